Context: an optimization exercise on an open-source flow, tuned for a short achievable clock period. The choices shown serve that exercise and are no tape-out recipe. RTL that was checked went through simulation tests only; none was proved equivalent to the original. Runs are listed by start time; runs that overlapped did not see each other's results, and the first one shown may already differ from the original design. The series may have gaps, and a smaller design here may also do less where the tests do not look. Function not checked in run 1: the RTL went through the layout flow alone. The clock port is modelled as an ideal driver; clocking choices that lean on that would not hold on a real chip. Power figures rest on the tool's default switching activity, not on a simulated workload.

File: flow/config.mk
export PLATFORM = sky130hd
export DESIGN_NAME = id_issue_stage
export DESIGN_NICKNAME = id_issue_stage
export VERILOG_FILES = /design/flow/design.v
export SDC_FILE = /design/flow/constraint.sdc
export NUM_CORES = 4
export LEC_CHECK = 0
export CAP_MARGIN = 20
export CORE_MARGIN = 2
export CORE_UTILIZATION = 30
export PLACE_DENSITY = 0.4
export SLEW_MARGIN = 20
File: flow/constraint.sdc
create_clock -name core_clock -period 9.0 [get_ports {clk}]
set_input_delay 1.8000 -clock core_clock [delete_from_list [all_inputs] [get_ports {clk}]]
set_output_delay 1.8000 -clock core_clock [all_outputs]
set_load 0.01 [all_outputs]
File: flow/design.v
package cpu_pkg;
    localparam logic [5:0] OP_RTYPE = 6'b000000;
    localparam logic [5:0] OP_ADDIU = 6'b001001;
    localparam logic [5:0] OP_ANDI  = 6'b001100;
    localparam logic [5:0] OP_LW    = 6'b100011;
    localparam logic [5:0] OP_SW    = 6'b101011;
    localparam logic [5:0] OP_BEQ   = 6'b000100;
    localparam logic [5:0] OP_BNE   = 6'b000101;
    localparam int OP_HI  = 31;
    localparam int OP_LO  = 26;
    localparam int RS_HI  = 25;
    localparam int RS_LO  = 21;
    localparam int RT_HI  = 20;
    localparam int RT_LO  = 16;
    localparam int RD_HI  = 15;
    localparam int RD_LO  = 11;
    localparam int SH_HI  = 10;
    localparam int SH_LO  = 6;
    localparam int IMM_HI = 15;
    localparam int IMM_LO = 0;
    typedef enum logic [1:0] {
        BSEL_RT   = 2'd0,
        BSEL_SEXT = 2'd1,
        BSEL_ZEXT = 2'd2
    } bsel_e;
    typedef struct packed {
        logic [4:0] rs;
        logic [4:0] rt;
        logic [4:0] dest;
        logic       wen;
        bsel_e      bsel;
    } decode_t;
endpackage
module reg_file_2r1w #(
    parameter int XLEN  = 32,
    parameter int NREGS = 32
) (
    input  logic            clk,
    input  logic            rst_n,
    input  logic [4:0]      ra0,
    output logic [XLEN-1:0] rd0,
    input  logic [4:0]      ra1,
    output logic [XLEN-1:0] rd1,
    input  logic            we,
    input  logic [4:0]      wa,
    input  logic [XLEN-1:0] wd
);
    logic [XLEN-1:0] regs_q [NREGS];
    logic [XLEN-1:0] regs_d [NREGS];
    always_comb begin
        for (int i = 0; i < NREGS; i++) regs_d[i] = regs_q[i];
        if (we && wa != 5'd0) regs_d[wa] = wd;
        regs_d[0] = '0;
    end
    always_ff @(posedge clk or negedge rst_n) begin
        if (!rst_n) begin
            for (int i = 0; i < NREGS; i++) regs_q[i] <= '0;
        end else begin
            for (int i = 0; i < NREGS; i++) regs_q[i] <= regs_d[i];
        end
    end
    assign rd0 = (ra0 == 5'd0) ? '0 : ((we && wa == ra0) ? wd : regs_q[ra0]);
    assign rd1 = (ra1 == 5'd0) ? '0 : ((we && wa == ra1) ? wd : regs_q[ra1]);
endmodule
module id_issue_stage
#(
    parameter int XLEN  = 32,
    parameter int NREGS = 32
) (
    input  logic            clk,
    input  logic            rst_n,
    input  logic            in_valid,
    output logic            in_ready,
    input  logic [31:0]     in_instr,
    output logic            out_valid,
    input  logic            out_ready,
    output logic [31:0]     Instruction,
    output logic [XLEN-1:0] A,
    output logic [XLEN-1:0] B,
    output logic [4:0]      shamt,
    output logic [XLEN-1:0] store_data,
    output logic [4:0]      dest,
    output logic            dest_wen,
    input  logic            wb_en,
    input  logic [4:0]      wb_addr,
    input  logic [XLEN-1:0] wb_data,
    input  logic            flush
);
    cpu_pkg::decode_t         dec;
    logic [XLEN-1:0] rs_val;
    logic [XLEN-1:0] rt_val;
    logic [XLEN-1:0] b_val;
    logic [15:0]     imm;
    always_comb begin
        dec.rs   = in_instr[cpu_pkg::RS_HI:cpu_pkg::RS_LO];
        dec.rt   = in_instr[cpu_pkg::RT_HI:cpu_pkg::RT_LO];
        dec.dest = in_instr[cpu_pkg::RT_HI:cpu_pkg::RT_LO];
        dec.wen  = 1'b0;
        dec.bsel = cpu_pkg::BSEL_RT;
        case (in_instr[cpu_pkg::OP_HI:cpu_pkg::OP_LO])
            cpu_pkg::OP_RTYPE: begin
                dec.dest = in_instr[cpu_pkg::RD_HI:cpu_pkg::RD_LO];
                dec.wen  = 1'b1;
            end
            cpu_pkg::OP_ADDIU, cpu_pkg::OP_LW: begin
                dec.bsel = cpu_pkg::BSEL_SEXT;
                dec.wen  = 1'b1;
            end
            cpu_pkg::OP_ANDI: begin
                dec.bsel = cpu_pkg::BSEL_ZEXT;
                dec.wen  = 1'b1;
            end
            cpu_pkg::OP_SW:                   dec.bsel = cpu_pkg::BSEL_SEXT;
            cpu_pkg::OP_BEQ, cpu_pkg::OP_BNE: dec.bsel = cpu_pkg::BSEL_RT;
            default:                          dec.bsel = cpu_pkg::BSEL_RT;
        endcase
        if (dec.dest == 5'd0) dec.wen = 1'b0;
        if (!dec.wen) dec.dest = 5'd0;
    end
    assign imm = in_instr[cpu_pkg::IMM_HI:cpu_pkg::IMM_LO];
    reg_file_2r1w #(.XLEN(XLEN), .NREGS(NREGS)) u_rf (
        .clk   (clk),
        .rst_n (rst_n),
        .ra0   (dec.rs),
        .rd0   (rs_val),
        .ra1   (dec.rt),
        .rd1   (rt_val),
        .we    (wb_en),
        .wa    (wb_addr),
        .wd    (wb_data)
    );
    always_comb begin
        b_val = rt_val;
        case (dec.bsel)
            cpu_pkg::BSEL_SEXT: b_val = {{(XLEN-16){imm[15]}}, imm};
            cpu_pkg::BSEL_ZEXT: b_val = {{(XLEN-16){1'b0}}, imm};
            default:   b_val = rt_val;
        endcase
    end
    logic [NREGS-1:0] busy_q, busy_d, busy_eff, wb_mask;
    logic             stall, accept;
    logic            out_valid_q, out_valid_d;
    logic [31:0]     instr_q, instr_d;
    logic [XLEN-1:0] a_q, a_d;
    logic [XLEN-1:0] b_q, b_d;
    logic [4:0]      shamt_q, shamt_d;
    logic [XLEN-1:0] store_q, store_d;
    logic [4:0]      dest_q, dest_d;
    logic            dest_wen_q, dest_wen_d;
    always_comb begin
        wb_mask = '0;
        if (wb_en) wb_mask[wb_addr] = 1'b1;
    end
    assign busy_eff = busy_q & ~wb_mask;
    assign stall    = in_valid & (busy_eff[dec.rs] | busy_eff[dec.rt] |
                                  (dec.wen & busy_eff[dec.dest]));
    assign in_ready = (!out_valid_q | out_ready) & !stall & !flush;
    assign accept   = in_valid & in_ready;
    always_comb begin
        out_valid_d = out_valid_q;
        instr_d     = instr_q;
        a_d         = a_q;
        b_d         = b_q;
        shamt_d     = shamt_q;
        store_d     = store_q;
        dest_d      = dest_q;
        dest_wen_d  = dest_wen_q;
        busy_d      = busy_q & ~wb_mask;
        if (flush && out_valid_q && dest_wen_q) busy_d[dest_q] = 1'b0;
        if (flush) begin
            out_valid_d = 1'b0;
        end else if (accept) begin
            out_valid_d = 1'b1;
            instr_d     = in_instr;
            a_d         = rs_val;
            b_d         = b_val;
            shamt_d     = in_instr[cpu_pkg::SH_HI:cpu_pkg::SH_LO];
            store_d     = rt_val;
            dest_d      = dec.dest;
            dest_wen_d  = dec.wen;
            if (dec.wen) busy_d[dec.dest] = 1'b1;
        end else if (out_ready) begin
            out_valid_d = 1'b0;
        end
    end
    always_ff @(posedge clk or negedge rst_n) begin
        if (!rst_n) begin
            out_valid_q <= 1'b0;
            instr_q     <= '0;
            a_q         <= '0;
            b_q         <= '0;
            shamt_q     <= '0;
            store_q     <= '0;
            dest_q      <= '0;
            dest_wen_q  <= 1'b0;
            busy_q      <= '0;
        end else begin
            out_valid_q <= out_valid_d;
            instr_q     <= instr_d;
            a_q         <= a_d;
            b_q         <= b_d;
            shamt_q     <= shamt_d;
            store_q     <= store_d;
            dest_q      <= dest_d;
            dest_wen_q  <= dest_wen_d;
            busy_q      <= busy_d;
        end
    end
    assign out_valid   = out_valid_q;
    assign Instruction = instr_q;
    assign A           = a_q;
    assign B           = b_q;
    assign shamt       = shamt_q;
    assign store_data  = store_q;
    assign dest        = dest_q;
    assign dest_wen    = dest_wen_q;
endmodule
File: flow/run.sh
#!/bin/bash
# synth_recipe.tcl (not shown) runs the flow's synth.tcl, then flattens the netlist and writes it again
# the make line also repeats each setting of config.mk as NAME=value (left out here)
make -C /OpenROAD-flow-scripts/flow DESIGN_CONFIG=/design/flow/config.mk WORK_HOME=/design/flow/orfs CLKGATE_MAP_FILE= SYNTH_SCRIPT=/design/flow/synth_recipe.tcl finish
==> run summary, run 1 <==
- Max Buffers Root-to-Sink: 3
- Gate power share: 0.234
- PortBufs: 215
- Internal: ~0.012 W
- Clock sink count: between 1000 and 1500
- Die width: approximately 450 um
- H-tree levels: 4
- WL final: roughly 350000 um
- Fill cells: a little under 20000
- Main synth FF type: dfrtp_1
- Largest family of logic cells by synthesized area: multiplexers
- Mapped Area: 59000 um^2
- Fmax: approximately 0.12 GHz
- Setup bufs post-CTS: 0
- Final Cycle Share: 0.925
- Area delta synth->final: 19.4%
- Die height: roughly 450 um
- # rows: 162
- WL per Instance: between 40 and 50 um
- Initial DRC Count: about 8200
- Register bit total from synthesis: around 1200
- Critical path cell sequence: clkdlybuf4s50_1 > inv_1 > ha_1 > nor3b_1 > ha_1 > nor2b_1 > nand2_1 > o31ai_1 > a2bb2oi_1 > o32ai_1 > or4_4 > a221oi_4 > o21ai_1 > a21boi_0 > clkdlybuf4s50_1
- First-pass GRT wire length: 463000 um
- Synth async-reset ratio: 1.00
- Seq pwr share: 0.441
- Slowest cell delay on critical path: roughly 0.60 ns
- Switch share: 0.328
- Clock Latency Late Sink: just over 0.8 ns
- Setup TNS Final: 0 ns
- Final GP Congestion: around 0.92
- Adder-cell share of the synthesized area: 0.00297
- Clock power share: 0.325
- Slew Viols, Final: 0
- Sw Pwr: 0.00597 W
- Setup Viol. Count Final: 0
- Hold_buf cts: 0
- Unrepaired setup endpoints after global routing: no
- Register area share after synthesis: 0.492
- Vias per inst: about 6.5
- CTS tree: done
- Startpoint Class: input pin
- Num CTS Buffers: ~140
- Vias in the first global route: 50600
- Share of cells above drive strength 1: 0.320
- Period minus WS final: approximately 8.3 ns
- Pwr dens: roughly 260 nW/um^2
- Ports: roughly 220
- Via count: between 50000 and 60000
- DRC: 0
- CP max FO: 6
- Slowest stage cell on the critical path: o31ai_1
- Root buffer selected by CTS: clkbuf_16
- Detailed placement HPWL: 210000 um
- Cell count after synthesis: ~5000
- Initial antenna violation count: 26
- Worst-Margin Slew: 1.37 ns
- Syn Area/Cell: approximately 12 um^2
- Largest net degree at the start of global routing: between 150 and 200
- Critical path capture point type: output pin
- Cts repair resizes: 0
- Compound-Gate Fraction of Synth Area: 0.170
- Number of max-cap violations: 0
- YS warnings: 4
- Synth top area share: 0.492
- DRT Pass-1 Iters: 7
- Final #Nets: between 5000 and 6000
- Core area: 195000 um^2
- Gr usage total: 0.339
- Grt ovf: 0
- Post-synth EDFFs: 0
- Synth area leader: dfrtp_1
- Xor/xnor cell area share of the yosys netlist: 0.00325
- Leakage: between 20 and 30 nW
- Mux contribution to synthesized area: 0.222
- Fin worst setup slack: approximately 0.67 ns
- Main area contributors after synthesis: dfrtp_1, mux2_2, a22oi_1
- Clock skew: roughly 0.031 ns
- Die area: 200000 um^2
- Worst vdd ir: 149 uV
- Post-route ant nets: 0
- Hold/Removal Path Class: reg2reg
- Final hold viol count: 0
- Slew margin rel.: 0.0843
- CP required: roughly 7 ns
- Unique cell type count in the Yosys netlist: 87
- Simple-gate share of the synthesized area: 0.0730
- Starting density of the core: 0.302
- Worst slack at placement: 0.705 ns
- Crit path DAT: between 6 and 7 ns
- WS Path Type: in2out
- Clock-pin slew on the worst setup and hold paths: ~0.06 ns
- Status: finished clean
registers in the layout, summed over array words and instances (netlist names):
| signal | flops |
|---|---|
| store_q | 32 |
| shamt_q | 4 |
| b_q | 32 |
| busy_q | 32 |
| out_valid_q | 1 |
| a_q | 32 |
| dest_q | 5 |
| dest_wen_q | 1 |
| instr_q | 28 |
| u_rf.regs_q | 992 |
stage by stage:
stage          total power (W)  hold slack (ns)  std cells   util  instance area [um^2]
3_5_place_dp            0.0122            0.475       7746  0.337                 65700
3_3_place_gp            0.0122            0.471       7740  0.336                 65600
6_report                0.0182            0.489       8011  0.361                 70400
5_1_grt                 0.0188            0.507       7999  0.361                 70400
4_1_cts                 0.0181            0.490       7997  0.361                 70400
2_1_floorplan          0.00986            0.487       5116      -                 59000
final timing paths:
path / start / to / slack (ns) / cells after the start
setup reg to reg: busy_q[24] / a_q[19] / 5.23 / 9
setup / recovery: wb_addr[0] / in_ready / 0.67 / 15
min in group asynchronous: rst_n / store_q[17] / 0.97 / 1
max in group asynchronous: rst_n / u_rf.regs_q[25][7] / 5.99 / 3
hold reg to reg: store_q[15] / store_q[15] / 0.49 / 1
hold / removal: store_q[15] / store_q[15] / 0.49 / 1
critical path: cells and delay by family:
kind                     cells  cell delay, ns
buffers and inverters        3            1.23
AND/OR/NAND/NOR              4            1.22
adder cells (fa/ha/maj)      2            0.56
AO/OA/AOI/OAI                6            1.71
placed cells by master (no fill, tap or decap), drive strengths merged, types with 136 or more instances in the layout:
cell / n
clkbuf: 218
a22oi: 735
nand2: 190
dfrtp: 1159
nor2: 171
mux2: 1102
clkdlybuf4s50: 202
buf: 291
nand4: 136
o21ai: 166
synthesized netlist by cell type (20+ instances only):
cell      instances
dfrtp_1        1159
mux2_2         1071
a22oi_1         734
clkbuf_1        396
nand2_1         190
nor2_1          171
o21ai_0         145
nand4_1         136
a21oi_1         117
nand3_1          94
a221oi_1         92
mux2i_1          67
a222oi_1         66
buf_1            63
nor3_1           62
inv_1            53
a22o_1           46
nor4_1           36
mux2_1           31
and3_1           24
nand2b_1         21
o21ai_1          20
layout make-up:
cell class	instances	area [um^2]	share of cell area
clock buffers	217	4290	0.0609
diodes	13	32.5	0.000462
inverters	54	203	0.00288
repair buffers	494	4660	0.0661
flip-flops and latches	1159	29000	0.412
clock inverters	34	368	0.00522
multi-input cells	3416	28600	0.406
well taps	2624	3280	0.0466
power by group through the flow:
stage,clock [W],combinational (W),sequential [W]
6_report,0.00590,0.00426,0.00801
5_1_grt,0.00617,0.00448,0.00816
4_1_cts,0.00598,0.00422,0.00795
3_5_place_dp,0,0.00421,0.00803
3_3_place_gp,0,0.00415,0.00802
2_1_floorplan,0,0.00220,0.00767
cell families (layout without fill, tap and decap cells):
logic type / Yosys count / in the layout
buf+inv: 541 / 799
flops: 1159 / 1159
compound gates: 1370 / 1370
xor+xnor: 21 / 21
other cells: 0 / 13
mux: 1170 / 1170
simple gates: 841 / 841
fa+ha+maj: 14 / 14
routing by layer:
| layer | vias up | global-route usage | share of wire |
|---|---|---|---|
| met2 | 3713 | 0.508 | 0.43 |
| met4 | 14 | 0.166 | 0.054 |
| li1 | 20100 | - | - |
| met5 | - | 0 | 0.00027 |
| met3 | 952 | 0.0895 | 0.10 |
| met1 | 27600 | 0.452 | 0.41 |
==> run 2, diff against run 1 <==
==> flow/design.v (replaced) <==
package cpu_pkg;
    localparam logic [5:0] OP_RTYPE = 6'b000000;
    localparam logic [5:0] OP_ADDIU = 6'b001001;
    localparam logic [5:0] OP_ANDI  = 6'b001100;
    localparam logic [5:0] OP_LW    = 6'b100011;
    localparam logic [5:0] OP_SW    = 6'b101011;
    localparam logic [5:0] OP_BEQ   = 6'b000100;
    localparam logic [5:0] OP_BNE   = 6'b000101;
    localparam int OP_HI  = 31;
    localparam int OP_LO  = 26;
    localparam int RS_HI  = 25;
    localparam int RS_LO  = 21;
    localparam int RT_HI  = 20;
    localparam int RT_LO  = 16;
    localparam int RD_HI  = 15;
    localparam int RD_LO  = 11;
    localparam int SH_HI  = 10;
    localparam int SH_LO  = 6;
    localparam int IMM_HI = 15;
    localparam int IMM_LO = 0;
    typedef enum logic [1:0] {
        BSEL_RT   = 2'd0,
        BSEL_SEXT = 2'd1,
        BSEL_ZEXT = 2'd2
    } bsel_e;
    typedef struct packed {
        logic [4:0] rs;
        logic [4:0] rt;
        logic [4:0] dest;
        logic       wen;
        bsel_e      bsel;
    } decode_t;
endpackage
module reg_file_2r1w #(
    parameter int XLEN  = 32,
    parameter int NREGS = 32
) (
    input  logic            clk,
    input  logic            rst_n,
    input  logic [4:0]      ra0,
    output logic [XLEN-1:0] rd0,
    input  logic [4:0]      ra1,
    output logic [XLEN-1:0] rd1,
    input  logic            we,
    input  logic [4:0]      wa,
    input  logic [XLEN-1:0] wd
);
    logic [XLEN-1:0] regs_q [NREGS];
    assign regs_q[0] = '0;
    for (genvar i = 1; i < NREGS; i++) begin : g_reg
        always_ff @(posedge clk or negedge rst_n) begin
            if (!rst_n)                 regs_q[i] <= '0;
            else if (we && wa == 5'(i)) regs_q[i] <= wd;
        end
    end
    logic byp0, byp1;
    assign byp0 = we && (wa == ra0) && (ra0 != 5'd0);
    assign byp1 = we && (wa == ra1) && (ra1 != 5'd0);
    assign rd0 = byp0 ? wd : regs_q[ra0];
    assign rd1 = byp1 ? wd : regs_q[ra1];
endmodule
module id_issue_stage
#(
    parameter int XLEN  = 32,
    parameter int NREGS = 32
) (
    input  logic            clk,
    input  logic            rst_n,
    input  logic            in_valid,
    output logic            in_ready,
    input  logic [31:0]     in_instr,
    output logic            out_valid,
    input  logic            out_ready,
    output logic [31:0]     Instruction,
    output logic [XLEN-1:0] A,
    output logic [XLEN-1:0] B,
    output logic [4:0]      shamt,
    output logic [XLEN-1:0] store_data,
    output logic [4:0]      dest,
    output logic            dest_wen,
    input  logic            wb_en,
    input  logic [4:0]      wb_addr,
    input  logic [XLEN-1:0] wb_data,
    input  logic            flush
);
    logic [5:0]  op;
    logic [4:0]  rs, rt, rd;
    logic [15:0] imm;
    logic        is_r, wen, bsext, bzext;
    logic [4:0]  dst;
    assign op  = in_instr[cpu_pkg::OP_HI:cpu_pkg::OP_LO];
    assign rs  = in_instr[cpu_pkg::RS_HI:cpu_pkg::RS_LO];
    assign rt  = in_instr[cpu_pkg::RT_HI:cpu_pkg::RT_LO];
    assign rd  = in_instr[cpu_pkg::RD_HI:cpu_pkg::RD_LO];
    assign imm = in_instr[cpu_pkg::IMM_HI:cpu_pkg::IMM_LO];
    assign is_r  = (op == cpu_pkg::OP_RTYPE);
    assign bsext = (op == cpu_pkg::OP_ADDIU) || (op == cpu_pkg::OP_LW) || (op == cpu_pkg::OP_SW);
    assign bzext = (op == cpu_pkg::OP_ANDI);
    assign dst   = is_r ? rd : rt;
    assign wen   = (is_r || op == cpu_pkg::OP_ADDIU || op == cpu_pkg::OP_LW ||
                    op == cpu_pkg::OP_ANDI) && (dst != 5'd0);
    logic [XLEN-1:0] rs_val, rt_val;
    reg_file_2r1w #(.XLEN(XLEN), .NREGS(NREGS)) u_rf (
        .clk   (clk),
        .rst_n (rst_n),
        .ra0   (rs),
        .rd0   (rs_val),
        .ra1   (rt),
        .rd1   (rt_val),
        .we    (wb_en),
        .wa    (wb_addr),
        .wd    (wb_data)
    );
    logic [NREGS-1:0] busy_q;
    logic [NREGS-1:1] busy_d;
    logic             out_valid_q;
    logic             dest_wen_q;
    logic [4:0]       dest_q;
    assign busy_q[0] = 1'b0;
    logic b_rs, b_rt, b_rd, stall, slot_free, accept;
    assign b_rs = busy_q[rs] & ~(wb_en & (wb_addr == rs));
    assign b_rt = busy_q[rt] & ~(wb_en & (wb_addr == rt));
    assign b_rd = busy_q[rd] & ~(wb_en & (wb_addr == rd));
    assign stall     = in_valid & (b_rs | b_rt | (is_r & b_rd));
    assign slot_free = ~out_valid_q | out_ready;
    assign in_ready  = slot_free & ~stall & ~flush;
    assign accept    = in_valid & in_ready;
    always_comb begin
        for (int i = 1; i < NREGS; i++) begin
            busy_d[i] = busy_q[i];
            if (wb_en && wb_addr == 5'(i)) busy_d[i] = 1'b0;
            if (flush && out_valid_q && dest_wen_q && dest_q == 5'(i)) busy_d[i] = 1'b0;
            if (accept && wen && dst == 5'(i)) busy_d[i] = 1'b1;
        end
    end
    always_ff @(posedge clk or negedge rst_n) begin
        if (!rst_n) begin
            out_valid_q <= 1'b0;
            busy_q[NREGS-1:1] <= '0;
        end else begin
            out_valid_q <= accept | (out_valid_q & ~out_ready & ~flush);
            busy_q[NREGS-1:1] <= busy_d;
        end
    end
    logic [31:0]     instr_q;
    logic [XLEN-1:0] a_q, b_q, store_q;
    logic [4:0]      shamt_q;
    always_ff @(posedge clk) begin
        if (slot_free) begin
            instr_q    <= in_instr;
            a_q        <= rs_val;
            b_q        <= bsext ? {{(XLEN-16){imm[15]}}, imm} :
                          bzext ? {{(XLEN-16){1'b0}}, imm} : rt_val;
            shamt_q    <= in_instr[cpu_pkg::SH_HI:cpu_pkg::SH_LO];
            store_q    <= rt_val;
            dest_q     <= wen ? dst : 5'd0;
            dest_wen_q <= wen;
        end
    end
    assign out_valid   = out_valid_q;
    assign Instruction = instr_q;
    assign A           = a_q;
    assign B           = b_q;
    assign shamt       = shamt_q;
    assign store_data  = store_q;
    assign dest        = dest_q;
    assign dest_wen    = dest_wen_q;
endmodule
--- a/flow/config.mk
+++ b/flow/config.mk
@@ -5,8 +5,10 @@
 export SDC_FILE = /design/flow/constraint.sdc
 export NUM_CORES = 4
 export LEC_CHECK = 0
+export ABC_CLOCK_PERIOD_IN_PS = 2000
 export CAP_MARGIN = 20
 export CORE_MARGIN = 2
-export CORE_UTILIZATION = 30
-export PLACE_DENSITY = 0.4
+export CORE_UTILIZATION = 40
+export PLACE_DENSITY = 0.5
+export SETUP_SLACK_MARGIN = 4.0
 export SLEW_MARGIN = 20
==> run summary, run 2 <==
- Main area contributors after synthesis: dfrtp_1, mux2_2, edfxtp_1
- Initial DRC Count: 10500
- Max Buffers Root-to-Sink: 3
- Detailed placement HPWL: about 180000 um
- WL per Instance: ~44 um
- Slowest stage cell on the critical path: mux4_2
- Leading cell type in the layout, fill and taps excluded: dfrtp_1
- Register area share after synthesis: 0.504
- Die height: just under 400 um
- Setup Viol. Count Final: 0
- Leakage: 30.4 nW
- # rows: 140
- FF+latch area: ~30000 um^2
- Pwr dens: between 200 and 250 nW/um^2
- Root buffer selected by CTS: clkbuf_16
- Synth top area share: 0.436
- Final Cycle Share: 0.578
- CP bufs+invs: 3
- Top cell by count, worst path: nand3_4
- Internal: between 0.01 and 0.015 W
- Final GP Congestion: 0.952
- Hold_buf cts: 0
- Fmax: 0.192 GHz
- Largest net degree at the start of global routing: 162
- Max FFs per register: 992
- Period minus WS final: between 5 and 6 ns
- Clock Latency Late Sink: roughly 0.8 ns
- Synth area leader: dfrtp_1
- Fill cells: 13500
- WS Path Type: in2out
- Vias in the first global route: 49500
- Via count: between 50000 and 60000
- Number of max-cap violations: 0
- Most frequent cells after synthesis: dfrtp_1, mux2_2, a22oi_1
- Hold/Removal Path Class: reg2reg
- Crit path DAT: between 3 and 4 ns
- Clock skew: approximately 0.019 ns
- Status: finished clean
- Critical path origin: in_instr[17]
- Grt ovf: 0
- CP max FO: 27
- Largest reg by FF count: u_rf.regs_q
- Top cell family by delay on the critical path: simple AND/OR/NAND/NOR gates
- Critical path capture point type: output pin
- Switch share: 0.294
- Cell count after synthesis: between 5000 and 6000
- Post-route ant nets: 0
- Gate power share: 0.150
- Top-count cell post-synth: dfrtp_1
- Clock sink count: between 1000 and 1500
- Die width: just under 400 um
- CP required: between 7 and 8 ns
- H-tree levels: 4
- Area after DPL: between 60000 and 70000 um^2
- Share of cells above drive strength 1: 0.311
- Sw Pwr: 0.00441 W
- Critical path cell sequence: buf_2 > buf_12 > mux4_2 > a32oi_2 > nand4_1 > nand3_4 > nand3_4 > a21oi_4 > buf_6
- Ports: roughly 220
- Starting density of the core: 0.403
- Final instance area: roughly 68000 um^2
- Gr usage total: 0.411
- Initial antenna violation count: 29
- Worst setup path end: in_ready
- Worst vdd ir: a little over 200 uV
- WL final: 316000 um
- Unrepaired setup endpoints after global routing: yes
- Core area: ~150000 um^2
- Commonest non-fill, non-tap cells in the layout: dfrtp_1, mux2_2, a22oi_1
- First-pass GRT wire length: 428000 um
- Worst-Margin Slew: 1.29 ns
- Multi-input gate area: between 20000 and 30000 um^2
- Die area: between 150000 and 200000 um^2
- Clock power share: 0.371
- Synth async-reset ratio: 0.884
- Final #Nets: approximately 5200
- Setup TNS Final: 0 ns
- PortBufs: between 200 and 250
- R2R depth: 5
- Register bit total from synthesis: around 1200
- FF-to-FF setup slack: around 6.5 ns
- Worst reg2reg path endpoint: a_q[18]
- Reg2Reg Launch Point: u_rf.regs_q[25][18]
- Vias per inst: between 7 and 8
- Post-synth EDFFs: approximately 130
- Clock-pin slew on the worst setup and hold paths: roughly 0.050 ns
- Final Power: around 0.015 W
- Slew margin rel.: 0.140
- DRC: 0
- Area delta synth->final: 15.4%
- Startpoint Class: input pin
- YS warnings: 3
- Seq pwr share: 0.479
- Num CTS Buffers: between 100 and 150
- Unique cell type count in the Yosys netlist: roughly 70
- Main synth FF type: dfrtp_1
- Worst path depth: 9
- Final hold viol count: 0
- CTS tree: done
- Mapped Area: 58800 um^2
- Syn Area/Cell: roughly 12 um^2
- Slew Viols, Final: 0
- Slowest cell delay on critical path: around 0.35 ns
- DRT Pass-1 Iters: 10
run 2: cells by family (layout without fill, tap and decap cells):
logic type	after synthesis	in the layout	share of synthesized area
compound gates	904	904	0.118
xor+xnor	17	17	0.00253
buf+inv	562	676	0.0394
flops	1158	1158	0.504
mux	1038	1038	0.202
other cells	0	24	0
simple gates	1399	1400	0.135
run 2: worst register-to-register path: stages (launching register included):
cell and delay [ns]:
dfrtp_1 0.40, and3_1 0.15, a2111oi_0 0.65, nand3_1 0.14, nor4_1 0.76, o21ai_0 0.17
run 2: worst min path at each step:
stage	start	end	slack (ns)	cells past startpoint
6_report	u_rf.regs_q[24][19]	u_rf.regs_q[24][19]	0.52	1
5_1_grt	u_rf.regs_q[11][24]	u_rf.regs_q[11][24]	0.53	1
4_1_cts	u_rf.regs_q[17][4]	u_rf.regs_q[17][4]	0.52	1
3_5_place_dp	u_rf.regs_q[17][4]	u_rf.regs_q[17][4]	0.50	1
3_3_place_gp	u_rf.regs_q[7][6]	u_rf.regs_q[7][6]	0.50	1
2_1_floorplan	u_rf.regs_q[1][0]	u_rf.regs_q[1][0]	0.49	1
run 2: cell type report:
| class | instances | area share |
|---|---|---|
| flip-flops and latches | 1158 | 0.437 |
| multi-input cells | 3359 | 0.405 |
| repair buffers | 424 | 0.0577 |
| clock buffers | 201 | 0.0575 |
| well taps | 1917 | 0.0353 |
| clock inverters | 45 | 0.00634 |
| diodes | 24 | 0.000885 |
| inverters | 6 | 0.000387 |
run 2: routing by layer:
| metal | part of all wire | wire length (um) | track usage |
|---|---|---|---|
| met1 | 0.39 | 123000 | 0.552 |
| met2 | 0.40 | 126000 | 0.553 |
| met3 | 0.14 | 45100 | 0.160 |
| met4 | 0.069 | 21900 | 0.244 |
| met5 | 0.00034 | 108 | 0 |
run 2: stage by stage:
stage	utilization	setup slack (ns)	hold slack, ns	instances
after floorplan	-	3.89	0.485	5078
after global placement	0.432	1.67	0.498	6835
after detailed placement	0.433	1.68	0.505	6838
after CTS	0.465	3.81	0.517	7096
after global routing	0.465	3.73	0.533	7111
final	0.466	3.80	0.524	7134
run 2: timing repair:
item,4_1_cts,5_1_grt
setup buffers,9,14
gates resized for setup,113,26
gates cloned,3,0
pin swaps,9,10
setup endpoints to repair,94,10
run 2: power groups by stage:
stage / combinational (W) / sequential [W] / clock, W
3_5_place_dp: 0.00219 / 0.00722 / 0
5_1_grt: 0.00237 / 0.00727 / 0.00581
6_report: 0.00226 / 0.00720 / 0.00558
3_3_place_gp: 0.00214 / 0.00722 / 0
4_1_cts: 0.00220 / 0.00714 / 0.00560
2_1_floorplan: 0.00124 / 0.00696 / 0
==> run 3, diff against run 2 <==
--- a/flow/design.v
+++ b/flow/design.v
@@ -117,13 +117,32 @@
     logic             dest_wen_q;
     logic [4:0]       dest_q;
     assign busy_q[0] = 1'b0;
-    logic b_rs, b_rt, b_rd, stall, slot_free, accept;
-    assign b_rs = busy_q[rs] & ~(wb_en & (wb_addr == rs));
-    assign b_rt = busy_q[rt] & ~(wb_en & (wb_addr == rt));
-    assign b_rd = busy_q[rd] & ~(wb_en & (wb_addr == rd));
-    assign stall     = in_valid & (b_rs | b_rt | (is_r & b_rd));
+    logic [3:0] lk_t_rs, lk_t_rt, lk_t_rd;
+    logic [2:0] lk_ne_a, lk_ne_b;
+    logic       slot_free, accept;
+    busy_lookup u_lk_rs (.busy(busy_q), .x(rs), .wb_en(wb_en), .wb_addr(wb_addr),
+                         .t(lk_t_rs), .ne_a(lk_ne_a[0]), .ne_b(lk_ne_b[0]));
+    busy_lookup u_lk_rt (.busy(busy_q), .x(rt), .wb_en(wb_en), .wb_addr(wb_addr),
+                         .t(lk_t_rt), .ne_a(lk_ne_a[1]), .ne_b(lk_ne_b[1]));
+    busy_lookup u_lk_rd (.busy(busy_q), .x(rd), .wb_en(wb_en), .wb_addr(wb_addr),
+                         .t(lk_t_rd), .ne_a(lk_ne_a[2]), .ne_b(lk_ne_b[2]));
+    ready_gate u_rdy (
+        .op        (op),
+        .xh_rs     (rs[4:3]),
+        .xh_rt     (rt[4:3]),
+        .xh_rd     (rd[4:3]),
+        .in_valid  (in_valid),
+        .out_valid (out_valid_q),
+        .out_ready (out_ready),
+        .flush     (flush),
+        .t_rs      (lk_t_rs),
+        .t_rt      (lk_t_rt),
+        .t_rd      (lk_t_rd),
+        .ne_a      (lk_ne_a),
+        .ne_b      (lk_ne_b),
+        .in_ready  (in_ready)
+    );
     assign slot_free = ~out_valid_q | out_ready;
-    assign in_ready  = slot_free & ~stall & ~flush;
     assign accept    = in_valid & in_ready;
     always_comb begin
         for (int i = 1; i < NREGS; i++) begin
@@ -166,3 +185,125 @@
     assign dest        = dest_q;
     assign dest_wen    = dest_wen_q;
 endmodule
+module busy_lookup (
+    input  logic [31:0] busy,
+    input  logic [4:0]  x,
+    input  logic        wb_en,
+    input  logic [4:0]  wb_addr,
+    output logic [3:0]  t,
+    output logic        ne_a,
+    output logic        ne_b
+);
+    logic [31:0] l0;
+    logic [15:0] l1;
+    logic [7:0]  l2;
+    logic [4:0]  e;
+    for (genvar i = 0; i < 32; i++) begin : g_l0
+        gate_inv u (.a(busy[i]), .y(l0[i]));
+    end
+    for (genvar i = 0; i < 16; i++) begin : g_l1
+        gate_mux2i u (.a0(l0[2*i]), .a1(l0[2*i+1]), .s(x[0]), .y(l1[i]));
+    end
+    for (genvar i = 0; i < 8; i++) begin : g_l2
+        gate_mux2i u (.a0(l1[2*i]), .a1(l1[2*i+1]), .s(x[1]), .y(l2[i]));
+    end
+    for (genvar i = 0; i < 4; i++) begin : g_l3
+        gate_mux2i u (.a0(l2[2*i]), .a1(l2[2*i+1]), .s(x[2]), .y(t[i]));
+    end
+    for (genvar i = 0; i < 5; i++) begin : g_eq
+        gate_xnor2 u (.a(x[i]), .b(wb_addr[i]), .y(e[i]));
+    end
+    gate_nand3 u_na (.a(e[0]), .b(e[1]), .c(e[2]), .y(ne_a));
+    gate_nand3 u_nb (.a(e[3]), .b(e[4]), .c(wb_en), .y(ne_b));
+endmodule
+module operand_ok (
+    input  logic [1:0] xh,
+    input  logic       gate,
+    input  logic       ne_a,
+    input  logic       ne_b,
+    input  logic [3:0] t,
+    output logic       ok_lo,
+    output logic       ok_hi
+);
+    logic [1:0] xhn;
+    logic [3:0] g;
+    gate_inv u_n3 (.a(xh[0]), .y(xhn[0]));
+    gate_inv u_n4 (.a(xh[1]), .y(xhn[1]));
+    gate_o2111a u_g0 (.a1(ne_a), .a2(ne_b), .b1(gate), .c1(xhn[1]), .d1(xhn[0]), .y(g[0]));
+    gate_o2111a u_g1 (.a1(ne_a), .a2(ne_b), .b1(gate), .c1(xhn[1]), .d1(xh[0]),  .y(g[1]));
+    gate_o2111a u_g2 (.a1(ne_a), .a2(ne_b), .b1(gate), .c1(xh[1]),  .d1(xhn[0]), .y(g[2]));
+    gate_o2111a u_g3 (.a1(ne_a), .a2(ne_b), .b1(gate), .c1(xh[1]),  .d1(xh[0]),  .y(g[3]));
+    gate_a22oi u_lo (.a1(t[0]), .a2(g[0]), .b1(t[1]), .b2(g[1]), .y(ok_lo));
+    gate_a22oi u_hi (.a1(t[2]), .a2(g[2]), .b1(t[3]), .b2(g[3]), .y(ok_hi));
+endmodule
+module ready_gate (
+    input  logic [5:0] op,
+    input  logic [1:0] xh_rs,
+    input  logic [1:0] xh_rt,
+    input  logic [1:0] xh_rd,
+    input  logic       in_valid,
+    input  logic       out_valid,
+    input  logic       out_ready,
+    input  logic       flush,
+    input  logic [3:0] t_rs,
+    input  logic [3:0] t_rt,
+    input  logic [3:0] t_rd,
+    input  logic [2:0] ne_a,
+    input  logic [2:0] ne_b,
+    output logic       in_ready
+);
+    logic iv_r, nblk, n1, n2;
+    logic [2:0] ok_lo, ok_hi;
+    gate_ivr  u_ivr (.op(op), .iv(in_valid), .y(iv_r));
+    gate_nblk u_blk (.ov(out_valid), .ordy(out_ready), .fl(flush), .y(nblk));
+    operand_ok u_rs (.xh(xh_rs), .gate(in_valid), .ne_a(ne_a[0]), .ne_b(ne_b[0]), .t(t_rs),
+                     .ok_lo(ok_lo[0]), .ok_hi(ok_hi[0]));
+    operand_ok u_rt (.xh(xh_rt), .gate(in_valid), .ne_a(ne_a[1]), .ne_b(ne_b[1]), .t(t_rt),
+                     .ok_lo(ok_lo[1]), .ok_hi(ok_hi[1]));
+    operand_ok u_rd (.xh(xh_rd), .gate(iv_r),     .ne_a(ne_a[2]), .ne_b(ne_b[2]), .t(t_rd),
+                     .ok_lo(ok_lo[2]), .ok_hi(ok_hi[2]));
+    gate_nand4 u_n1 (.a(ok_lo[0]), .b(ok_hi[0]), .c(ok_lo[1]), .d(ok_hi[1]), .y(n1));
+    gate_nand3 u_n2 (.a(ok_lo[2]), .b(ok_hi[2]), .c(nblk), .y(n2));
+    gate_nor2  u_rdy (.a(n1), .b(n2), .y(in_ready));
+endmodule
+module gate_inv (input logic a, output logic y);
+    assign y = ~a;
+endmodule
+module gate_mux2i (input logic a0, input logic a1, input logic s, output logic y);
+    assign y = ~(s ? a1 : a0);
+endmodule
+module gate_xnor2 (input logic a, input logic b, output logic y);
+    assign y = ~(a ^ b);
+endmodule
+module gate_nand3 (input logic a, input logic b, input logic c, output logic y);
+    assign y = ~(a & b & c);
+endmodule
+module gate_o2111a (input logic a1, input logic a2, input logic b1, input logic c1,
+                    input logic d1, output logic y);
+    assign y = (a1 | a2) & b1 & c1 & d1;
+endmodule
+module gate_nand4 (input logic a, input logic b, input logic c, input logic d, output logic y);
+    assign y = ~(a & b & c & d);
+endmodule
+module gate_nor2 (input logic a, input logic b, output logic y);
+    assign y = ~(a | b);
+endmodule
+module gate_a22oi (input logic a1, input logic a2, input logic b1, input logic b2,
+                   output logic y);
+    assign y = ~((a1 & a2) | (b1 & b2));
+endmodule
+module gate_ivr (input logic [5:0] op, input logic iv, output logic y);
+    logic za, zb;
+    gate_nor3 u_za (.a(op[0]), .b(op[1]), .c(op[2]), .y(za));
+    gate_nor3 u_zb (.a(op[3]), .b(op[4]), .c(op[5]), .y(zb));
+    gate_and3 u_y  (.a(za), .b(zb), .c(iv), .y(y));
+endmodule
+module gate_nor3 (input logic a, input logic b, input logic c, output logic y);
+    assign y = ~(a | b | c);
+endmodule
+module gate_and3 (input logic a, input logic b, input logic c, output logic y);
+    assign y = a & b & c;
+endmodule
+module gate_nblk (input logic ov, input logic ordy, input logic fl, output logic y);
+    assign y = (~ov | ordy) & ~fl;
+endmodule
==> flow/config.mk (replaced) <==
export PLATFORM = sky130hd
export DESIGN_NAME = id_issue_stage
export DESIGN_NICKNAME = id_issue_stage
export VERILOG_FILES = /design/flow/design.v
export SDC_FILE = /design/flow/constraint.sdc
export NUM_CORES = 4
export LEC_CHECK = 0
export CAP_MARGIN = 20
export CORE_MARGIN = 2
export CORE_UTILIZATION = 30
export PLACE_DENSITY = 0.4
export SETUP_SLACK_MARGIN = 4.5
export SLEW_MARGIN = 20
export SYNTH_HIERARCHICAL = 1
==> run summary, run 3 <==
- Status: finished clean
- Die area: between 200000 and 250000 um^2
- Synth area leader: dfrtp_1
- Fill cells: a little under 20000
- Clock skew: ~0.042 ns
- DRC: 0
- Hold_buf cts: 0
- Worst-Margin Slew: about 1.3 ns
- Top cell by count, worst path: buf_2
- Die height: around 450 um
- Slew margin rel.: 0.157
- CP bufs+invs: 5
- Clock power share: 0.378
- Via count: around 53000
- Register area share after synthesis: 0.494
- WL final: 347000 um
- Starting density of the core: 0.301
- Fin util: 0.359
- Pwr dens: approximately 220 nW/um^2
- Startpoint Class: input pin
- Initial antenna violation count: between 40 and 50
- Most frequent cells after synthesis: dfrtp_1, mux2_2, a22oi_1
- Crit path DAT: around 3.3 ns
- Clock-pin slew on the worst setup and hold paths: approximately 0.05 ns
- Sw Pwr: around 0.0048 W
- Mapped Area: between 60000 and 70000 um^2
- Leading cell type in the layout, fill and taps excluded: dfrtp_1
- WL per Instance: roughly 43 um
- Hold/Removal Path Class: reg2reg
- Switch share: 0.303
- Grt peak-use layer: met2
- Gate power share: 0.155
- Final #Nets: about 5300
- Met2 Use GR: 0.491
- Detailed placement HPWL: 205000 um
- Leakage: approximately 31 nW
- Number of max-cap violations: 0
- Fmax: between 0.15 and 0.2 GHz
- Commonest non-fill, non-tap cells in the layout: dfrtp_1, mux2_2, a22oi_1
- Worst vdd ir: between 150 and 200 uV
- Unrepaired setup endpoints after global routing: yes
- First-pass GRT wire length: approximately 460000 um
- Gr usage total: 0.330
- DP Cell Count: approximately 7700
- Main synth FF type: dfrtp_1
- CP max FO: 13
- Vias per inst: about 6.6
- Main area contributors after synthesis: dfrtp_1, mux2_2, a22oi_1
- Critical path cell sequence: buf_2 > buf_12 > buf_4 > inv_1 > o2111a_1 > a22oi_2 > nand4_1 > nor2_2 > buf_2
- Top-count cell post-synth: dfrtp_1
- Hold_ws: between 0.5 and 0.6 ns
- Syn Area/Cell: 11.9 um^2
- Cell count after synthesis: ~5100
- Area delta synth->final: 19.3%
- Largest net degree at the start of global routing: 160
- Max FFs per register: about 990
- CTS tree: done
- Critical path capture point type: output pin
- Num CTS Buffers: around 150
- Root buffer selected by CTS: clkbuf_16
- CP required: approximately 7.2 ns
- Slowest stage cell on the critical path: buf_4
- Largest reg by FF count: u_rf.regs_q
- Synth async-reset ratio: 0.884
- Period minus WS final: 5.08 ns
- Seq pwr share: 0.467
- Post-route ant nets: 0
- Post-synth EDFFs: between 100 and 150
- Final std cells w/o fill: 8017
- Vias in the first global route: a little over 50000
- Clock sink count: about 1200
- WS Path Type: in2out
- Final Cycle Share: 0.565
- Initial DRC Count: between 8000 and 9000
- # rows: about 160
- Clock Latency Late Sink: about 0.82 ns
- Max Buffers Root-to-Sink: 3
- DRT Pass-1 Iters: 9
- Synth top area share: 0.427
- Final GP Congestion: approximately 0.91
- Slew Viols, Final: 0
- Setup TNS Final: 0 ns
- Core area: around 200000 um^2
- Grt ovf: 0
- Final hold viol count: 0
- Ports: ~220
- GR met1 Demand/Resource: 0.432
- YS warnings: 9
- H-tree levels: 4
- Internal: between 0.01 and 0.015 W
- Register bit total from synthesis: roughly 1200
- Slowest cell delay on critical path: 0.31 ns
- Share of cells above drive strength 1: 0.338
- Met3 usage: 0.0911
- Setup Viol. Count Final: 0
- PortBufs: 215
- Unique cell type count in the Yosys netlist: 91
- Top cell family by delay on the critical path: buffers and inverters
- Die width: roughly 450 um
[run 3: layer usage]
metal	routed length (um)	share of wire
met1	139000	0.40
met2	148000	0.43
met3	36500	0.11
met4	23300	0.067
met5	46	0.00013
[run 3: cells by family after synthesis]
logic type             count (synthesis)  share of synthesized area
AO/OA/AOI/OAI                       1004                      0.136
XOR/XNOR                              25                    0.00365
buffers and inverters                589                     0.0459
flip-flops                          1158                      0.494
multiplexers                        1116                      0.207
other                                  1                  0.0000625
AND/OR/NAND/NOR                     1165                      0.113
[run 3: per-module statistics from Yosys, one instance, submodules excluded, excerpt]
module	copies in the design	cell area (um^2)
gate_a22oi	6	12.5
gate_and3	1	6.26
gate_inv	102	3.75
gate_mux2i	84	10.0
gate_nblk	1	12.5
gate_nor3	2	10.0
gate_o2111a	12	11.3
gate_xnor2	15	8.76
id_issue_stage	1	6790
[run 3: worst paths after layout]
check | slack, ns | depth (start not counted) | to | from
hold reg to reg | 0.52 | 1 | u_rf.regs_q[4][0] | u_rf.regs_q[4][0]
hold / removal | 0.52 | 1 | u_rf.regs_q[4][0] | u_rf.regs_q[4][0]
setup reg to reg | 6.30 | 12 | busy_q[13] | busy_q[7]
max in group asynchronous | 5.81 | 3 | u_rf.regs_q[7][5] | rst_n
min in group asynchronous | 1.02 | 1 | u_rf.regs_q[13][26] | rst_n
setup / recovery | 3.92 | 9 | in_ready | in_instr[19]
[run 3: what timing repair did]
action,4_1_cts,5_1_grt
setup endpoints to repair,495,36
gates cloned,7,1
gates resized for setup,196,43
hold endpoints to repair,0,0
setup buffers,38,7
pin swaps,30,17
[run 3: final cells by class]
class | count | area [um^2] | area share
clock inverters | 49 | 494 | 0.00690
clock buffers | 214 | 4270 | 0.0597
multi-input cells | 3314 | 28700 | 0.400
diodes | 30 | 75.1 | 0.00105
repair buffers | 483 | 4690 | 0.0655
inverters | 113 | 424 | 0.00593
well taps | 2656 | 3320 | 0.0464
flip-flops and latches | 1158 | 29600 | 0.414
[run 3: power groups by stage]
stage               clock network [W]  registers, W  logic (W)
floorplan                           0       0.00698    0.00128
global placement                    0       0.00740    0.00229
detailed placement                  0       0.00737    0.00233
CTS                           0.00603       0.00729    0.00240
global route                  0.00624       0.00741    0.00255
finish                        0.00595       0.00735    0.00244
[run 3: per-stage QoR]
step                setup slack [ns]  area, um^2  power, W
global route                    3.89       71500    0.0162
floorplan                       4.46       60000   0.00825
global placement                2.04       65500   0.00969
finish                          3.92       71600    0.0157
detailed placement              2.41       65500   0.00971
CTS                             3.91       71300    0.0157
==> run 4, diff against run 3 <==
==> flow/flow/run.sh (new file) <==
#!/bin/bash
# Own layout flow: the standard flow (standard.sh) with one addition, a POST_CTS_TCL hook
# (flow/post_cts.tcl) that runs a further timing repair pass and greedy sizing of the cells on
# the worst setup paths after clock tree synthesis. Synthesis is the standard one, unchanged.
# Each stage's full output goes to a log file in this folder.
set -euo pipefail
W=$(pwd)
bash standard.sh synth > "$W/synth.log" 2>&1
POST_CTS_TCL="$W/flow/post_cts.tcl" bash standard.sh floorplan place cts > "$W/place_cts.log" 2>&1
bash standard.sh finish > "$W/route_finish.log" 2>&1
==> flow/flow/post_cts.tcl (new file) <==
# Runs at the end of ORFS's CTS step (POST_CTS_TCL), after its own timing repair: one more
# timing repair pass, then greedy sizing of the cells on the worst setup paths, then
# legalisation. The clock tree is not touched.
source [file join [file dirname [info script]] size_crit.tcl]
estimate_parasitics -placement
puts "post_cts: before [sc_worst_slack]"
repair_timing -setup -setup_margin $::env(SETUP_SLACK_MARGIN) -match_cell_footprint -verbose
puts "post_cts: after repair_timing [sc_worst_slack]"
size_critical 30
detailed_placement
check_placement -verbose
estimate_parasitics -placement
puts "post_cts: after legalisation [sc_worst_slack]"
==> flow/flow/size_crit.tcl (new file) <==
# Greedy gate sizing on the worst setup paths: for each cell on them, try every
# cell of the same function and keep the one that gives the best worst slack. Repeats until
# no move helps. Sequential cells and clock-tree cells are left alone. Ends with legalisation.
proc sc_worst_slack {} {
  estimate_parasitics -placement
  set p [lindex [find_timing_paths -sort_by_slack -group_path_count 1 -path_delay max] 0]
  return [get_property $p slack]
}

proc sc_path_insts { {npaths 6} } {
  set insts {}
  foreach p [find_timing_paths -sort_by_slack -group_path_count $npaths \
               -endpoint_path_count $npaths -unique_paths_to_endpoint -path_delay max] {
    foreach pt [get_property $p points] {
      set pin [get_property $pt pin]
      if { [get_property $pin is_port] } { continue }
      set name [get_full_name [get_cells -of_objects $pin]]
      if { [lsearch -exact $insts $name] < 0 } { lappend insts $name }
    }
  }
  return $insts
}

proc sc_usable { cellname } {
  foreach pat {*lpflow* *probe* *dlygate* *clkdlybuf* *dlymetal* *dlxbn* } {
    if { [string match $pat $cellname] } { return 0 }
  }
  return 1
}

proc size_critical { {max_passes 12} } {
  sta::make_equiv_cells [get_libs *]
  set ws [sc_worst_slack]
  puts "size_critical: start worst slack [format %.4f $ws]"
  for { set pass 0 } { $pass < $max_passes } { incr pass } {
    set improved 0
    foreach name [sc_path_insts] {
      set inst [get_cells $name]
      set lc [get_lib_cells -of_objects $inst]
      set cur [get_name $lc]
      if { [regexp {__(df|edf|sdf|dl|conb)} $cur] } { continue }
      if { [string match "*clkbuf*" $cur] || [string match "*clkinv*" $cur] } { continue }
      set best $cur
      set best_ws $ws
      foreach eq [sta::find_equiv_cells $lc] {
        set en [get_name $eq]
        if { $en eq $cur || ![sc_usable $en] } { continue }
        replace_cell $inst $eq
        set w [sc_worst_slack]
        if { $w > $best_ws + 0.0005 } { set best $en; set best_ws $w }
      }
      replace_cell $inst [lindex [get_lib_cells */$best] 0]
      if { $best ne $cur } {
        puts "size_critical: $name $cur -> $best ws [format %.4f $best_ws]"
        set ws $best_ws
        set improved 1
      }
    }
    if { !$improved } { break }
  }
  puts "size_critical: end worst slack [format %.4f [sc_worst_slack]]"
}
==> flow/standard.sh (new file) <==
#!/bin/bash
# synth_recipe.tcl (not shown) runs the flow's synth.tcl, then flattens the netlist and writes it again
# the make line also repeats each setting of config.mk as NAME=value (left out here)
make -C /OpenROAD-flow-scripts/flow DESIGN_CONFIG=/design/flow/config.mk WORK_HOME=/design/flow/orfs CLKGATE_MAP_FILE= SYNTH_SCRIPT=/design/flow/synth_recipe.tcl "${@:-finish}"
removed: flow/run.sh
==> run summary, run 4 <==
- Status: finished clean
- Clock power share: 0.379
- Clock Latency Late Sink: approximately 0.84 ns
- Critical path capture point type: output pin
- Synth area leader: dfrtp_1
- Register area share after synthesis: 0.494
- Fmax: between 0.15 and 0.2 GHz
- Synth async-reset ratio: 0.884
- Most frequent cells after synthesis: dfrtp_1, mux2_2, a22oi_1
- Gate power share: 0.155
- PortBufs: between 200 and 250
- Unrepaired setup endpoints after global routing: yes
- Final hold viol count: 0
- Setup Viol. Count Final: 0
- Hold/Removal Path Class: reg2reg
- Cell count after synthesis: ~5100
- Largest reg by FF count: u_rf.regs_q
- Grt ovf: 0
- Commonest non-fill, non-tap cells in the layout: dfrtp_1, mux2_2, a22oi_1
- WL final: roughly 350000 um
- Via count: 52500
- First-pass GRT wire length: between 400000 and 500000 um
- Mapped Area: about 60000 um^2
- Top-count cell post-synth: dfrtp_1
- Slew Viols, Final: 0
- Starting density of the core: 0.301
- Worst vdd ir: about 200 uV
- Die height: roughly 450 um
- Ports: between 200 and 250
- Switch share: 0.304
- Syn Area/Cell: 11.9 um^2
- Main area contributors after synthesis: dfrtp_1, mux2_2, a22oi_1
- Vias per inst: between 6 and 7
- Detailed placement HPWL: slightly above 200000 um
- Area delta synth->final: 19.3%
- Die area: slightly above 200000 um^2
- Clock sink count: roughly 1200
- CP required: 7.20 ns
- Main synth FF type: dfrtp_1
- Clock skew: 0.0401 ns
- Worst-Margin Slew: approximately 1.3 ns
- Leakage: 31.3 nW
- Initial DRC Count: 8371
- Fill cells: 19500
- WS Path Type: in2out
- Synth top area share: 0.427
- Post-route ant nets: 0
- Core area: approximately 200000 um^2
- CTS tree: done
- Post-synth EDFFs: 134
- Final GP Congestion: between 0.9 and 1
- Slew margin rel.: 0.116
- Period minus WS final: around 5.0 ns
- Seq pwr share: 0.467
- Max FFs per register: between 900 and 1000
- Pwr dens: between 200 and 250 nW/um^2
- Initial antenna violation count: 48
- DRT Pass-1 Iters: 7
- # rows: 164
- Final Cycle Share: 0.559
- Share of cells above drive strength 1: 0.338
- Gr usage total: 0.330
- CP max FO: 4
- Setup TNS Final: 0 ns
- Multi-input gate area: 28700 um^2
- DRC: 0
- Die width: roughly 450 um
- Startpoint Class: input pin
- WL per Instance: around 43 um
- Crit path DAT: between 3 and 4 ns
- Number of max-cap violations: 0
- YS warnings: 9
- Largest net degree at the start of global routing: 160
- Clock-pin slew on the worst setup and hold paths: approximately 0.05 ns
- Final #Nets: 5289
- Sw Pwr: approximately 0.0048 W
- Vias in the first global route: just over 50000
- FF+latch area: between 20000 and 30000 um^2
- Internal: between 0.01 and 0.015 W
- Final Power: approximately 0.016 W
- Register bit total from synthesis: approximately 1200
- Leading cell type in the layout, fill and taps excluded: dfrtp_1
- Unique cell type count in the Yosys netlist: just over 90
run 4: cell types whose count changed in the layout (fill, tap and decap cells not counted), moves of 2 or more:
cell,change
diode_2,+4
nor4_1,+3
a2111oi_0,-2
a2111oi_1,+2
buf_2,-2
nor4_2,-2
run 4: Yosys stat by module (local to each module, per instance), a selection:
module,times used,cells inside,area (um^2),flops+latches
gate_o2111a,12,1,11.3,0
gate_nblk,1,2,12.5,0
gate_nor3,2,1,10.0,0
gate_nand3,7,1,5.00,0
gate_nor2,1,1,3.75,0
gate_mux2i,84,1,10.0,0
gate_and3,1,1,6.26,0
gate_a22oi,6,1,12.5,0
gate_nand4,1,1,6.26,0
gate_xnor2,15,1,8.76,0
id_issue_stage,1,394,6790,166
gate_inv,102,1,3.75,0
run 4: through the flow:
stage	worst slack (ns)	util	cell area, um^2	instances	hold WS (ns)
2_1_floorplan	4.46	-	60000	5060	0.473
3_3_place_gp	2.04	0.329	65500	7667	0.499
3_5_place_dp	2.41	0.329	65500	7670	0.505
5_1_grt	3.93	0.359	71600	7998	0.532
6_report	3.97	0.359	71600	8020	0.519
run 4: metal layers:
metal,track usage,up-vias,wire length [um]
li1,-,19800,-
met1,0.432,27500,139000
met2,0.490,3936,148000
met3,0.0939,1206,36300
met4,0.180,14,23000
met5,0.00213,-,82
run 4: final timing paths:
check | depth (start not counted) | from | slack, ns | to
worst max-delay path | 9 | wb_addr[2] | 3.97 | in_ready
worst min-delay path | 1 | u_rf.regs_q[4][0] | 0.52 | u_rf.regs_q[4][0]
worst max register to register | 12 | busy_q[7] | 6.27 | busy_q[13]
worst min register to register | 1 | u_rf.regs_q[4][0] | 0.52 | u_rf.regs_q[4][0]
max in group asynchronous | 3 | rst_n | 5.85 | u_rf.regs_q[1][5]
min in group asynchronous | 1 | rst_n | 1.01 | u_rf.regs_q[13][26]
run 4: layout make-up:
type | count | area share
Multi-Input combinational cell | 3313 | 0.400
Clock buffer | 214 | 0.0597
Timing Repair Buffer | 483 | 0.0657
Tap cell | 2656 | 0.0464
Clock inverter | 49 | 0.00690
Antenna cell | 34 | 0.00119
Inverter | 113 | 0.00592
Sequential cell | 1158 | 0.414
run 4: kinds of logic (layout without fill, tap and decap cells):
family | Yosys count | count (layout) | share of synthesized area
mux | 1116 | 1116 | 0.207
xor+xnor | 25 | 25 | 0.00365
buf+inv | 589 | 859 | 0.0459
compound gates | 1004 | 1004 | 0.136
other cells | 1 | 37 | 0.0000625
flops | 1158 | 1158 | 0.494
simple gates | 1165 | 1165 | 0.113
run 4: worst max-delay path, cell delays in order:
cell and delay [ns]:
buf_8 0.11, buf_12 0.13, xnor2_2 0.14, nand3_2 0.13
o2111a_1 0.30, a22oi_4 0.20, nand4_4 0.14, nor2_4 0.16
buf_6 0.11
run 4: power by group through the flow:
stage               Sequential [W]  Clock [W]  Combinational, W
floorplan                  0.00698          0           0.00128
global placement           0.00740          0           0.00229
detailed placement         0.00737          0           0.00233
global route               0.00741    0.00625           0.00255
finish                     0.00735    0.00597           0.00243
==> run 5, diff against run 4 <==
--- a/flow/design.v
+++ b/flow/design.v
@@ -117,15 +117,15 @@
     logic             dest_wen_q;
     logic [4:0]       dest_q;
     assign busy_q[0] = 1'b0;
-    logic [3:0] lk_t_rs, lk_t_rt, lk_t_rd;
+    logic [3:0] lk_tn_rs, lk_tn_rt, lk_tn_rd;
     logic [2:0] lk_ne_a, lk_ne_b;
     logic       slot_free, accept;
     busy_lookup u_lk_rs (.busy(busy_q), .x(rs), .wb_en(wb_en), .wb_addr(wb_addr),
-                         .t(lk_t_rs), .ne_a(lk_ne_a[0]), .ne_b(lk_ne_b[0]));
+                         .tn(lk_tn_rs), .ne_a(lk_ne_a[0]), .ne_b(lk_ne_b[0]));
     busy_lookup u_lk_rt (.busy(busy_q), .x(rt), .wb_en(wb_en), .wb_addr(wb_addr),
-                         .t(lk_t_rt), .ne_a(lk_ne_a[1]), .ne_b(lk_ne_b[1]));
+                         .tn(lk_tn_rt), .ne_a(lk_ne_a[1]), .ne_b(lk_ne_b[1]));
     busy_lookup u_lk_rd (.busy(busy_q), .x(rd), .wb_en(wb_en), .wb_addr(wb_addr),
-                         .t(lk_t_rd), .ne_a(lk_ne_a[2]), .ne_b(lk_ne_b[2]));
+                         .tn(lk_tn_rd), .ne_a(lk_ne_a[2]), .ne_b(lk_ne_b[2]));
     ready_gate u_rdy (
         .op        (op),
         .xh_rs     (rs[4:3]),
@@ -135,9 +135,9 @@
         .out_valid (out_valid_q),
         .out_ready (out_ready),
         .flush     (flush),
-        .t_rs      (lk_t_rs),
-        .t_rt      (lk_t_rt),
-        .t_rd      (lk_t_rd),
+        .tn_rs     (lk_tn_rs),
+        .tn_rt     (lk_tn_rt),
+        .tn_rd     (lk_tn_rd),
         .ne_a      (lk_ne_a),
         .ne_b      (lk_ne_b),
         .in_ready  (in_ready)
@@ -190,25 +190,21 @@
     input  logic [4:0]  x,
     input  logic        wb_en,
     input  logic [4:0]  wb_addr,
-    output logic [3:0]  t,
+    output logic [3:0]  tn,
     output logic        ne_a,
     output logic        ne_b
 );
-    logic [31:0] l0;
     logic [15:0] l1;
     logic [7:0]  l2;
     logic [4:0]  e;
-    for (genvar i = 0; i < 32; i++) begin : g_l0
-        gate_inv u (.a(busy[i]), .y(l0[i]));
-    end
     for (genvar i = 0; i < 16; i++) begin : g_l1
-        gate_mux2i u (.a0(l0[2*i]), .a1(l0[2*i+1]), .s(x[0]), .y(l1[i]));
+        gate_mux2i u (.a0(busy[2*i]), .a1(busy[2*i+1]), .s(x[0]), .y(l1[i]));
     end
     for (genvar i = 0; i < 8; i++) begin : g_l2
         gate_mux2i u (.a0(l1[2*i]), .a1(l1[2*i+1]), .s(x[1]), .y(l2[i]));
     end
     for (genvar i = 0; i < 4; i++) begin : g_l3
-        gate_mux2i u (.a0(l2[2*i]), .a1(l2[2*i+1]), .s(x[2]), .y(t[i]));
+        gate_mux2i u (.a0(l2[2*i]), .a1(l2[2*i+1]), .s(x[2]), .y(tn[i]));
     end
     for (genvar i = 0; i < 5; i++) begin : g_eq
         gate_xnor2 u (.a(x[i]), .b(wb_addr[i]), .y(e[i]));
@@ -221,20 +217,20 @@
     input  logic       gate,
     input  logic       ne_a,
     input  logic       ne_b,
-    input  logic [3:0] t,
+    input  logic [3:0] tn,
     output logic       ok_lo,
     output logic       ok_hi
 );
     logic [1:0] xhn;
-    logic [3:0] g;
+    logic [3:0] gn;
     gate_inv u_n3 (.a(xh[0]), .y(xhn[0]));
     gate_inv u_n4 (.a(xh[1]), .y(xhn[1]));
-    gate_o2111a u_g0 (.a1(ne_a), .a2(ne_b), .b1(gate), .c1(xhn[1]), .d1(xhn[0]), .y(g[0]));
-    gate_o2111a u_g1 (.a1(ne_a), .a2(ne_b), .b1(gate), .c1(xhn[1]), .d1(xh[0]),  .y(g[1]));
-    gate_o2111a u_g2 (.a1(ne_a), .a2(ne_b), .b1(gate), .c1(xh[1]),  .d1(xhn[0]), .y(g[2]));
-    gate_o2111a u_g3 (.a1(ne_a), .a2(ne_b), .b1(gate), .c1(xh[1]),  .d1(xh[0]),  .y(g[3]));
-    gate_a22oi u_lo (.a1(t[0]), .a2(g[0]), .b1(t[1]), .b2(g[1]), .y(ok_lo));
-    gate_a22oi u_hi (.a1(t[2]), .a2(g[2]), .b1(t[3]), .b2(g[3]), .y(ok_hi));
+    gate_o2111ai u_g0 (.a1(ne_a), .a2(ne_b), .b1(gate), .c1(xhn[1]), .d1(xhn[0]), .y(gn[0]));
+    gate_o2111ai u_g1 (.a1(ne_a), .a2(ne_b), .b1(gate), .c1(xhn[1]), .d1(xh[0]),  .y(gn[1]));
+    gate_o2111ai u_g2 (.a1(ne_a), .a2(ne_b), .b1(gate), .c1(xh[1]),  .d1(xhn[0]), .y(gn[2]));
+    gate_o2111ai u_g3 (.a1(ne_a), .a2(ne_b), .b1(gate), .c1(xh[1]),  .d1(xh[0]),  .y(gn[3]));
+    gate_o22a u_lo (.a1(tn[0]), .a2(gn[0]), .b1(tn[1]), .b2(gn[1]), .y(ok_lo));
+    gate_o22a u_hi (.a1(tn[2]), .a2(gn[2]), .b1(tn[3]), .b2(gn[3]), .y(ok_hi));
 endmodule
 module ready_gate (
     input  logic [5:0] op,
@@ -245,9 +241,9 @@
     input  logic       out_valid,
     input  logic       out_ready,
     input  logic       flush,
-    input  logic [3:0] t_rs,
-    input  logic [3:0] t_rt,
-    input  logic [3:0] t_rd,
+    input  logic [3:0] tn_rs,
+    input  logic [3:0] tn_rt,
+    input  logic [3:0] tn_rd,
     input  logic [2:0] ne_a,
     input  logic [2:0] ne_b,
     output logic       in_ready
@@ -256,11 +252,11 @@
     logic [2:0] ok_lo, ok_hi;
     gate_ivr  u_ivr (.op(op), .iv(in_valid), .y(iv_r));
     gate_nblk u_blk (.ov(out_valid), .ordy(out_ready), .fl(flush), .y(nblk));
-    operand_ok u_rs (.xh(xh_rs), .gate(in_valid), .ne_a(ne_a[0]), .ne_b(ne_b[0]), .t(t_rs),
+    operand_ok u_rs (.xh(xh_rs), .gate(in_valid), .ne_a(ne_a[0]), .ne_b(ne_b[0]), .tn(tn_rs),
                      .ok_lo(ok_lo[0]), .ok_hi(ok_hi[0]));
-    operand_ok u_rt (.xh(xh_rt), .gate(in_valid), .ne_a(ne_a[1]), .ne_b(ne_b[1]), .t(t_rt),
+    operand_ok u_rt (.xh(xh_rt), .gate(in_valid), .ne_a(ne_a[1]), .ne_b(ne_b[1]), .tn(tn_rt),
                      .ok_lo(ok_lo[1]), .ok_hi(ok_hi[1]));
-    operand_ok u_rd (.xh(xh_rd), .gate(iv_r),     .ne_a(ne_a[2]), .ne_b(ne_b[2]), .t(t_rd),
+    operand_ok u_rd (.xh(xh_rd), .gate(iv_r),     .ne_a(ne_a[2]), .ne_b(ne_b[2]), .tn(tn_rd),
                      .ok_lo(ok_lo[2]), .ok_hi(ok_hi[2]));
     gate_nand4 u_n1 (.a(ok_lo[0]), .b(ok_hi[0]), .c(ok_lo[1]), .d(ok_hi[1]), .y(n1));
     gate_nand3 u_n2 (.a(ok_lo[2]), .b(ok_hi[2]), .c(nblk), .y(n2));
@@ -278,9 +274,13 @@
 module gate_nand3 (input logic a, input logic b, input logic c, output logic y);
     assign y = ~(a & b & c);
 endmodule
-module gate_o2111a (input logic a1, input logic a2, input logic b1, input logic c1,
-                    input logic d1, output logic y);
-    assign y = (a1 | a2) & b1 & c1 & d1;
+module gate_o2111ai (input logic a1, input logic a2, input logic b1, input logic c1,
+                     input logic d1, output logic y);
+    assign y = ~((a1 | a2) & b1 & c1 & d1);
+endmodule
+module gate_o22a (input logic a1, input logic a2, input logic b1, input logic b2,
+                  output logic y);
+    assign y = (a1 | a2) & (b1 | b2);
 endmodule
 module gate_nand4 (input logic a, input logic b, input logic c, input logic d, output logic y);
     assign y = ~(a & b & c & d);
@@ -288,10 +288,6 @@
 module gate_nor2 (input logic a, input logic b, output logic y);
     assign y = ~(a | b);
 endmodule
-module gate_a22oi (input logic a1, input logic a2, input logic b1, input logic b2,
-                   output logic y);
-    assign y = ~((a1 & a2) | (b1 & b2));
-endmodule
 module gate_ivr (input logic [5:0] op, input logic iv, output logic y);
     logic za, zb;
     gate_nor3 u_za (.a(op[0]), .b(op[1]), .c(op[2]), .y(za));
==> flow/run.sh (new file) <==
#!/bin/bash
# synth_recipe.tcl (not shown) runs the flow's synth.tcl, then flattens the netlist and writes it again
# the make line also repeats each setting of config.mk as NAME=value (left out here)
make -C /OpenROAD-flow-scripts/flow DESIGN_CONFIG=/design/flow/config.mk WORK_HOME=/design/flow/orfs CLKGATE_MAP_FILE= SYNTH_SCRIPT=/design/flow/synth_recipe.tcl finish
removed: flow/flow/run.sh
removed: flow/flow/post_cts.tcl
removed: flow/flow/size_crit.tcl
removed: flow/standard.sh
==> run summary, run 5 <==
- Status: finished clean
- Final #Nets: slightly above 5000
- WL per Instance: around 44 um
- Adder-cell share of the synthesized area: 0
- Fin worst setup slack: 3.99 ns
- Area delta synth->final: 19.3%
- Top-count cell post-synth: dfrtp_1
- Share of cells above drive strength 1: 0.344
- CTS tree: done
- Max FFs per register: slightly below 1000
- Hold/Removal Path Class: reg2reg
- Fmax: 0.200 GHz
- Number of max-cap violations: 0
- Slew margin rel.: 0.127
- Gate power share: 0.156
- Largest family of logic cells by synthesized area: multiplexers
- Leading cell type in the layout, fill and taps excluded: dfrtp_1
- Final GP Congestion: roughly 0.93
- Startpoint Class: input pin
- Num CTS Buffers: ~140
- Gr usage total: 0.335
- Critical path capture point type: output pin
- Worst reg2reg path endpoint: busy_q[5]
- Mux contribution to synthesized area: 0.209
- DRT Pass-1 Iters: 13
- Worst slack at placement: 2.53 ns
- Root buffer selected by CTS: clkbuf_16
- Switch share: 0.304
- H-tree levels: 4
- Critical path origin: in_instr[23]
- Initial antenna violation count: 46
- Worst-Margin Slew: roughly 1.3 ns
- Worst setup path end: in_ready
- DRC: 0
- WS Path Type: in2out
- Sw Pwr: ~0.0048 W
- Setup TNS Final: 0 ns
- Register area share after synthesis: 0.497
- Final Cycle Share: 0.557
- Period minus WS final: 5.01 ns
- Commonest non-fill, non-tap cells in the layout: dfrtp_1, mux2_2, a22oi_1
- Via count: ~52000
- CP required: approximately 7.2 ns
- Clock skew: 0.0334 ns
- Reg2Reg Launch Point: busy_q[31]
- Post-route ant nets: 0
- FF-to-FF setup slack: between 5 and 6 ns
- Seq pwr share: 0.467
- Fill cells: around 20000
- Largest reg by FF count: u_rf.regs_q
- Cell count after synthesis: 4962
- Syn Area/Cell: approximately 12 um^2
- Unrepaired setup endpoints after global routing: yes
- Register bit total from synthesis: between 1000 and 1500
- Compound-Gate Fraction of Synth Area: 0.137
- Pwr dens: ~220 nW/um^2
- Die width: about 450 um
- YS warnings: 9
- Die height: roughly 450 um
- Grt peak-use layer: met2
- GR met1 Demand/Resource: 0.448
- Mapped Area: between 50000 and 60000 um^2
- Clock power share: 0.377
- Core area: around 200000 um^2
- Xor/xnor cell area share of the yosys netlist: 0.00367
- Detailed placement HPWL: around 200000 um
- Worst vdd ir: roughly 220 uV
- Simple-gate share of the synthesized area: 0.114
- R2R depth: 12
- Die area: ~200000 um^2
- Setup Viol. Count Final: 0
- Leakage: 31.2 nW
- Unique cell type count in the Yosys netlist: slightly above 90
- Max Buffers Root-to-Sink: 3
- Clock Latency Late Sink: around 0.84 ns
- Most frequent cells after synthesis: dfrtp_1, mux2_2, a22oi_1
- Main synth FF type: dfrtp_1
- Final hold viol count: 0
- Internal: about 0.011 W
- Vias per inst: around 6.6
- CP max FO: 12
- Post-synth EDFFs: about 130
- Initial DRC Count: approximately 8700
- Synth area leader: dfrtp_1
- WL final: 349000 um
- Vias in the first global route: roughly 50000
- Ports: 216
- Main area contributors after synthesis: dfrtp_1, mux2_2, a22oi_1
- Starting density of the core: 0.302
- Clock-pin slew on the worst setup and hold paths: approximately 0.06 ns
- Worst hold path startpoint: u_rf.regs_q[28][12]
- First-pass GRT wire length: around 460000 um
- Slew Viols, Final: 0
- Largest net degree at the start of global routing: about 150
- Met2 Use GR: 0.479
- PortBufs: between 200 and 250
- Grt ovf: 0
- Synth async-reset ratio: 0.884
- # rows: about 160
- Clock sink count: about 1200
- Crit path DAT: between 3 and 4 ns
- Met3 usage: 0.104
- Synth top area share: 0.429
[run 5: changes by cell type after synthesis]
cell / delta
inv_1: -96
o2111a_1: -12
o2111ai_2: +12
a22oi_2: -6
o22a_1: +6
[run 5: timing repair]
item | in CTS | in global routing
gates cloned | 11 | 0
setup endpoints to repair | 554 | 35
pin swaps | 29 | 11
resized for setup | 205 | 27
setup buffers | 38 | 11
hold buffers | 0 | 0
[run 5: stage by stage]
step / hold WS (ns) / utilization / std cells / total power [W] / instance area, um^2
4_1_cts: 0.518 / 0.359 / 7866 / 0.0156 / 70900
6_report: 0.520 / 0.361 / 7910 / 0.0157 / 71200
3_3_place_gp: 0.499 / 0.330 / 7558 / 0.00966 / 65200
3_5_place_dp: 0.507 / 0.330 / 7558 / 0.00967 / 65200
5_1_grt: 0.531 / 0.360 / 7877 / 0.0161 / 71100
2_1_floorplan: 0.473 / - / 4964 / 0.00826 / 59800
[run 5: power groups by stage]
stage / clock (W) / combinational [W] / sequential [W]
4_1_cts: 0.00599 / 0.00240 / 0.00726
3_5_place_dp: 0 / 0.00234 / 0.00734
3_3_place_gp: 0 / 0.00230 / 0.00736
5_1_grt: 0.00619 / 0.00256 / 0.00739
6_report: 0.00591 / 0.00244 / 0.00731
2_1_floorplan: 0 / 0.00128 / 0.00698
[run 5: worst max-delay path, stage by stage]
cell and delay, ns:
buf_4 0.26, xnor2_2 0.15, nand3_2 0.16, o2111ai_2 0.23
o22a_1 0.16, nand4_1 0.15, nor2_4 0.18, buf_6 0.12
[run 5: final cells by class]
type | instances | area [um^2] | share of cell area
antenna | 33 | 82.6 | 0.00116
clock buffer | 214 | 4180 | 0.0587
clock inverter | 45 | 480 | 0.00675
inverter | 17 | 63.8 | 0.000896
multi-input combinational | 3313 | 28700 | 0.403
sequential | 1158 | 29600 | 0.417
tap | 2640 | 3300 | 0.0464
timing repair buffer | 490 | 4770 | 0.0670
[run 5: how the worst min path moves through the flow]
stage	to	slack, ns	depth (start not counted)
2_1_floorplan	u_rf.regs_q[12][22]	0.47	1
3_3_place_gp	u_rf.regs_q[12][22]	0.50	1
3_5_place_dp	u_rf.regs_q[26][10]	0.51	1
4_1_cts	u_rf.regs_q[26][10]	0.52	1
5_1_grt	u_rf.regs_q[28][5]	0.53	1
6_report	u_rf.regs_q[28][12]	0.52	1
[run 5: modules after synthesis, one instance, submodules excluded, a selection]
module,cell area (um^2),flops+latches,cells inside,times used
gate_nor2,3.75,0,1,1
gate_nand4,6.26,0,1,1
gate_nor3,10.0,0,1,2
gate_o2111ai,15.0,0,1,12
gate_nblk,12.5,0,2,1
gate_o22a,8.76,0,1,6
gate_inv,3.75,0,1,6
gate_and3,6.26,0,1,1
gate_nand3,5.00,0,1,7
gate_xnor2,8.76,0,1,15
id_issue_stage,6790,166,394,1
gate_mux2i,10.0,0,1,84
[run 5: cells by family (layout without fill, tap and decap cells)]
family,after synthesis,count (layout)
buffers and inverters,493,766
other,1,36
AO/OA/AOI/OAI,1004,1004
AND/OR/NAND/NOR,1165,1165
multiplexers,1116,1116
flip-flops,1158,1158
XOR/XNOR,25,25
[run 5: routing by layer]
metal,vias to the layer above,wire (um)
met1,27300,142000
met4,24,23000
met5,-,152
met3,1213,39200
li1,19700,-
met2,4160,145000
==> run 6, diff against run 5 <==
==> flow/flow/run.sh (new file) <==
#!/bin/bash
# Own layout flow: the standard flow (standard.sh) with one addition, a POST_CTS_TCL hook
# (flow/post_cts.tcl) that runs a further timing repair pass and greedy moves (buffer hoisting,
# gate sizing) on the worst setup paths after clock tree synthesis. Synthesis is the standard
# one, unchanged.
# Each stage's full output goes to a log file in this folder.
set -euo pipefail
W=$(pwd)
bash standard.sh synth > "$W/synth.log" 2>&1
POST_CTS_TCL="$W/flow/post_cts.tcl" bash standard.sh floorplan place cts > "$W/place_cts.log" 2>&1
bash standard.sh finish > "$W/route_finish.log" 2>&1
==> flow/flow/post_cts.tcl (new file) <==
# Runs at the end of ORFS's CTS step (POST_CTS_TCL), after its own timing repair: one more
# timing repair pass, then greedy moves on the worst setup paths (driving a cell straight
# from an input port's buffer instead of through further buffers, and gate sizing), then
# legalisation. The clock tree is not touched.
source [file join [file dirname [info script]] size_crit.tcl]
estimate_parasitics -placement
puts "post_cts: before [sc_worst_slack]"
repair_timing -setup -setup_margin $::env(SETUP_SLACK_MARGIN) -match_cell_footprint -verbose
puts "post_cts: after repair_timing [sc_worst_slack]"
hoist_critical 4
size_critical 10
hoist_critical 2
detailed_placement
check_placement -verbose
estimate_parasitics -placement
puts "post_cts: after legalisation [sc_worst_slack]"
==> flow/flow/size_crit.tcl (new file) <==
# Greedy gate sizing on the worst setup paths: for each cell on them, try every
# cell of the same function and keep the one that gives the best worst slack. Repeats until
# no move helps. Sequential cells and clock-tree cells are left alone. Ends with legalisation.
proc sc_worst_slack {} {
  estimate_parasitics -placement
  set p [lindex [find_timing_paths -sort_by_slack -group_path_count 1 -path_delay max] 0]
  return [get_property $p slack]
}

proc sc_metric { {npaths 30} } {
  estimate_parasitics -placement
  set ps [find_timing_paths -sort_by_slack -group_path_count $npaths \
            -endpoint_path_count $npaths -unique_paths_to_endpoint -path_delay max]
  set ws [get_property [lindex $ps 0] slack]
  set sum 0.0
  foreach p $ps { set sum [expr {$sum + min([get_property $p slack] - $ws, 0.2)}] }
  return [expr {$ws + 0.01 * $sum / [llength $ps]}]
}

proc sc_path_insts { {npaths 6} } {
  set insts {}
  foreach p [find_timing_paths -sort_by_slack -group_path_count $npaths \
               -endpoint_path_count $npaths -unique_paths_to_endpoint -path_delay max] {
    foreach pt [get_property $p points] {
      set pin [get_property $pt pin]
      if { [get_property $pin is_port] } { continue }
      set name [get_full_name [get_cells -of_objects $pin]]
      if { [lsearch -exact $insts $name] < 0 } { lappend insts $name }
    }
  }
  return $insts
}

proc sc_usable { cellname } {
  foreach pat {*lpflow* *probe* *dlygate* *clkdlybuf* *dlymetal* *dlxbn* } {
    if { [string match $pat $cellname] } { return 0 }
  }
  return 1
}

proc size_critical { {max_passes 12} } {
  sta::make_equiv_cells [get_libs *]
  set ws [sc_metric]
  puts "size_critical: start worst slack [format %.4f [sc_worst_slack]]"
  for { set pass 0 } { $pass < $max_passes } { incr pass } {
    set improved 0
    foreach name [sc_path_insts] {
      set inst [get_cells $name]
      set lc [get_lib_cells -of_objects $inst]
      set cur [get_name $lc]
      if { [regexp {__(df|edf|sdf|dl|conb)} $cur] } { continue }
      if { [string match "*clkbuf*" $cur] || [string match "*clkinv*" $cur] } { continue }
      set best $cur
      set best_ws $ws
      foreach eq [sta::find_equiv_cells $lc] {
        set en [get_name $eq]
        if { $en eq $cur || ![sc_usable $en] } { continue }
        replace_cell $inst $eq
        set w [sc_metric]
        if { $w > $best_ws + 0.0002 } { set best $en; set best_ws $w }
      }
      replace_cell $inst [lindex [get_lib_cells */$best] 0]
      if { $best ne $cur } {
        puts "size_critical: $name $cur -> $best metric [format %.4f $best_ws]"
        set ws $best_ws
        set improved 1
      }
    }
    if { !$improved } { break }
  }
  puts "size_critical: end worst slack [format %.4f [sc_worst_slack]]"
}

# For a buffer on a worst path that drives more than the path's next cell, try driving that
# cell from the buffer's own input net instead; keep the move when the worst slack improves.
proc sc_is_buf { cellname } {
  return [regexp {__(buf|clkbuf)_[0-9]+$} $cellname]
}

proc sc_bypass_candidates { npaths } {
  set cands {}
  foreach p [find_timing_paths -sort_by_slack -group_path_count $npaths \
               -endpoint_path_count $npaths -unique_paths_to_endpoint -path_delay max] {
    set pins {}
    foreach pt [get_property $p points] { lappend pins [get_property $pt pin] }
    for { set i 1 } { $i < [llength $pins] - 1 } { incr i } {
      set opin [lindex $pins $i]
      set lpin [lindex $pins [expr {$i + 1}]]
      set ipin [lindex $pins [expr {$i - 1}]]
      if { [get_property $opin is_port] || [get_property $lpin is_port] } { continue }
      if { [get_property $ipin is_port] } { continue }
      if { [get_property $opin direction] ne "output" } { continue }
      set bname [get_name [get_lib_cells -of_objects [get_cells -of_objects $opin]]]
      if { ![sc_is_buf $bname] } { continue }
      set c [list [get_full_name $ipin] [get_full_name $opin] [get_full_name $lpin]]
      if { [lsearch -exact $cands $c] < 0 } { lappend cands $c }
    }
  }
  return $cands
}

proc bypass_critical { {max_passes 6} {npaths 6} } {
  set ws [sc_metric]
  puts "bypass_critical: start worst slack [format %.4f [sc_worst_slack]]"
  for { set pass 0 } { $pass < $max_passes } { incr pass } {
    set improved 0
    foreach c [sc_bypass_candidates $npaths] {
      lassign $c ipn opn lpn
      set in_net [get_full_name [get_nets -of_objects [get_pins $ipn]]]
      set out_net [get_full_name [get_nets -of_objects [get_pins $opn]]]
      # the buffer's input must be driven by a cell, not straight by a port
      if { [llength [get_ports -quiet -of_objects [get_nets $in_net]]] > 0 } { continue }
      if { [llength [get_pins -of_objects [get_nets $out_net] -filter "direction == input"]] < 2 } {
        continue
      }
      disconnect_pin $out_net $lpn
      connect_pin $in_net $lpn
      set w [sc_metric]
      if { $w > $ws + 0.0002 } {
        puts "bypass_critical: $lpn from $out_net to $in_net metric [format %.4f $w]"
        set ws $w
        set improved 1
      } else {
        disconnect_pin $in_net $lpn
        connect_pin $out_net $lpn
        set ws [sc_metric]
      }
    }
    if { !$improved } { break }
  }
  puts "bypass_critical: end worst slack [format %.4f [sc_worst_slack]]"
}

proc sc_hoist_candidates { npaths } {
  set cands {}
  foreach p [find_timing_paths -sort_by_slack -group_path_count $npaths \
               -endpoint_path_count $npaths -unique_paths_to_endpoint -path_delay max] {
    set pins {}
    foreach pt [get_property $p points] { lappend pins [get_property $pt pin] }
    if { ![get_property [lindex $pins 0] is_port] } { continue }
    # pins: port, pbuf/A, pbuf/X, then cell input/output pairs
    if { [llength $pins] < 6 } { continue }
    set pbuf_out [lindex $pins 2]
    set nbuf 0
    set i 3
    while { $i + 1 < [llength $pins] } {
      set cin [lindex $pins $i]
      if { [get_property $cin is_port] } { break }
      set cname [get_name [get_lib_cells -of_objects [get_cells -of_objects $cin]]]
      if { ![sc_is_buf $cname] } { break }
      incr nbuf
      incr i 2
    }
    if { $nbuf == 0 || $i >= [llength $pins] } { continue }
    set lpin [lindex $pins $i]
    if { [get_property $lpin is_port] } { continue }
    set c [list [get_full_name $pbuf_out] [get_full_name $lpin]]
    if { [lsearch -exact $cands $c] < 0 } { lappend cands $c }
  }
  return $cands
}

proc hoist_critical { {max_passes 6} {npaths 20} } {
  set ws [sc_metric]
  puts "hoist_critical: start worst slack [format %.4f [sc_worst_slack]]"
  for { set pass 0 } { $pass < $max_passes } { incr pass } {
    set improved 0
    foreach c [sc_hoist_candidates $npaths] {
      lassign $c pbo lpn
      set to_net [get_full_name [get_nets -of_objects [get_pins $pbo]]]
      set from_net [get_full_name [get_nets -of_objects [get_pins $lpn]]]
      if { $to_net eq $from_net } { continue }
      # leave no buffer without loads
      if { [llength [get_pins -of_objects [get_nets $from_net] -filter "direction == input"]] < 2 } {
        continue
      }
      disconnect_pin $from_net $lpn
      connect_pin $to_net $lpn
      set w [sc_metric]
      if { $w > $ws + 0.0002 } {
        puts "hoist_critical: $lpn from $from_net to $to_net metric [format %.4f $w]"
        set ws $w
        set improved 1
      } else {
        disconnect_pin $to_net $lpn
        connect_pin $from_net $lpn
        set ws [sc_metric]
      }
    }
    if { !$improved } { break }
  }
  puts "hoist_critical: end worst slack [format %.4f [sc_worst_slack]]"
}
==> flow/standard.sh (new file) <==
#!/bin/bash
# synth_recipe.tcl (not shown) runs the flow's synth.tcl, then flattens the netlist and writes it again
# the make line also repeats each setting of config.mk as NAME=value (left out here)
make -C /OpenROAD-flow-scripts/flow DESIGN_CONFIG=/design/flow/config.mk WORK_HOME=/design/flow/orfs CLKGATE_MAP_FILE= SYNTH_SCRIPT=/design/flow/synth_recipe.tcl "${@:-finish}"
removed: flow/run.sh
==> run summary, run 6 <==
- CP required: ~7.2 ns
- Vias in the first global route: around 50000
- Startpoint Class: input pin
- Area delta synth->final: 19.3%
- Fin worst setup slack: 4.01 ns
- Initial antenna violation count: 48
- Main synth FF type: dfrtp_1
- Register area share after synthesis: 0.497
- Detailed placement HPWL: a little over 200000 um
- Worst slack at placement: 2.53 ns
- Die height: between 400 and 500 um
- YS warnings: 9
- Die width: 450 um
- Final GP Congestion: just over 0.9
- DRT Pass-1 Iters: 9
- Vias per inst: 6.65
- Mapped Area: 59700 um^2
- Top cell by count, worst path: mux2i_1
- Unique cell type count in the Yosys netlist: between 90 and 100
- Clock Latency Late Sink: ~0.84 ns
- Grt ovf: 0
- Final hold viol count: 0
- Fill cells: between 15000 and 20000
- CP max FO: 16
- Fmax: around 0.20 GHz
- Fin util: 0.361
- Worst vdd ir: between 200 and 250 uV
- PortBufs: 215
- Main area contributors after synthesis: dfrtp_1, mux2_2, a22oi_1
- Initial DRC Count: about 8400
- Die area: a little over 200000 um^2
- Leading cell type in the layout, fill and taps excluded: dfrtp_1
- Leakage: 31.2 nW
- Slowest stage cell on the critical path: mux2i_1
- Synth async-reset ratio: 0.884
- Multi-input gate area: 28700 um^2
- Crit path DAT: between 3 and 4 ns
- Unrepaired setup endpoints after global routing: yes
- Synth area leader: dfrtp_1
- Via count: ~53000
- Period minus WS final: 4.99 ns
- Critical path capture point type: output pin
- Gr usage total: 0.335
- Clock skew: between 0.03 and 0.04 ns
- Pwr dens: about 220 nW/um^2
- Ports: ~220
- Starting density of the core: 0.302
- Setup Viol. Count Final: 0
- Number of max-cap violations: 0
- Slowest cell delay on critical path: around 0.27 ns
- Register bit total from synthesis: about 1200
- Top-count cell post-synth: dfrtp_1
- Critical path cell sequence: buf_16 > mux2i_4 > mux2i_1 > mux2i_1 > o22a_1 > nand4_4 > nor2_4 > buf_6
- DRC: 0
- Hold_ws: 0.518 ns
- Hold/Removal Path Class: reg2reg
- Status: finished clean
- Core area: between 150000 and 200000 um^2
- # rows: about 160
- Final Cycle Share: 0.555
- Clock sink count: roughly 1200
- Synth top area share: 0.429
- Largest reg by FF count: u_rf.regs_q
- Share of cells above drive strength 1: 0.345
- WL per Instance: roughly 44 um
- CTS tree: done
- WS Path Type: in2out
- Post-route ant nets: 0
- Cell count after synthesis: about 5000
- FF+latch area: 29600 um^2
- First-pass GRT wire length: approximately 470000 um
- Commonest non-fill, non-tap cells in the layout: dfrtp_1, mux2_2, a22oi_1
- Max FFs per register: ~990
- Largest net degree at the start of global routing: around 150
- Post-synth EDFFs: 134
- Final #Nets: between 5000 and 6000
- Setup TNS Final: 0 ns
- Worst-Margin Slew: about 1.3 ns
- Slew Viols, Final: 0
- WL final: between 300000 and 400000 um
- Most frequent cells after synthesis: dfrtp_1, mux2_2, a22oi_1
- Syn Area/Cell: 12.0 um^2
- Slew margin rel.: 0.155
- Clock-pin slew on the worst setup and hold paths: around 0.06 ns
## run 6: report_power, final
part           internal (W)  total [W]  leakage, nW  switching [W]
Clock               0.00339    0.00590         2.28        0.00251
Combinational       0.00117    0.00245         14.3        0.00127
Sequential          0.00634    0.00731         14.6       0.000979
## run 6: worst max-delay path, delay by kind of cell
family	cells	cell delay [ns]
mux	3	0.59
buf+inv	2	0.28
simple gates	2	0.26
compound gates	1	0.24
## run 6: layout make-up
class	count	share of cell area
sequential	1158	0.416
multi-input combinational	3313	0.403
timing repair buffer	490	0.0669
clock buffer	214	0.0587
tap	2640	0.0464
clock inverter	45	0.00675
antenna	29	0.00102
inverter	17	0.000896
## run 6: per-module statistics from Yosys (local to each module, per instance), excerpt
module / copies in the design / cells / flip-flops and latches / area, um^2
gate_and3: 1 / 1 / 0 / 6.26
gate_inv: 6 / 1 / 0 / 3.75
gate_mux2i: 84 / 1 / 0 / 10.0
gate_nand3: 7 / 1 / 0 / 5.00
gate_nand4: 1 / 1 / 0 / 6.26
gate_nblk: 1 / 2 / 0 / 12.5
gate_nor2: 1 / 1 / 0 / 3.75
gate_nor3: 2 / 1 / 0 / 10.0
gate_o22a: 6 / 1 / 0 / 8.76
gate_xnor2: 15 / 1 / 0 / 8.76
id_issue_stage: 1 / 394 / 166 / 6790
## run 6: kinds of logic (layout without fill, tap and decap cells)
kind of cell,Yosys count,in the layout,share of synthesized area
xor gates and xnor gates,25,25,0.00367
AOI/OAI and AO/OA,1004,1004,0.137
DFF,1158,1158,0.497
and+or+nand+nor,1165,1165,0.114
muxes,1116,1116,0.209
other,1,32,0.0000628
buffers and inverters,493,766,0.0401
## run 6: worst paths after layout
check / from / endpoint / slack, ns / cells after the start
max: in_instr[16] / in_ready / 4.01 / 8
min reg2reg: u_rf.regs_q[26][10] / u_rf.regs_q[26][10] / 0.52 / 1
min: u_rf.regs_q[26][10] / u_rf.regs_q[26][10] / 0.52 / 1
max in group asynchronous: rst_n / u_rf.regs_q[29][31] / 5.89 / 3
min in group asynchronous: rst_n / u_rf.regs_q[17][11] / 1.00 / 1
max reg2reg: busy_q[31] / busy_q[5] / 5.66 / 12
## run 6: per-stage QoR
stage	instances	area, um^2	power (W)
finish	7906	71200	0.0157
global route	7877	71100	0.0161
detailed placement	7558	65200	0.00967
global placement	7558	65200	0.00966
floorplan	4964	59800	0.00826
## run 6: per-layer routing
layer | vias to the layer above | part of all wire | global-route usage
met5 | - | 0.00041 | 0
met4 | 22 | 0.065 | 0.184
met3 | 1198 | 0.11 | 0.102
li1 | 19600 | - | -
met1 | 27500 | 0.41 | 0.449
met2 | 4223 | 0.42 | 0.478
==> run 7, diff against run 6 <==
--- a/flow/design.v
+++ b/flow/design.v
@@ -119,7 +119,7 @@
     assign busy_q[0] = 1'b0;
     logic [3:0] lk_tn_rs, lk_tn_rt, lk_tn_rd;
     logic [2:0] lk_ne_a, lk_ne_b;
-    logic       slot_free, accept;
+    logic       slot_free, accept, ready_int;
     busy_lookup u_lk_rs (.busy(busy_q), .x(rs), .wb_en(wb_en), .wb_addr(wb_addr),
                          .tn(lk_tn_rs), .ne_a(lk_ne_a[0]), .ne_b(lk_ne_b[0]));
     busy_lookup u_lk_rt (.busy(busy_q), .x(rt), .wb_en(wb_en), .wb_addr(wb_addr),
@@ -140,10 +140,11 @@
         .tn_rd     (lk_tn_rd),
         .ne_a      (lk_ne_a),
         .ne_b      (lk_ne_b),
-        .in_ready  (in_ready)
+        .in_ready  (in_ready),
+        .ready_int (ready_int)
     );
     assign slot_free = ~out_valid_q | out_ready;
-    assign accept    = in_valid & in_ready;
+    assign accept    = in_valid & ready_int;
     always_comb begin
         for (int i = 1; i < NREGS; i++) begin
             busy_d[i] = busy_q[i];
@@ -246,7 +247,8 @@
     input  logic [3:0] tn_rd,
     input  logic [2:0] ne_a,
     input  logic [2:0] ne_b,
-    output logic       in_ready
+    output logic       in_ready,
+    output logic       ready_int
 );
     logic iv_r, nblk, n1, n2;
     logic [2:0] ok_lo, ok_hi;
@@ -261,6 +263,7 @@
     gate_nand4 u_n1 (.a(ok_lo[0]), .b(ok_hi[0]), .c(ok_lo[1]), .d(ok_hi[1]), .y(n1));
     gate_nand3 u_n2 (.a(ok_lo[2]), .b(ok_hi[2]), .c(nblk), .y(n2));
     gate_nor2  u_rdy (.a(n1), .b(n2), .y(in_ready));
+    gate_nor2  u_int (.a(n1), .b(n2), .y(ready_int));
 endmodule
 module gate_inv (input logic a, output logic y);
     assign y = ~a;
==> run summary, run 7 <==
- Status: finished clean
- Grt ovf: 0
- Worst vdd ir: about 210 uV
- Number of max-cap violations: 0
- Clock-pin slew on the worst setup and hold paths: 0.06 ns
- Die width: 450 um
- Synth async-reset ratio: 0.884
- Critical path capture point type: output pin
- DP Cell Count: roughly 7600
- Worst-Margin Slew: between 1 and 1.5 ns
- FF-to-FF setup slack: just under 5 ns
- Internal: 0.0111 W
- Vias in the first global route: roughly 50000
- Top-count cell post-synth: dfrtp_1
- Synth area leader: dfrtp_1
- Die height: between 400 and 500 um
- WL final: approximately 350000 um
- Vias per inst: around 6.6
- DRC: 0
- Initial antenna violation count: 40
- Starting density of the core: 0.302
- Syn Area/Cell: approximately 12 um^2
- CP required: 7.20 ns
- Reg2Reg Launch Point: busy_q[3]
- Worst hold path startpoint: u_rf.regs_q[28][12]
- Final GP Congestion: approximately 0.94
- Die area: roughly 200000 um^2
- Final #Nets: between 5000 and 6000
- Cell count after synthesis: 4963
- Startpoint Class: input pin
- Mapped Area: approximately 60000 um^2
- WS Path Type: in2out
- Largest net degree at the start of global routing: 159
- Unrepaired setup endpoints after global routing: yes
- WL per Instance: ~44 um
- Final hold viol count: 0
- Register area share after synthesis: 0.497
- Detailed placement HPWL: 206000 um
- Area delta synth->final: 21.3%
- Leading cell type in the layout, fill and taps excluded: dfrtp_1
- Post-synth EDFFs: between 100 and 150
- Leakage: ~32 nW
- Setup Viol. Count Final: 0
- CP max FO: 5
- Fmax: ~0.20 GHz
- Via count: 52700
- Clock Latency Late Sink: ~0.84 ns
- Hold/Removal Path Class: reg2reg
- Clock sink count: about 1200
- DRT Pass-1 Iters: 10
- Crit path DAT: approximately 3.2 ns
- Switch share: 0.303
- Slew Viols, Final: 0
- Initial DRC Count: 8786
- YS warnings: 9
- Commonest non-fill, non-tap cells in the layout: dfrtp_1, mux2_2, a22oi_1
- Final Cycle Share: 0.554
- Gate power share: 0.153
- Clock skew: just under 0.04 ns
- Slew margin rel.: 0.178
- Clock power share: 0.384
- Final std cells w/o fill: a little under 8000
- Post-route ant nets: 0
- Unique cell type count in the Yosys netlist: 91
- Gr usage total: 0.339
- CTS tree: done
- Main synth FF type: dfrtp_1
- First-pass GRT wire length: around 470000 um
- PortBufs: about 220
- Core area: 197000 um^2
- Worst Hold End: u_rf.regs_q[28][12]
- Pwr dens: 221 nW/um^2
- Area after DPL: ~65000 um^2
- Register bit total from synthesis: roughly 1200
- Period minus WS final: approximately 5 ns
- Share of cells above drive strength 1: 0.355
- R2R depth: 25
- Ports: ~220
- Fill cells: slightly below 20000
- Worst reg2reg path endpoint: busy_q[8]
- Final instance area: roughly 72000 um^2
- Max FFs per register: between 900 and 1000
- Setup TNS Final: 0 ns
- Largest reg by FF count: u_rf.regs_q
- Synth top area share: 0.429
- Sw Pwr: approximately 0.0048 W
- Worst hold stages: 1
- Main area contributors after synthesis: dfrtp_1, mux2_2, a22oi_1
- Most frequent cells after synthesis: dfrtp_1, mux2_2, a22oi_1
- Seq pwr share: 0.463
- Fin util: 0.367
- # rows: approximately 160
- Final Power: ~0.016 W
-- run 7: changes by cell type after synthesis, sizes merged --
| cell | previous run | this run |
|---|---|---|
| nor2 | 98 | 99 |
-- run 7: power by group through the flow --
stage                     sequential [W]  clock [W]  combinational, W
final                            0.00739    0.00613           0.00245
after global routing             0.00745    0.00642           0.00257
after detailed placement         0.00741          0           0.00231
after global placement           0.00744          0           0.00227
after floorplan                  0.00698          0           0.00128
-- run 7: kinds of logic (layout without fill, tap and decap cells) --
family / count (synthesis) / in the layout / share of synthesized area
xor+xnor: 25 / 25 / 0.00367
buf+inv: 493 / 794 / 0.0401
other cells: 1 / 34 / 0.0000628
simple gates: 1166 / 1166 / 0.114
compound gates: 1004 / 1004 / 0.137
flops: 1158 / 1158 / 0.497
mux: 1116 / 1117 / 0.209
-- run 7: per-layer routing --
layer  vias up  wire length (um)  global-route usage
li1      19700                 -                   -
met1     27400            141000               0.445
met2      4301            147000               0.489
met3      1298             40700               0.106
met4        14             24100               0.193
met5         -               156             0.00355
-- run 7: per-module statistics from Yosys, one instance, submodules excluded, excerpt --
module	cell area (um^2)	times used	flops+latches	cells
gate_o2111ai	15.0	12	0	1
gate_nblk	12.5	1	0	2
gate_mux2i	10.0	84	0	1
gate_o22a	8.76	6	0	1
gate_xnor2	8.76	15	0	1
gate_and3	6.26	1	0	1
gate_inv	3.75	6	0	1
gate_nor2	3.75	2	0	1
-- run 7: through the flow --
step                hold slack [ns]  worst slack (ns)
floorplan                     0.473              4.50
global placement              0.500              2.43
finish                        0.520              4.01
global route                  0.533              3.98
detailed placement            0.506              2.37
-- run 7: cell type report --
class | instances | area [um^2] | share of cell area
clock buffer | 215 | 4300 | 0.0594
timing repair buffer | 511 | 5250 | 0.0725
clock inverter | 51 | 611 | 0.00843
sequential | 1158 | 29600 | 0.409
tap | 2640 | 3300 | 0.0456
inverter | 17 | 63.8 | 0.000881
multi-input combinational | 3315 | 29200 | 0.403
antenna | 31 | 77.6 | 0.00107
-- run 7: worst max path at each step --
stage	from	endpoint	depth (start not counted)
floorplan	wb_addr[4]	in_ready	6
global placement	in_instr[20]	b_q[11]	9
detailed placement	in_instr[20]	b_q[11]	9
global route	in_instr[16]	busy_q[8]	27
finish	in_instr[11]	in_ready	10
-- run 7: worst max-delay path, cell delays in order --
cell,delay [ns]
buf_12,0.10
buf_12,0.13
buf_12,0.12
mux2i_1,0.22
mux2i_1,0.14
mux2i_1,0.18
o22a_2,0.18
nand3_4,0.08
nor2_4,0.11
buf_6,0.11
==> run 8, diff against run 7 <==
==> flow/run.sh (new file) <==
#!/bin/bash
# synth_recipe.tcl (not shown) runs the flow's synth.tcl, then flattens the netlist and writes it again
# the make line also repeats each setting of config.mk as NAME=value (left out here)
make -C /OpenROAD-flow-scripts/flow DESIGN_CONFIG=/design/flow/config.mk WORK_HOME=/design/flow/orfs CLKGATE_MAP_FILE= SYNTH_SCRIPT=/design/flow/synth_recipe.tcl finish
removed: flow/flow/run.sh
removed: flow/flow/post_cts.tcl
removed: flow/flow/size_crit.tcl
removed: flow/standard.sh
==> run summary, run 8 <==
- Status: finished clean
- Vias in the first global route: between 50000 and 60000
- CP max FO: 12
- Mapped Area: 59700 um^2
- Synth async-reset ratio: 0.884
- Clock sink count: 1158
- Final Power: around 0.016 W
- Clock-pin slew on the worst setup and hold paths: 0.06 ns
- Final GP Congestion: approximately 0.94
- DRC: 0
- Critical path capture point type: output pin
- CP required: just over 7 ns
- Post-synth EDFFs: around 130
- Fmax: around 0.2 GHz
- Synth area leader: dfrtp_1
- Die area: 203000 um^2
- YS warnings: 9
- Syn Area/Cell: 12.0 um^2
- Worst reg2reg path endpoint: busy_q[14]
- Setup TNS Final: 0 ns
- Crit path DAT: between 3 and 4 ns
- Final #Nets: 5221
- Largest reg by FF count: u_rf.regs_q
- Slowest cell delay on critical path: roughly 0.29 ns
- Initial antenna violation count: 41
- Max FFs per register: about 1000
- Register bit total from synthesis: 1158
- Unique cell type count in the Yosys netlist: around 90
- Reg2Reg Launch Point: busy_q[3]
- Hold_buf cts: 0
- Period minus WS final: 5.03 ns
- Commonest non-fill, non-tap cells in the layout: dfrtp_1, mux2_2, a22oi_1
- Largest net degree at the start of global routing: between 150 and 200
- First-pass GRT wire length: between 400000 and 500000 um
- Starting density of the core: 0.302
- Root buffer selected by CTS: clkbuf_16
- Worst vdd ir: roughly 210 uV
- Detailed placement HPWL: about 210000 um
- Area delta synth->final: 21.0%
- Worst Hold End: u_rf.regs_q[28][12]
- Worst-Margin Slew: ~1.4 ns
- Top-count cell post-synth: dfrtp_1
- DRT Pass-1 Iters: 9
- Number of max-cap violations: 0
- Worst hold path startpoint: u_rf.regs_q[28][12]
- Slew margin rel.: 0.0818
- Unrepaired setup endpoints after global routing: yes
- Share of cells above drive strength 1: 0.353
- R2R depth: 24
- Num CTS Buffers: around 140
- WL per Instance: about 45 um
- Final std cells w/o fill: 7919
- Initial DRC Count: ~8600
- Post-route ant nets: 0
- Pwr dens: about 220 nW/um^2
- Die width: 450 um
- Main area contributors after synthesis: dfrtp_1, mux2_2, a22oi_1
- Die height: around 450 um
- Most frequent cells after synthesis: dfrtp_1, mux2_2, a22oi_1
- DP Cell Count: 7556
- Vias per inst: 6.63
- PortBufs: approximately 220
- Final Cycle Share: 0.559
- Top cell family by delay on the critical path: buffers and inverters
- Hold/Removal Path Class: reg2reg
- Grt ovf: 0
- Slew Viols, Final: 0
- Via count: roughly 53000
- Startpoint Class: input pin
- Synth top area share: 0.429
- CTS tree: done
- # rows: around 160
- Slowest stage cell on the critical path: mux2i_2
- Worst hold stages: 1
- Core area: between 150000 and 200000 um^2
- FF-to-FF setup slack: between 4 and 5 ns
- Main synth FF type: dfrtp_1
- Register area share after synthesis: 0.497
- Clock Latency Late Sink: a little over 0.8 ns
- Cell count after synthesis: 4963
- Final hold viol count: 0
- Clock skew: 0.0383 ns
- Setup Viol. Count Final: 0
- Max Buffers Root-to-Sink: 3
- WS Path Type: in2out
- Leading cell type in the layout, fill and taps excluded: dfrtp_1
- Critical path cell sequence: buf_8 > buf_12 > mux2i_1 > mux2i_2 > o22a_1 > nand4_1 > nor2_2 > buf_2
- WL final: between 300000 and 400000 um
- Ports: 216
- Critical path origin: in_instr[22]
- H-tree levels: 4
- Leakage: 31.8 nW
- Gr usage total: 0.338
- CP bufs+invs: 3
-- run 8: cell count changes in the layout (fill, tap and decap cells not counted), sizes merged --
cell,delta
buf,-3
clkbuf,+2
clkdlybuf4s15,+1
diode,-19
-- run 8: report_power, final --
| group | total [W] | switching (W) | internal (W) |
|---|---|---|---|
| clock network | 0.00613 | 0.00252 | 0.00361 |
| logic | 0.00244 | 0.00126 | 0.00119 |
| registers | 0.00739 | 0.00106 | 0.00634 |
| total | 0.0160 | 0.00484 | 0.0111 |
-- run 8: worst max path at each step --
stage,endpoint,slack [ns],cells past startpoint
global route,in_ready,3.92,8
floorplan,in_ready,4.50,6
CTS,in_ready,4.02,10
global placement,b_q[11],2.43,9
detailed placement,b_q[11],2.37,9
finish,in_ready,3.97,8
-- run 8: kinds of logic after synthesis --
group,Yosys count,share of synthesized area
simple gates,1166,0.114
compound gates,1004,0.137
mux,1116,0.209
buf+inv,493,0.0401
other cells,1,0.0000628
flops,1158,0.497
xor+xnor,25,0.00367
-- run 8: per-stage QoR --
stage,setup slack [ns],instance area [um^2],hold slack (ns),utilization
detailed placement,2.37,65400,0.506,0.331
finish,3.97,72200,0.518,0.366
CTS,4.02,71500,0.520,0.362
floorplan,4.50,59800,0.473,-
global placement,2.43,65200,0.500,0.330
global route,3.92,72200,0.533,0.366
-- run 8: layer usage --
metal	GRT usage	routed length, um
met5	0.00355	249
met1	0.445	141000
met3	0.106	40700
met4	0.191	23900
met2	0.489	147000
-- run 8: cell type report --
class	count	area, um^2
fillers	19300	125000
repair buffers	511	5240
multi-input cells	3315	29000
flip-flops and latches	1158	29600
clock buffers	215	4300
diodes	12	30.0
inverters	17	63.8
clock inverters	51	611
well taps	2640	3300
-- run 8: timing repair --
action / in CTS / in global routing
cloned: 11 / 3
endpoints found under the setup margin: 238 / 122
setup buffers: 47 / 24
resized for setup: 230 / 72
pin swaps: 36 / 37
-- run 8: per-module statistics from Yosys, one instance, submodules excluded, excerpt --
module | cells inside | area [um^2] | times used
gate_inv | 1 | 3.75 | 6
gate_mux2i | 1 | 10.0 | 84
gate_nand4 | 1 | 6.26 | 1
gate_nblk | 2 | 12.5 | 1
gate_nor3 | 1 | 10.0 | 2
gate_o2111ai | 1 | 15.0 | 12
gate_o22a | 1 | 8.76 | 6
gate_xnor2 | 1 | 8.76 | 15
id_issue_stage | 394 | 6790 | 1
==> run 9, diff against run 8 <==
==> flow/flow/run.sh (new file) <==
#!/bin/bash
# Own layout flow: the standard flow (standard.sh) with one addition, a POST_CTS_TCL hook
# (flow/post_cts.tcl) that runs a further timing repair pass and greedy moves (buffer hoisting,
# gate sizing) on the worst setup paths after clock tree synthesis. Synthesis is the standard
# one, unchanged.
# Each stage's full output goes to a log file in this folder.
set -euo pipefail
W=$(pwd)
bash standard.sh synth > "$W/synth.log" 2>&1
POST_CTS_TCL="$W/flow/post_cts.tcl" bash standard.sh floorplan place cts > "$W/place_cts.log" 2>&1
bash standard.sh finish > "$W/route_finish.log" 2>&1
==> flow/flow/post_cts.tcl (new file) <==
# Runs at the end of ORFS's CTS step (POST_CTS_TCL), after its own timing repair: one more
# timing repair pass, then greedy moves on the worst setup paths (driving a cell straight
# from an input port's buffer instead of through further buffers, and gate sizing), then
# legalisation. The clock tree is not touched.
source [file join [file dirname [info script]] size_crit.tcl]
estimate_parasitics -placement
puts "post_cts: before [sc_worst_slack]"
repair_timing -setup -setup_margin $::env(SETUP_SLACK_MARGIN) -match_cell_footprint -verbose
puts "post_cts: after repair_timing [sc_worst_slack]"
hoist_critical 6 30
size_critical 20
hoist_critical 3 30
size_critical 6
detailed_placement
check_placement -verbose
estimate_parasitics -placement
puts "post_cts: after legalisation [sc_worst_slack]"
==> flow/flow/size_crit.tcl (new file) <==
# Greedy gate sizing on the worst setup paths: for each cell on them, try every
# cell of the same function and keep the one that gives the best worst slack. Repeats until
# no move helps. Sequential cells and clock-tree cells are left alone. Ends with legalisation.
proc sc_worst_slack {} {
  estimate_parasitics -placement
  set p [lindex [find_timing_paths -sort_by_slack -group_path_count 1 -path_delay max] 0]
  return [get_property $p slack]
}

proc sc_metric { {npaths 30} } {
  estimate_parasitics -placement
  set ps [find_timing_paths -sort_by_slack -group_path_count $npaths \
            -endpoint_path_count $npaths -unique_paths_to_endpoint -path_delay max]
  set ws [get_property [lindex $ps 0] slack]
  set sum 0.0
  foreach p $ps { set sum [expr {$sum + min([get_property $p slack] - $ws, 0.2)}] }
  return [expr {$ws + 0.01 * $sum / [llength $ps]}]
}

proc sc_path_insts { {npaths 6} } {
  set insts {}
  foreach p [find_timing_paths -sort_by_slack -group_path_count $npaths \
               -endpoint_path_count $npaths -unique_paths_to_endpoint -path_delay max] {
    foreach pt [get_property $p points] {
      set pin [get_property $pt pin]
      if { [get_property $pin is_port] } { continue }
      set name [get_full_name [get_cells -of_objects $pin]]
      if { [lsearch -exact $insts $name] < 0 } { lappend insts $name }
    }
  }
  return $insts
}

proc sc_usable { cellname } {
  foreach pat {*lpflow* *probe* *dlygate* *clkdlybuf* *dlymetal* *dlxbn* } {
    if { [string match $pat $cellname] } { return 0 }
  }
  return 1
}

proc size_critical { {max_passes 12} } {
  sta::make_equiv_cells [get_libs *]
  set ws [sc_metric]
  puts "size_critical: start worst slack [format %.4f [sc_worst_slack]]"
  for { set pass 0 } { $pass < $max_passes } { incr pass } {
    set improved 0
    foreach name [sc_path_insts 10] {
      set inst [get_cells $name]
      set lc [get_lib_cells -of_objects $inst]
      set cur [get_name $lc]
      if { [regexp {__(df|edf|sdf|dl|conb)} $cur] } { continue }
      if { [string match "*clkbuf*" $cur] || [string match "*clkinv*" $cur] } { continue }
      set best $cur
      set best_ws $ws
      foreach eq [sta::find_equiv_cells $lc] {
        set en [get_name $eq]
        if { $en eq $cur || ![sc_usable $en] } { continue }
        replace_cell $inst $eq
        set w [sc_metric]
        if { $w > $best_ws + 0.0002 } { set best $en; set best_ws $w }
      }
      replace_cell $inst [lindex [get_lib_cells */$best] 0]
      if { $best ne $cur } {
        puts "size_critical: $name $cur -> $best metric [format %.4f $best_ws]"
        set ws $best_ws
        set improved 1
      }
    }
    if { !$improved } { break }
  }
  puts "size_critical: end worst slack [format %.4f [sc_worst_slack]]"
}

# For a buffer on a worst path that drives more than the path's next cell, try driving that
# cell from the buffer's own input net instead; keep the move when the worst slack improves.
proc sc_is_buf { cellname } {
  return [regexp {__(buf|clkbuf)_[0-9]+$} $cellname]
}

proc sc_bypass_candidates { npaths } {
  set cands {}
  foreach p [find_timing_paths -sort_by_slack -group_path_count $npaths \
               -endpoint_path_count $npaths -unique_paths_to_endpoint -path_delay max] {
    set pins {}
    foreach pt [get_property $p points] { lappend pins [get_property $pt pin] }
    for { set i 1 } { $i < [llength $pins] - 1 } { incr i } {
      set opin [lindex $pins $i]
      set lpin [lindex $pins [expr {$i + 1}]]
      set ipin [lindex $pins [expr {$i - 1}]]
      if { [get_property $opin is_port] || [get_property $lpin is_port] } { continue }
      if { [get_property $ipin is_port] } { continue }
      if { [get_property $opin direction] ne "output" } { continue }
      set bname [get_name [get_lib_cells -of_objects [get_cells -of_objects $opin]]]
      if { ![sc_is_buf $bname] } { continue }
      set c [list [get_full_name $ipin] [get_full_name $opin] [get_full_name $lpin]]
      if { [lsearch -exact $cands $c] < 0 } { lappend cands $c }
    }
  }
  return $cands
}

proc bypass_critical { {max_passes 6} {npaths 6} } {
  set ws [sc_metric]
  puts "bypass_critical: start worst slack [format %.4f [sc_worst_slack]]"
  for { set pass 0 } { $pass < $max_passes } { incr pass } {
    set improved 0
    foreach c [sc_bypass_candidates $npaths] {
      lassign $c ipn opn lpn
      set in_net [get_full_name [get_nets -of_objects [get_pins $ipn]]]
      set out_net [get_full_name [get_nets -of_objects [get_pins $opn]]]
      # the buffer's input must be driven by a cell, not straight by a port
      if { [llength [get_ports -quiet -of_objects [get_nets $in_net]]] > 0 } { continue }
      if { [llength [get_pins -of_objects [get_nets $out_net] -filter "direction == input"]] < 2 } {
        continue
      }
      disconnect_pin $out_net $lpn
      connect_pin $in_net $lpn
      set w [sc_metric]
      if { $w > $ws + 0.0002 } {
        puts "bypass_critical: $lpn from $out_net to $in_net metric [format %.4f $w]"
        set ws $w
        set improved 1
      } else {
        disconnect_pin $in_net $lpn
        connect_pin $out_net $lpn
        set ws [sc_metric]
      }
    }
    if { !$improved } { break }
  }
  puts "bypass_critical: end worst slack [format %.4f [sc_worst_slack]]"
}

proc sc_hoist_candidates { npaths } {
  set cands {}
  foreach p [find_timing_paths -sort_by_slack -group_path_count $npaths \
               -endpoint_path_count $npaths -unique_paths_to_endpoint -path_delay max] {
    set pins {}
    foreach pt [get_property $p points] { lappend pins [get_property $pt pin] }
    if { ![get_property [lindex $pins 0] is_port] } { continue }
    # pins: port, pbuf/A, pbuf/X, then cell input/output pairs
    if { [llength $pins] < 6 } { continue }
    set pbuf_out [lindex $pins 2]
    set nbuf 0
    set i 3
    while { $i + 1 < [llength $pins] } {
      set cin [lindex $pins $i]
      if { [get_property $cin is_port] } { break }
      set cname [get_name [get_lib_cells -of_objects [get_cells -of_objects $cin]]]
      if { ![sc_is_buf $cname] } { break }
      incr nbuf
      incr i 2
    }
    if { $nbuf == 0 || $i >= [llength $pins] } { continue }
    set lpin [lindex $pins $i]
    if { [get_property $lpin is_port] } { continue }
    set c [list [get_full_name $pbuf_out] [get_full_name $lpin]]
    if { [lsearch -exact $cands $c] < 0 } { lappend cands $c }
  }
  return $cands
}

proc hoist_critical { {max_passes 6} {npaths 20} } {
  set ws [sc_metric]
  puts "hoist_critical: start worst slack [format %.4f [sc_worst_slack]]"
  for { set pass 0 } { $pass < $max_passes } { incr pass } {
    set improved 0
    foreach c [sc_hoist_candidates $npaths] {
      lassign $c pbo lpn
      set to_net [get_full_name [get_nets -of_objects [get_pins $pbo]]]
      set from_net [get_full_name [get_nets -of_objects [get_pins $lpn]]]
      if { $to_net eq $from_net } { continue }
      # leave no buffer without loads
      if { [llength [get_pins -of_objects [get_nets $from_net] -filter "direction == input"]] < 2 } {
        continue
      }
      disconnect_pin $from_net $lpn
      connect_pin $to_net $lpn
      set w [sc_metric]
      if { $w > $ws + 0.0002 } {
        puts "hoist_critical: $lpn from $from_net to $to_net metric [format %.4f $w]"
        set ws $w
        set improved 1
      } else {
        disconnect_pin $to_net $lpn
        connect_pin $from_net $lpn
        set ws [sc_metric]
      }
    }
    if { !$improved } { break }
  }
  puts "hoist_critical: end worst slack [format %.4f [sc_worst_slack]]"
}
==> flow/standard.sh (new file) <==
#!/bin/bash
# synth_recipe.tcl (not shown) runs the flow's synth.tcl, then flattens the netlist and writes it again
# the make line also repeats each setting of config.mk as NAME=value (left out here)
make -C /OpenROAD-flow-scripts/flow DESIGN_CONFIG=/design/flow/config.mk WORK_HOME=/design/flow/orfs CLKGATE_MAP_FILE= SYNTH_SCRIPT=/design/flow/synth_recipe.tcl "${@:-finish}"
removed: flow/run.sh
==> run summary, run 9 <==
- DRT Pass-1 Iters: 7
- R2R depth: 25
- Slowest cell delay on critical path: about 0.23 ns
- Final Power: roughly 0.016 W
- Worst hold path startpoint: u_rf.regs_q[28][12]
- WS Path Type: in2out
- Final std cells w/o fill: 7921
- Setup Viol. Count Final: 0
- Mapped Area: 59700 um^2
- Simple-gate share of the synthesized area: 0.114
- Top-count cell post-synth: dfrtp_1
- Slew margin rel.: 0.181
- FF-to-FF setup slack: 4.84 ns
- Main area contributors after synthesis: dfrtp_1, mux2_2, a22oi_1
- Synth area leader: dfrtp_1
- Area delta synth->final: 21.3%
- Final Cycle Share: 0.555
- Reg2Reg Launch Point: busy_q[3]
- DP Cell Count: 7556
- Main synth FF type: dfrtp_1
- Largest reg by FF count: u_rf.regs_q
- Fmax: about 0.2 GHz
- # rows: ~160
- Worst Hold End: u_rf.regs_q[28][12]
- CP bufs+invs: 4
- Setup TNS Final: 0 ns
- Final hold viol count: 0
- Worst reg2reg path endpoint: busy_q[8]
- Startpoint Class: input pin
- Unique cell type count in the Yosys netlist: 91
- Switch share: 0.303
- Critical path cell sequence: buf_12 > buf_12 > buf_12 > mux2i_1 > mux2i_1 > mux2i_1 > o22a_2 > nand3_4 > nor2_4 > buf_6
- Compound-Gate Fraction of Synth Area: 0.137
- Slew Viols, Final: 0
- Unrepaired setup endpoints after global routing: yes
- Register area share after synthesis: 0.497
- Sw Pwr: a little under 0.005 W
- Detailed placement HPWL: 206000 um
- Gr usage total: 0.339
- Syn Area/Cell: 12.0 um^2
- Cell count after synthesis: 4963
- Most frequent cells after synthesis: dfrtp_1, mux2_2, a22oi_1
- Critical path capture point type: output pin
- Die height: about 450 um
- WL per Instance: approximately 45 um
- Final GP Congestion: between 0.9 and 1
- Status: finished clean
- Clock sink count: 1158
- Register bit total from synthesis: 1158
- Synth top area share: 0.429
- Initial DRC Count: about 8500
- Adder-cell share of the synthesized area: 0
- Worst hold stages: 1
- DRC: 0
- Mux contribution to synthesized area: 0.209
- Die width: 450 um
- CP required: approximately 7.2 ns
- Seq pwr share: 0.463
- Fill cells: between 15000 and 20000
- Worst-Margin Slew: around 1.2 ns
- Worst vdd ir: slightly above 200 uV
- Commonest non-fill, non-tap cells in the layout: dfrtp_1, mux2_2, a22oi_1
- Via count: 52300
- Share of cells above drive strength 1: 0.355
- Internal: ~0.011 W
- Grt ovf: 0
- YS warnings: 9
- Clock power share: 0.384
- Xor/xnor cell area share of the yosys netlist: 0.00367
- Final #Nets: around 5200
- Die area: about 200000 um^2
- Post-synth EDFFs: about 130
- Synth async-reset ratio: 0.884
- Pwr dens: 221 nW/um^2
- Clock skew: approximately 0.04 ns
- Leakage: approximately 32 nW
- Crit path DAT: around 3.2 ns
- Gate power share: 0.153
- Hold/Removal Path Class: reg2reg
- Initial antenna violation count: 40
- Starting density of the core: 0.302
- Post-route ant nets: 0
- Area after DPL: roughly 65000 um^2
- WL final: around 350000 um
- Final instance area: roughly 72000 um^2
- Vias per inst: between 6 and 7
- PortBufs: 215
- Largest family of logic cells by synthesized area: multiplexers
- First-pass GRT wire length: around 470000 um
- Leading cell type in the layout, fill and taps excluded: dfrtp_1
- Core area: between 150000 and 200000 um^2
- Slowest stage cell on the critical path: mux2i_1
- CP max FO: 5
- Number of max-cap violations: 0
- Max FFs per register: about 990
- Period minus WS final: between 4 and 5 ns
- Clock-pin slew on the worst setup and hold paths: ~0.060 ns
- CTS tree: done
- Clock Latency Late Sink: ~0.83 ns
- Vias in the first global route: between 50000 and 60000
- Top cell family by delay on the critical path: multiplexers
- Largest net degree at the start of global routing: approximately 160
- Ports: 216
==> run 9: cell count changes in the layout (fill, tap and decap cells not counted), sizes merged <==
| cell | delta |
|---|---|
| clkbuf | -2 |
| buf | +3 |
| diode | +2 |
| clkdlybuf4s15 | -1 |
==> run 9: power groups by stage <==
stage	sequential (W)	combinational, W	clock, W
floorplan	0.00698	0.00128	0
global placement	0.00744	0.00227	0
detailed placement	0.00741	0.00231	0
global route	0.00745	0.00257	0.00642
finish	0.00739	0.00245	0.00613
==> run 9: metrics by stage <==
step            util  setup slack [ns]  hold WS, ns
6_report       0.367              4.00        0.517
5_1_grt        0.366              3.99        0.533
3_5_place_dp   0.331              2.37        0.506
3_3_place_gp   0.330              2.43        0.500
2_1_floorplan      -              4.50        0.473
==> run 9: cell families after synthesis <==
logic type | after synthesis
muxes | 1116
AOI/OAI and AO/OA | 1004
DFF | 1158
buffers and inverters | 493
and+or+nand+nor | 1166
other | 1
xor gates and xnor gates | 25
==> run 9: worst max-delay path by stage <==
stage,startpoint,to,slack [ns],cells after the start
2_1_floorplan,wb_addr[4],in_ready,4.50,6
5_1_grt,in_instr[11],in_ready,3.99,10
6_report,in_instr[11],in_ready,4.00,10
3_5_place_dp,in_instr[20],b_q[11],2.37,9
3_3_place_gp,in_instr[20],b_q[11],2.43,9
==> run 9: area by class of cell <==
type / instances / area, um^2 / share of cell area
Antenna cell: 14 / 35.0 / 0.000484
Clock buffer: 215 / 4300 / 0.0594
Clock inverter: 51 / 611 / 0.00844
Inverter: 17 / 63.8 / 0.000882
Multi-Input combinational cell: 3315 / 29200 / 0.403
Sequential cell: 1158 / 29600 / 0.410
Tap cell: 2640 / 3300 / 0.0456
Timing Repair Buffer: 511 / 5250 / 0.0725
==> run 9: Yosys stat by module (local to each module, per instance), excerpt <==
module | cells | copies in the design | flops+latches
gate_mux2i | 1 | 84 | 0
gate_nand3 | 1 | 7 | 0
gate_nor2 | 1 | 2 | 0
gate_inv | 1 | 6 | 0
gate_o22a | 1 | 6 | 0
gate_nblk | 2 | 1 | 0
==> run 9: routing by layer <==
layer	global-route usage	share of wire
met5	0.00355	0.00050
met4	0.193	0.069
met3	0.106	0.11
met2	0.489	0.42
met1	0.445	0.40

==> static timing again, ports no longer ideal <==
The flow's constraints put no driver on any port. The routed layouts listed below were extracted and timed again, unchanged, in two steps.
Step 1 (the two cells are an assumption about what drives the block):
set clk [get_ports {clk}]
set_driving_cell -lib_cell sky130_fd_sc_hd__clkbuf_16 $clk
set_driving_cell -lib_cell sky130_fd_sc_hd__buf_2 [delete_from_list [all_inputs] $clk]
Step 2, shift: input delay + t, output delay - t, t = (earliest + latest rising clock arrival at the registers) / 2. This alone moves slack from input paths to output paths.
Slacks: ideal / step 1 / step 2; pairs: ideal / step 1.
| run | t, ns | setup slack, ns | worst hold slack (ns) | latest minus earliest clock arrival (ns) | worst register clock-pin slew, ns |
|---|---|---|---|---|---|
| run 1 | 0.894 | 0.672 / 0.640 / 0.640 | 0.489 / 0.489 / 0.489 | 0.032 / 0.032 | 0.07 / 0.07 |
| run 2 | 0.889 | 3.801 / 3.596 / 3.077 | 0.524 / 0.524 / 0.524 | 0.025 / 0.025 | 0.07 / 0.07 |
| run 3 | 0.891 | 3.916 / 3.694 / 3.290 | 0.519 / 0.519 / 0.519 | 0.042 / 0.042 | 0.07 / 0.07 |
| run 4 | 0.895 | 3.971 / 3.717 / 3.273 | 0.519 / 0.519 / 0.519 | 0.048 / 0.049 | 0.07 / 0.07 |
| run 5 | 0.914 | 3.989 / 3.754 / 3.410 | 0.520 / 0.520 / 0.520 | 0.038 / 0.038 | 0.07 / 0.07 |
| run 6 | 0.913 | 4.006 / 3.771 / 3.379 | 0.518 / 0.518 / 0.518 | 0.039 / 0.039 | 0.07 / 0.07 |
| run 7 | 0.905 | 4.013 / 3.796 / 3.040 | 0.520 / 0.520 / 0.520 | 0.049 / 0.050 | 0.07 / 0.07 |
| run 8 | 0.901 | 3.973 / 3.716 / 2.998 | 0.518 / 0.518 / 0.518 | 0.046 / 0.045 | 0.07 / 0.07 |
| run 9 | 0.903 | 4.001 / 3.788 / 3.030 | 0.517 / 0.517 / 0.517 | 0.047 / 0.047 | 0.07 / 0.07 |
After both steps setup and hold are still met in every run listed. The setup slack of run 8, which loses most, moves by -0.257 ns with the drivers and by -0.975 ns with both steps.
